From an optimization exercise on the open Yosys and OpenROAD flow, aimed at small area, a short achievable clock period and few clock cycles; shortcuts taken in it are not production practice.
Where RTL was checked, it was by simulation tests only, not by an equivalence proof against the original.
Runs are listed by start time; runs that overlapped did not see each other's results, and the first one shown may already differ from the original design.
The series may have gaps, and a smaller design here may also do less where the tests do not look.
Only the layout flow was run in runs 1 and 3 to 6; the RTL was not checked for function there.
No activity file was given, so power comes from the tool's default toggle rates.

File: flow/run.sh
#!/bin/bash
# The standard layout, with two changes to the resizer's freedom: the ports get plain
# buffers (buf_2) instead of the delay cells buffer_ports picks by default, and cell sizing
# may change a cell's footprint, so a port buffer on a critical path can be sized up.
# make's full output goes to make_finish.log; ORFS keeps each step's log under orfs/logs.
set -euo pipefail
bash standard.sh MATCH_CELL_FOOTPRINT=0 \
	"BUFFER_PORTS_ARGS=-buffer_cell sky130_fd_sc_hd__buf_2" \
	finish > make_finish.log 2>&1
File: standard.sh
#!/bin/bash
# synth_recipe.tcl (not shown) runs the flow's synth.tcl, then flattens the netlist and writes it again
# the make line also repeats each setting of config.mk as NAME=value (left out here)
make -C /OpenROAD-flow-scripts/flow DESIGN_CONFIG=/design/flow/config.mk WORK_HOME=/design/flow/orfs CLKGATE_MAP_FILE= SYNTH_SCRIPT=/design/flow/synth_recipe.tcl "${@:-finish}"
File: config.mk
export PLATFORM = sky130hd
export DESIGN_NAME = dcache_top
export DESIGN_NICKNAME = dcache_top
export VERILOG_FILES = /design/flow/design.v
export SDC_FILE = /design/flow/constraint.sdc
export NUM_CORES = 4
export LEC_CHECK = 0
export CAP_MARGIN = 20
export CORE_MARGIN = 2
export CORE_UTILIZATION = 40
export SETUP_SLACK_MARGIN = 4.0
export SLEW_MARGIN = 20
File: constraint.sdc
create_clock -name core_clock -period 7.5 [get_ports {clk}]
set_input_delay 1.5000 -clock core_clock [delete_from_list [all_inputs] [get_ports {clk}]]
set_output_delay 1.5000 -clock core_clock [all_outputs]
set_load 0.01 [all_outputs]
File: design.v
package dcache_pkg;
	localparam int ADDR_WIDTH = 16;
	localparam int DATA_WIDTH = 32;
	localparam int INDEX_WIDTH = 4;
	localparam int OFFSET_WIDTH = 2;
	localparam int LINE_WORDS = 1 << OFFSET_WIDTH;
	localparam int NUM_LINES = 1 << INDEX_WIDTH;
	localparam int TAG_WIDTH = ADDR_WIDTH - INDEX_WIDTH - OFFSET_WIDTH - 2;
	typedef logic [ADDR_WIDTH - 1 : 0] addr_t;
	typedef logic [DATA_WIDTH - 1 : 0] word_t;
	typedef logic [TAG_WIDTH - 1 : 0] tag_t;
	typedef logic [INDEX_WIDTH - 1 : 0] index_t;
	typedef logic [OFFSET_WIDTH - 1 : 0] offset_t;
	typedef logic [LINE_WORDS - 1 : 0] beat_t;
	typedef enum logic [1:0] {
		STATE_READY,
		STATE_FLUSH,
		STATE_WAIT,
		STATE_REFILL
	} dcache_state_t;
endpackage
`timescale 1ns/1ps
module dcache_top (
	input  logic               clk,
	input  logic               rst_n,
	input  logic               i_req_valid,
	input  logic               i_req_write,
	input  dcache_pkg::addr_t  i_req_addr,
	input  dcache_pkg::addr_t  i_req_addr_next,
	input  dcache_pkg::word_t  i_req_wdata,
	output logic               o_resp_valid,
	output dcache_pkg::word_t  o_resp_rdata,
	output logic               o_mem_rd_go,
	output dcache_pkg::addr_t  o_mem_rd_base,
	input  logic               i_mem_rd_done,
	input  logic               i_mem_rd_valid,
	input  dcache_pkg::word_t  i_mem_rd_data,
	output logic               o_mem_wr_go,
	output dcache_pkg::addr_t  o_mem_wr_base,
	input  logic               i_mem_wr_done,
	output logic               o_mem_wr_valid,
	output dcache_pkg::word_t  o_mem_wr_data
);
	localparam int LINES = dcache_pkg::NUM_LINES;
	localparam int WORDS = dcache_pkg::LINE_WORDS;
	localparam int DW = dcache_pkg::DATA_WIDTH;
	logic [LINES * WORDS * DW - 1 : 0] data_q;
	logic [LINES - 1 : 0][dcache_pkg::TAG_WIDTH - 1 : 0] tag_q;
	logic [LINES - 1 : 0] valid_q, dirty_q;
	logic fill_active_q;
	dcache_pkg::index_t fill_index_q;
	dcache_pkg::offset_t fill_count_q;
	dcache_pkg::beat_t fill_skip_q;
	logic wb_active_q;
	dcache_pkg::offset_t wb_count_q;
	logic [WORDS - 2 : 0][DW - 1 : 0] flush_q;
	dcache_pkg::tag_t cur_tag_q, victim_tag_q;
	dcache_pkg::index_t cur_index_q;
	dcache_pkg::offset_t cur_offset_q;
	logic cur_hit_q, cur_crit_q, cur_wpresent_q, cur_miss_q, cur_conflict_q, cur_dirty_q;
	dcache_pkg::word_t cur_rdata_q;
	logic answer, store, go, fill_beat, store_fill_line;
	dcache_pkg::beat_t fill_write;
	assign answer = i_req_valid & (i_req_write
		? (cur_wpresent_q & ~(cur_conflict_q & i_mem_rd_valid))
		: (cur_hit_q | (cur_crit_q & i_mem_rd_valid)));
	assign store = answer & i_req_write;
	assign fill_beat = i_mem_rd_valid & fill_active_q;
	assign store_fill_line = store & fill_active_q & (cur_index_q == fill_index_q);
	always_comb
	begin
		for (int p = 0; p < WORDS; p++)
			fill_write[p] = fill_beat & (fill_count_q == p) & ~fill_skip_q[p]
				& ~(store_fill_line & (cur_offset_q == p));
	end
	assign go = i_req_valid & cur_miss_q & i_mem_rd_done & (~cur_dirty_q | i_mem_wr_done);
	assign o_resp_valid = answer;
	assign o_resp_rdata = cur_crit_q ? i_mem_rd_data : cur_rdata_q;
	assign o_mem_rd_go = go;
	assign o_mem_rd_base = {cur_tag_q, cur_index_q, 4'b0000};
	assign o_mem_wr_go = go & cur_dirty_q;
	assign o_mem_wr_base = {victim_tag_q, cur_index_q, 4'b0000};
	assign o_mem_wr_valid = wb_active_q;
	assign o_mem_wr_data = (wb_count_q == 2'd0) ? cur_rdata_q : flush_q[0];
	logic [WORDS - 1 : 0][DW - 1 : 0] wbus;
	always_comb
	begin
		for (int p = 0; p < WORDS; p++)
		begin
			if (fill_write[p])
				wbus[p] = i_mem_rd_data;
			else
				wbus[p] = i_req_wdata;
		end
	end
	for (genvar l = 0; l < LINES; l++)
	begin : g_line
		for (genvar p = 0; p < WORDS; p++)
		begin : g_word
			logic we;
			logic [DW - 1 : 0] word_q;
			assign we = (store && (cur_index_q == l) && (cur_offset_q == p))
				|| (fill_write[p] && (fill_index_q == l));
			always_ff @(posedge clk)
			begin
				if (we)
					word_q <= wbus[p];
			end
			assign data_q[(l * WORDS + p) * DW +: DW] = word_q;
		end
	end
	always_ff @(posedge clk)
	begin
		if (go)
			tag_q[cur_index_q] <= cur_tag_q;
	end
	always_ff @(posedge clk or negedge rst_n)
	begin
		if (!rst_n)
		begin
			valid_q <= '0;
			dirty_q <= '0;
		end
		else
		begin
			if (store)
				dirty_q[cur_index_q] <= 1'b1;
			if (go)
			begin
				valid_q[cur_index_q] <= 1'b1;
				dirty_q[cur_index_q] <= 1'b0;
			end
		end
	end
	always_ff @(posedge clk or negedge rst_n)
	begin
		if (!rst_n)
		begin
			fill_active_q <= 1'b0;
			fill_count_q <= '0;
			fill_skip_q <= '0;
			wb_active_q <= 1'b0;
			wb_count_q <= '0;
		end
		else
		begin
			if (go)
			begin
				fill_active_q <= 1'b1;
				fill_count_q <= '0;
				fill_skip_q <= '0;
			end
			else
			begin
				fill_skip_q <= skip_after;
				if (fill_beat)
				begin
					fill_count_q <= fill_count_q + 1'b1;
					if (fill_count_q == 2'd3)
						fill_active_q <= 1'b0;
				end
			end
			if (go && cur_dirty_q)
			begin
				wb_active_q <= 1'b1;
				wb_count_q <= '0;
			end
			else if (wb_active_q)
			begin
				wb_count_q <= wb_count_q + 1'b1;
				if (wb_count_q == 2'd3)
					wb_active_q <= 1'b0;
			end
		end
	end
	always_ff @(posedge clk)
	begin
		if (go)
			fill_index_q <= cur_index_q;
	end
	dcache_pkg::tag_t next_tag;
	dcache_pkg::index_t next_index;
	dcache_pkg::offset_t next_offset;
	logic [WORDS - 1 : 0][DW - 1 : 0] next_line;
	dcache_pkg::offset_t count_after;
	dcache_pkg::beat_t skip_after;
	logic active_after, present, filling, ready;
	dcache_pkg::word_t next_rdata;
	assign {next_tag, next_index, next_offset} = i_req_addr_next[dcache_pkg::ADDR_WIDTH - 1 : 2];
	always_comb
	begin
		next_line = '0;
		for (int l = 0; l < LINES; l++)
			next_line = next_line
				| (data_q[l * WORDS * DW +: WORDS * DW] & {(WORDS * DW){next_index == l}});
	end
	always_ff @(posedge clk)
	begin
		if (go && cur_dirty_q)
			flush_q <= next_line[WORDS - 1 : 1];
		else if (wb_active_q && (wb_count_q != 2'd0))
			flush_q <= {flush_q[WORDS - 2], flush_q[WORDS - 2 : 1]};
	end
	always_comb
	begin
		count_after = fill_count_q + fill_beat;
		active_after = fill_active_q & ~(fill_beat & (fill_count_q == 2'd3));
		present = valid_q[next_index] & (tag_q[next_index] == next_tag);
		skip_after = fill_skip_q
			| ({WORDS{store_fill_line}} & (4'b0001 << cur_offset_q));
		filling = active_after & (fill_index_q == next_index);
		ready = ~filling | (next_offset < count_after) | skip_after[next_offset];
		if (store && (cur_index_q == next_index) && (cur_offset_q == next_offset))
			next_rdata = i_req_wdata;
		else if (fill_write[next_offset] && (fill_index_q == next_index))
			next_rdata = i_mem_rd_data;
		else
			next_rdata = next_line[next_offset];
	end
	always_ff @(posedge clk)
	begin
		cur_tag_q <= next_tag;
		cur_index_q <= next_index;
		cur_offset_q <= next_offset;
		victim_tag_q <= tag_q[next_index];
		if (go && cur_dirty_q)
			cur_rdata_q <= next_line[0];
		else
			cur_rdata_q <= next_rdata;
	end
	always_ff @(posedge clk or negedge rst_n)
	begin
		if (!rst_n)
		begin
			cur_hit_q <= 1'b0;
			cur_crit_q <= 1'b0;
			cur_wpresent_q <= 1'b0;
			cur_miss_q <= 1'b0;
			cur_conflict_q <= 1'b0;
			cur_dirty_q <= 1'b0;
		end
		else if (go)
		begin
			cur_hit_q <= 1'b0;
			cur_crit_q <= (cur_offset_q == 2'd0);
			cur_wpresent_q <= 1'b1;
			cur_miss_q <= 1'b0;
			cur_conflict_q <= 1'b0;
			cur_dirty_q <= 1'b0;
		end
		else
		begin
			cur_hit_q <= present & ready;
			cur_crit_q <= present & ~ready & (next_offset == count_after);
			cur_wpresent_q <= present;
			cur_miss_q <= ~present;
			cur_conflict_q <= active_after & (count_after == next_offset)
				& (fill_index_q != next_index) & ~skip_after[next_offset];
			cur_dirty_q <= valid_q[next_index]
				& (dirty_q[next_index] | (store & (cur_index_q == next_index)));
		end
	end
endmodule
==> results of run 1 <==
==> critical path, cell delays in order <==
cell and delay (ps):
buf_6 70, nand2b_4 100, nand4_1 260, bufinv_16 310, nand2_8 100, clkinv_16 100
buf_6 110
==> registers in the layout, summed over array words and instances (netlist names), 2 cells and up <==
signal / flops
cur_index_q: 4
cur_offset_q: 2
cur_rdata_q: 32
cur_tag_q: 8
dirty_q: 16
fill_count_q: 2
fill_index_q: 4
fill_skip_q: 4
flush_q: 96
g_line.g_word.word_q: 2048
tag_q: 128
valid_q: 16
victim_tag_q: 8
wb_count_q: 2
==> synth_stat cells, types with 19 or more instances <==
library cell     n
edfxtp_1      2276
a22oi_1        693
nand2_1        612
mux2_2         197
clkbuf_1       177
o21ai_0        164
buf_2          158
nor2_1         149
a22o_1         147
nand3_1        117
o22ai_1         76
a221oi_1        71
a222oi_1        66
nand4_1         63
nor3_1          59
a21oi_1         57
mux2i_1         57
dfxtp_1         54
dfrtp_1         48
buf_1           40
a31oi_1         39
mux4_2          33
o211ai_1        33
buf_4           30
nor4_1          29
and3_1          21
o2111ai_1       20
inv_1           19
==> worst max-delay path by stage <==
stage / end / slack [ps]
final: o_mem_wr_go / 3450
after global routing: o_mem_wr_go / 3440
after CTS: o_mem_wr_go / 3440
after detailed placement: flush_q[13] / 2070
after global placement: flush_q[30] / 2000
after floorplan: o_mem_rd_go / 3480
==> placed cells by master (no fill, tap or decap), types with 20 or more instances in the layout <==
master	count
a21oi_1	52
a221oi_1	71
a222oi_1	66
a22o_1	147
a22oi_1	691
a31oi_1	39
buf_12	50
buf_2	93
buf_4	293
buf_6	95
bufinv_16	24
clkbuf_1	43
clkbuf_16	253
clkinv_1	56
clkinv_2	38
dfrtp_1	47
dfxtp_1	53
diode_2	44
edfxtp_1	2276
mux2_2	133
mux2_4	64
mux2i_1	57
mux4_2	33
nand2_1	589
nand3_1	114
nand4_1	63
nor2_1	130
nor3_1	29
nor3_2	20
o211ai_1	33
o21ai_0	157
o22ai_4	64
==> final cells by class <==
cell class / count / share of cell area
Sequential cell: 2378 / 0.6372
Clock buffer: 281 / 0.05417
Clock inverter: 143 / 0.01281
Antenna cell: 44 / 0.0009933
Timing Repair Buffer: 585 / 0.05374
Tap cell: 3043 / 0.03435
Inverter: 22 / 0.001253
Timing Repair inverter: 2 / 0.0001806
Multi-Input combinational cell: 2991 / 0.2054
==> cell families (layout without fill, tap and decap cells) <==
group / after synthesis / after routing / share of synthesized area
multiplexers: 288 / 288 / 0.03813
AND/OR/NAND/NOR: 1159 / 1168 / 0.05724
other: 1 / 52 / 0.00004033
adder cells (fa/ha/maj): 15 / 15 / 0.002018
buffers and inverters: 431 / 1033 / 0.02099
flip-flops: 2378 / 2378 / 0.7595
XOR/XNOR: 25 / 25 / 0.002355
AO/OA/AOI/OAI: 1487 / 1487 / 0.1197
==> metrics by stage <==
| stage | instance area [sq um] | utilization | worst slack (ps) | instances |
|---|---|---|---|---|
| floorplan | 93740 | - | 3479 | 5791 |
| global placement | 99030 | 0.4271 | 1996 | 8822 |
| detailed placement | 99070 | 0.4272 | 2072 | 8823 |
| CTS | 109900 | 0.4741 | 3437 | 9405 |
| global route | 110800 | 0.4776 | 3435 | 9448 |
| finish | 110900 | 0.4781 | 3449 | 9489 |
==> per-layer routing <==
| layer | wire (um) | vias up |
|---|---|---|
| li1 | - | 24420 |
| met1 | 128400 | 32370 |
| met2 | 167400 | 6069 |
| met5 | 109 | - |
| met4 | 32470 | 16 |
| met3 | 58350 | 1526 |
==> repair_timing <==
| item | 4_1_cts | 5_1_grt |
|---|---|---|
| gates resized for setup | 380 | 86 |
| endpoints found under the setup margin | 4323 | 2083 |
| setup buffers | 127 | 29 |
| pin swaps | 64 | 19 |
| cloned | 31 | 11 |
==> report_power, final <==
group | switching, mW | internal [mW]
Combinational | 2.92 | 1.26
Sequential | 0.166 | 15.5
Clock | 5.11 | 6.48
Total | 8.19 | 23.2
==> results.cfg, run 1 <==
[run_status]
status = complete, no violations

[worst_setup_path]
r2r_cells = 9
arrival_ps = 2550
cp-end-kind = primary output
crit_required_ps = 6000
crit_type = in -> out
r2r_end = cur_rdata_q[23]
startpoint_type = input port
r2r-start = fill_index_q[0]
critPathMaxFanout = 2
cp-startpoint = i_mem_wr_done
r2r_slack_ps = 3990

[yosys]
synth_edf_count = 2276
ys_seq_area_frac = 0.7595
syn_area_per_cell_sq_um = 16.08
synth_seq_cells = 2378
yosys_warnings = 1
synth.distinct_cells = 85
synth_top_area_share = 0.7350
synthArstFlopShare = 0.02019
synth.area.top_cells = edfxtp_1, a22oi_1, nand2_1
synth_area_leader_cell = edfxtp_1
synth_top_flop_cell = edfxtp_1
synthCells = 5784
netlist_area_sq_mm = 0.09299

[detailed_routing]
wl_per_cell_um = 40.75
wl_mm = 386.7
drc_errors = 0
drtIter0Drc = 12810
vias = 64400
viasPerCell = 6.787
final_antenna_net_count = 0
dr.pass1.iters = 8

[layout]
register_area_sq_mm = 0.07063
area_growth_pct = 19.21
drive_gt1_frac = 0.2224
nets = 6325
n_fill_cell = 19340
multi_input_area_sq_mm = 0.02276

[global_route]
grt_pass1_wl_mm = 505.3
met1_usage = 0.3891
grt_max_degree = 86
grt-busiest-layer = met2
use_met3 = 0.1017
grt_use_met2 = 0.4609
grt-ovfl-total = 0
track_usage = 0.3128
grt_pass1_vias = 58830
antenna_found_initial = 35

[min_path]
hold_class = reg -> reg
whs_path_depth = 1
hold_end = valid_q[0]
min_from = valid_q[0]

[clock_tree]
cts_sinks = 2378
insertion_delay_ps = 930
cts-root-buf = clkbuf_16
clk_pin_slew_ps = 60
numCtsBuffers = 227
clockBufferDepth = 3
h-tree-depth = 4
cts_tree = done
ctsHoldBuffers = 0

[floorplanning]
design.core.area_sq_mm = 0.2319
start_util = 0.4011
die-area_sq_mm = 0.2364
io_pins = 203
die_x_um = 486.2
die_h_um = 486.2
row_count = 177

[sta]
fin_hold_ws_ps = 464.4
slew_headroom = 0.1006
drv_slew = 0
fin_crit_sh = 0.5401
finalSetupViolations = 0
finalClockSkew_ps = 46.20
worst_slew_pin_slew_ps = 1348
hold_violations = 0
rsz0062_at_grt = yes
finalSetupTns_ps = 0
fmax_mhz = 246.8
min_period_ps = 4051

[power_and_ir_drop]
power_mw = 31.43
powerDensity_mw_per_mm2 = 283.5
max-vdd-ir-drop_mv = 0.2366
p_leak_nw = 36.44

[place]
port_buffers = 176
dp_hpwl_mm = 210.2
place.gp.congestion = 0.9630

[flow_run]
cap_violations = 0
==> run 2, diff against run 1 <==
--- a/design.v
+++ b/design.v
@@ -55,3 +55,3 @@
 	dcache_pkg::offset_t wb_count_q;
-	logic [WORDS - 2 : 0][DW - 1 : 0] flush_q;
+	logic [WORDS - 1 : 0][DW - 1 : 0] flush_q;
 	dcache_pkg::tag_t cur_tag_q, victim_tag_q;
@@ -83,3 +83,3 @@
 	assign o_mem_wr_valid = wb_active_q;
-	assign o_mem_wr_data = (wb_count_q == 2'd0) ? cur_rdata_q : flush_q[0];
+	assign o_mem_wr_data = flush_q[0];
 	logic [WORDS - 1 : 0][DW - 1 : 0] wbus;
@@ -199,5 +199,5 @@
 		if (go && cur_dirty_q)
-			flush_q <= next_line[WORDS - 1 : 1];
-		else if (wb_active_q && (wb_count_q != 2'd0))
-			flush_q <= {flush_q[WORDS - 2], flush_q[WORDS - 2 : 1]};
+			flush_q <= next_line;
+		else if (wb_active_q)
+			flush_q <= {flush_q[WORDS - 1], flush_q[WORDS - 1 : 1]};
 	end
@@ -225,6 +225,3 @@
 		victim_tag_q <= tag_q[next_index];
-		if (go && cur_dirty_q)
-			cur_rdata_q <= next_line[0];
-		else
-			cur_rdata_q <= next_rdata;
+		cur_rdata_q <= next_rdata;
 	end
==> run.sh (new file) <==
#!/bin/bash
# synth_recipe.tcl (not shown) runs the flow's synth.tcl, then flattens the netlist and writes it again
# the make line also repeats each setting of config.mk as NAME=value (left out here)
make -C /OpenROAD-flow-scripts/flow DESIGN_CONFIG=/design/flow/config.mk WORK_HOME=/design/flow/orfs CLKGATE_MAP_FILE= SYNTH_SCRIPT=/design/flow/synth_recipe.tcl finish
--- a/config.mk
+++ b/config.mk
@@ -7,2 +7,3 @@
 export LEC_CHECK = 0
+export ABC_CLOCK_PERIOD_IN_PS = 3500
 export CAP_MARGIN = 20
removed: flow/run.sh
removed: standard.sh
==> run 2 against run 1 <==
Against the previous run: total power down 2.0%; setup slack better by 200 ps; flip-flop and latch count grew 32; fmax up 5.1%; first-iteration DRC count decreased by 6.7%; cell area up 0.76%; routed wire length down 1.6%; synthesized cell count is 2.2% lower; clock skew grew 35 ps; via count shrank 2.6%; cell count decreased by 0.72%; critical path type is now reg -> out; highest routed layer unchanged.
==> results.cfg, run 2 <==
[run_status]
status = complete, no violations

[worst_setup_path]
crit_chain = buf_12 > buf_16 > buf_12 > buf_6 > mux2_2 > buf_6
r2r-start = fill_index_q[0]
critical_path_depth = 6
startpoint_type = flip-flop
r2r_cells = 7
crit_slowest_cell = dfrtp_2
r2r_slack_ps = 4000
crit_path_max_incr_delay_ps = 400
cp_top_family = buffers and inverters
arrival_ps = 2350
crit_required_ps = 6000
crit_buf_inv = 5
cp-end-kind = primary output
crit_type = reg -> out
critPathMaxFanout = 5
cp-startpoint = cur_crit_q

[power_and_ir_drop]
internal-power_mw = 22.97
max-vdd-ir-drop_mv = 0.2338
p_switching_mw = 7.843
seqPwrFrac = 0.513
p_comb_frac = 0.113
clkPwrFrac = 0.374
powerDensity_mw_per_mm2 = 275.8
p_leak_nw = 36.10
swShare = 0.2546

[yosys]
synth_area_leader_cell = edfxtp_1
synth_edf_count = 2308
netlist_area_sq_mm = 0.09437
synth_top_area_share = 0.7344
ys_seq_area_frac = 0.7586
synth_top_flop_cell = edfxtp_1
synth.distinct_cells = 95
synthArstFlopShare = 0.01992
yosysMostFrequentCell = edfxtp_1
synth_seq_cells = 2410
synth.area.top_cells = edfxtp_1, a22oi_1, mux2_2
syn_area_per_cell_sq_um = 16.68
synth_commonest_cells = edfxtp_1, a22oi_1, nand2_1, mux2_2, o21ai_0
yosys_warnings = 1
synthCells = 5658

[floorplanning]
die_h_um = 489.7
die_x_um = 489.7
start_util = 0.4017
row_count = 178
die-area_sq_mm = 0.2398
design.core.area_sq_mm = 0.2350
io_pins = 203

[layout]
area_growth_pct = 18.35
final_area_sq_mm = 0.1117
finish.utilization = 0.4754
n_fill_cell = 19660
top_regs = g_line.g_word.word_q x2048, flush_q x128, tag_q x128
drive_gt1_frac = 0.2197
nets = 6170
layout_commonest_cell = edfxtp_1
layout_common_cells = edfxtp_1, a22oi_1, nand2_1
largest-register = g_line.g_word.word_q
largest_reg_flops = 2048

[clock_tree]
cts_sinks = 2410
insertion_delay_ps = 930
clockBufferDepth = 3
numCtsBuffers = 234
ctsHoldBuffers = 0
h-tree-depth = 4
clk_pin_slew_ps = 60
cts-root-buf = clkbuf_16
cts_tree = done

[place]
dp_hpwl_mm = 211.0
place.gp.congestion = 0.9272
port_buffers = 176
post_dp_cell_area_sq_mm = 0.1013

[global_route]
grt-ovfl-total = 0
grt_pass1_vias = 57480
grt_max_degree = 97
grt_pass1_wl_mm = 501.3
antenna_found_initial = 31
track_usage = 0.3084

[detailed_routing]
viasPerCell = 6.657
wl_mm = 380.5
drtIter0Drc = 11940
wl_per_cell_um = 40.38
vias = 62720
drc_errors = 0
final_antenna_net_count = 0
dr.pass1.iters = 9

[sta]
hold_violations = 0
finalSetupTns_ps = 0
fin_crit_sh = 0.5139
slew_headroom = 0.1896
fmax_mhz = 259.5
min_period_ps = 3854
rsz0062_at_grt = yes
finalClockSkew_ps = 81.26
finalSetupViolations = 0
drv_slew = 0
worst_slew_pin_slew_ps = 1211

[min_path]
whs_path_depth = 1
hold_class = reg -> reg
min_from = valid_q[10]

[flow_run]
cap_violations = 0
[run 2: changes by cell type after synthesis, sizes merged, moves of 20 or more]
cell,before,now
a22o,147,127
a22oi,693,566
buf,231,292
clkbuf,178,135
edfxtp,2276,2308
mux2,197,283
mux2i,58,100
nand2,612,331
o21ai,164,219
o22ai,76,114
[run 2: final timing paths]
| path | to |
|---|---|
| setup / recovery | o_resp_rdata[29] |
| hold / removal | valid_q[10] |
| setup reg to reg | g_line[12].g_word[2].word_q[9] |
| max in group asynchronous | fill_skip_q[2] |
| min in group asynchronous | cur_dirty_q |
| hold reg to reg | valid_q[10] |
[run 2: final cells by class]
| cell class | count | area (sq um) | area share |
|---|---|---|---|
| multi-input combinational | 2820 | 22510 | 0.2016 |
| inverter | 21 | 108.9 | 0.0009746 |
| clock inverter | 147 | 1326 | 0.01187 |
| clock buffer | 286 | 6081 | 0.05444 |
| tap | 3150 | 3941 | 0.03529 |
| timing repair buffer | 566 | 6048 | 0.05415 |
| sequential | 2410 | 71620 | 0.6412 |
| antenna | 21 | 52.55 | 0.0004705 |
[run 2: routing by layer]
layer	up-vias	part of all wire	track usage
li1	24020	-	-
met1	32000	0.35	0.4052
met2	5590	0.43	0.4537
met3	1101	0.15	0.08761
met4	6	0.069	0.1866
met5	-	0.00048	0.004831
[run 2: through the flow]
stage | power [mW] | setup slack [ps] | hold WS (ps) | instances
6_report | 30.81 | 3646 | 462.4 | 9421
3_3_place_gp | 19.07 | 1905 | 444.0 | 8800
5_1_grt | 31.38 | 3629 | 478.9 | 9403
2_1_floorplan | 17.67 | 3424 | 423.3 | 5665
4_1_cts | 30.61 | 3531 | 462.7 | 9363
3_5_place_dp | 19.14 | 1952 | 448.6 | 8801
[run 2: logic make-up after synthesis]
family	synth area share
and+or+nand+nor	0.04443
muxes	0.05405
adders and majority gates	0.001856
other	0.00003974
xor gates and xnor gates	0.002042
AOI/OAI and AO/OA	0.1148
buffers and inverters	0.02424
DFF	0.7586
[run 2: what timing repair did]
action / 4_1_cts / 5_1_grt
endpoints found under the setup margin: 4009 / 2573
resized for setup: 487 / 155
setup buffers: 105 / 32
gates cloned: 24 / 5
pin swaps: 35 / 12
[run 2: power by group through the flow]
stage	Combinational (mW)	Sequential (mW)	Clock (mW)
detailed placement	3.07	16.1	0
finish	3.49	15.8	11.5
global route	3.53	15.8	12.0
floorplan	1.68	16.0	0
CTS	3.28	15.8	11.5
global placement	3.01	16.1	0
Testbench counts for the RTL of run 2, summed over its fixed seeds: cycles 13,249.
==> run 3, diff against run 2 <==
--- a/design.v
+++ b/design.v
@@ -59,9 +59,9 @@
 	dcache_pkg::offset_t cur_offset_q;
-	logic cur_hit_q, cur_crit_q, cur_wpresent_q, cur_miss_q, cur_conflict_q, cur_dirty_q;
+	logic cur_hit_q, cur_hitc_q, cur_wp_q, cur_wpnc_q, cur_crit_q, cur_mc_q, cur_md_q;
 	dcache_pkg::word_t cur_rdata_q;
-	logic answer, store, go, fill_beat, store_fill_line;
+	logic answer, store, go, wr_go, fill_beat, store_fill_line;
 	dcache_pkg::beat_t fill_write;
-	assign answer = i_req_valid & (i_req_write
-		? (cur_wpresent_q & ~(cur_conflict_q & i_mem_rd_valid))
-		: (cur_hit_q | (cur_crit_q & i_mem_rd_valid)));
+	assign answer = i_req_valid & (i_mem_rd_valid
+		? (i_req_write ? cur_wpnc_q : cur_hitc_q)
+		: (i_req_write ? cur_wp_q : cur_hit_q));
 	assign store = answer & i_req_write;
@@ -75,3 +75,3 @@
 	end
-	assign go = i_req_valid & cur_miss_q & i_mem_rd_done & (~cur_dirty_q | i_mem_wr_done);
+	assign go = i_req_valid & i_mem_rd_done & (cur_mc_q | (cur_md_q & i_mem_wr_done));
 	assign o_resp_valid = answer;
@@ -80,3 +80,4 @@
 	assign o_mem_rd_base = {cur_tag_q, cur_index_q, 4'b0000};
-	assign o_mem_wr_go = go & cur_dirty_q;
+	assign wr_go = i_req_valid & i_mem_rd_done & i_mem_wr_done & cur_md_q;
+	assign o_mem_wr_go = wr_go;
 	assign o_mem_wr_base = {victim_tag_q, cur_index_q, 4'b0000};
@@ -162,3 +163,3 @@
 			end
-			if (go && cur_dirty_q)
+			if (wr_go)
 			begin
@@ -177,3 +178,3 @@
 	begin
-		if (go)
+		if (!fill_active_q)
 			fill_index_q <= cur_index_q;
@@ -198,5 +199,5 @@
 	begin
-		if (go && cur_dirty_q)
+		if (!wb_active_q)
 			flush_q <= next_line;
-		else if (wb_active_q)
+		else
 			flush_q <= {flush_q[WORDS - 1], flush_q[WORDS - 1 : 1]};
@@ -227,21 +228,21 @@
 	end
-	always_ff @(posedge clk or negedge rst_n)
-	begin
-		if (!rst_n)
+	logic conflict, dirty_after;
+	always_comb
+	begin
+		conflict = active_after & (count_after == next_offset)
+			& (fill_index_q != next_index) & ~skip_after[next_offset];
+		dirty_after = valid_q[next_index]
+			& (dirty_q[next_index] | (store & (cur_index_q == next_index)));
+	end
+	always_ff @(posedge clk)
+	begin
+		if (go)
 		begin
 			cur_hit_q <= 1'b0;
-			cur_crit_q <= 1'b0;
-			cur_wpresent_q <= 1'b0;
-			cur_miss_q <= 1'b0;
-			cur_conflict_q <= 1'b0;
-			cur_dirty_q <= 1'b0;
-		end
-		else if (go)
-		begin
-			cur_hit_q <= 1'b0;
+			cur_hitc_q <= (cur_offset_q == 2'd0);
+			cur_wp_q <= 1'b1;
+			cur_wpnc_q <= 1'b1;
 			cur_crit_q <= (cur_offset_q == 2'd0);
-			cur_wpresent_q <= 1'b1;
-			cur_miss_q <= 1'b0;
-			cur_conflict_q <= 1'b0;
-			cur_dirty_q <= 1'b0;
+			cur_mc_q <= 1'b0;
+			cur_md_q <= 1'b0;
 		end
@@ -250,9 +251,8 @@
 			cur_hit_q <= present & ready;
+			cur_hitc_q <= present & (ready | (next_offset == count_after));
+			cur_wp_q <= present;
+			cur_wpnc_q <= present & ~conflict;
 			cur_crit_q <= present & ~ready & (next_offset == count_after);
-			cur_wpresent_q <= present;
-			cur_miss_q <= ~present;
-			cur_conflict_q <= active_after & (count_after == next_offset)
-				& (fill_index_q != next_index) & ~skip_after[next_offset];
-			cur_dirty_q <= valid_q[next_index]
-				& (dirty_q[next_index] | (store & (cur_index_q == next_index)));
+			cur_mc_q <= ~present & ~dirty_after;
+			cur_md_q <= ~present & dirty_after;
 		end
--- a/config.mk
+++ b/config.mk
@@ -7,3 +7,2 @@
 export LEC_CHECK = 0
-export ABC_CLOCK_PERIOD_IN_PS = 3500
 export CAP_MARGIN = 20
==> run 3 against run 2 <==
Against the previous run: highest routed layer unchanged; non-clock buffer count decreased by 36; worst hold slack got worse by 38 ps; critical endpoint is now o_resp_rdata[30]; routed wire length fell by 2.2%; total power rose by 1.2%; register-to-register slack got worse by 90 ps.
==> results.cfg, run 3 <==
[run_status]
status = complete, no violations

[yosys]
synth_edf_count = 2212
syn_area_per_cell_sq_um = 16.52
ys_seq_area_frac = 0.7542
synthArstFlopShare = 0.01742
yosysMostFrequentCell = edfxtp_1
synth_top_area_share = 0.7094
yosys_warnings = 1
synth.distinct_cells = 94
synth_commonest_cells = edfxtp_1, a22oi_1, mux2_2, nand2_1, nor2_1
synthCells = 5668
synth_top_flop_cell = edfxtp_1
synth.area.top_cells = edfxtp_1, a22oi_1, mux2_2
synth_area_leader_cell = edfxtp_1
netlist_area_sq_mm = 0.09363
synth_seq_cells = 2411

[detailed_routing]
top_layer = met5
vias = 61960
drc_errors = 0
wl_mm = 372.1
wl_met1_mm = 134.1
final_antenna_net_count = 0
route.met3.wl_mm = 53.14
wl_per_cell_um = 39.69
viasPerCell = 6.608
dr.pass1.iters = 9
drtIter0Drc = 11050
routed-wl-met2_mm = 161.3

[layout]
top_regs = g_line.g_word.word_q x2048, flush_q x128, tag_q x128
largest-register = g_line.g_word.word_q
layout_commonest_cell = edfxtp_1
area_growth_pct = 17.95
largest_reg_flops = 2048
drive_gt1_frac = 0.2185
layout_common_cells = edfxtp_1, a22oi_1, nand2_1
nets = 6147

[clock_tree]
insertion_delay_ps = 890
cts_sinks = 2411
ctsHoldBuffers = 0
numCtsBuffers = 228
cts-root-buf = clkbuf_16
h-tree-depth = 4
clk_pin_slew_ps = 60
cts_tree = done
clockBufferDepth = 3

[sta]
fin_hold_ws_ps = 424.3
finalClockSkew_ps = 64.52
rsz0062_at_grt = yes
slew_headroom = 0.2294
min_period_ps = 3829
fmax_mhz = 261.1
finalSetupViolations = 0
hold_violations = 0
worst_slew_pin_slew_ps = 1156
drv_slew = 0
fin_crit_sh = 0.5106
finalSetupTns_ps = 0

[floorplanning]
die-area_sq_mm = 0.2380
design.core.area_sq_mm = 0.2328
die_h_um = 487.8
io_pins = 203
row_count = 177
start_util = 0.4023
die_x_um = 487.8

[worst_setup_path]
startpoint_type = flip-flop
cp-end-kind = primary output
arrival_ps = 2330
critPathMaxFanout = 4
crit_required_ps = 6000
crit_type = reg -> out

[place]
port_buffers = 176
place.gp.congestion = 0.8712
dp_hpwl_mm = 200.3

[global_route]
grt_max_degree = 82
track_usage = 0.3051
grt_pass1_wl_mm = 493.9
grt-ovfl-total = 0
grt_pass1_vias = 56890
antenna_found_initial = 25

[min_path]
hold_class = reg -> reg

[power_and_ir_drop]
p_leak_nw = 35.91
power_mw = 31.17
powerDensity_mw_per_mm2 = 282.3
max-vdd-ir-drop_mv = 0.2170

[flow_run]
cap_violations = 0
## run 3: cell count changes after synthesis, moves of 27 or more
cell,change
dfxtp_1,+103
a21oi_1,+79
inv_1,+35
o21ai_0,-74
nor2_1,+36
a22oi_1,+27
edfxtp_1,-96
nand2_1,-44
## run 3: worst max-delay path, stage by stage, from the launching register on
cell and delay [ps]:
dfxtp_4 340, buf_12 150, buf_12 130, buf_16 140
buf_12 130, buf_6 100, mux2_4 300, buf_6 130
## run 3: final cells by class
cell class / count / area, sq um
clock buffers: 315 / 6304
flip-flops and latches: 2411 / 70640
inverters: 56 / 244.0
clock inverters: 110 / 1047
repair buffers: 530 / 5685
fillers: 19680 / 122300
multi-input cells: 2801 / 22520
repair inverters: 2 / 32.53
diodes: 19 / 47.55
well taps: 3132 / 3919
## run 3: layer usage
| metal | GRT usage | vias up |
|---|---|---|
| met5 | 0 | - |
| met2 | 0.4509 | 5300 |
| li1 | - | 23830 |
| met1 | 0.4110 | 31810 |
| met3 | 0.08315 | 1015 |
| met4 | 0.1609 | 8 |
## run 3: stage by stage
| step | cells | setup slack [ps] | utilization | instance area [sq um] |
|---|---|---|---|---|
| after floorplan | 5675 | 3698 | - | 94980 |
| after global placement | 8773 | 1929 | 0.4308 | 100300 |
| after detailed placement | 8775 | 1850 | 0.4310 | 100300 |
| after CTS | 9339 | 3621 | 0.4723 | 109900 |
| after global routing | 9361 | 3650 | 0.4743 | 110400 |
| final | 9376 | 3671 | 0.4745 | 110400 |
## run 3: what timing repair did
action / 4_1_cts / 5_1_grt
pin swaps: 42 / 13
endpoints found under the setup margin: 3567 / 1477
setup buffers: 116 / 15
gates cloned: 23 / 2
gates resized for setup: 546 / 94
## run 3: power by group
| group | internal, mW | switching (mW) | total, mW |
|---|---|---|---|
| combinational | 1.12 | 2.64 | 3.76 |
| clock | 6.35 | 5.13 | 11.5 |
| sequential | 15.7 | 0.210 | 15.9 |
## run 3: path summary, 6_finish.rpt
check / cells after the start / slack (ps) / endpoint / from
setup reg to reg: 5 / 3910 / g_line[11].g_word[0].word_q[19] / cur_offset_q[1]
min in group asynchronous: 1 / 780 / wb_count_q[0] / rst_n
setup / recovery: 7 / 3670 / o_resp_rdata[30] / cur_crit_q
hold / removal: 2 / 420 / flush_q[30] / flush_q[62]
hold reg to reg: 2 / 420 / flush_q[30] / flush_q[62]
max in group asynchronous: 1 / 6050 / wb_active_q / rst_n
## run 3: cells by family (layout without fill, tap and decap cells)
logic type,Yosys count,count (layout),synth area share
xor gates and xnor gates,24,24,0.002245
AOI/OAI and AO/OA,1419,1419,0.1102
buffers and inverters,469,1013,0.02457
muxes,442,442,0.05928
other,1,27,0.00004005
and+or+nand+nor,888,894,0.04755
DFF,2411,2411,0.7542
adders and majority gates,14,14,0.001871
==> run 4, diff against run 3 <==
==> flow/run.sh (new file) <==
#!/bin/bash
# The standard layout, with two changes to the resizer's freedom: the ports get plain
# buffers (buf_2) instead of the delay cells buffer_ports picks by default, and cell sizing
# may change a cell's footprint, so a port buffer on a critical path can be sized up.
# make's full output goes to make_finish.log; ORFS keeps each step's log under orfs/logs.
set -euo pipefail
bash standard.sh MATCH_CELL_FOOTPRINT=0 \
	"BUFFER_PORTS_ARGS=-buffer_cell sky130_fd_sc_hd__buf_2" \
	finish > make_finish.log 2>&1
==> standard.sh (new file) <==
#!/bin/bash
# synth_recipe.tcl (not shown) runs the flow's synth.tcl, then flattens the netlist and writes it again
# the make line also repeats each setting of config.mk as NAME=value (left out here)
make -C /OpenROAD-flow-scripts/flow DESIGN_CONFIG=/design/flow/config.mk WORK_HOME=/design/flow/orfs CLKGATE_MAP_FILE= SYNTH_SCRIPT=/design/flow/synth_recipe.tcl "${@:-finish}"
removed: run.sh
==> run 4 against run 3 <==
Against the previous run: clock-buffer cell count increased by 22; cell area is 0.55% lower; clock power about the same; synthesized area is the same; fmax up 0.62%; core utilization fell by 0.26 points; non-clock buffer count down 8; synthesized cell count unchanged; clock skew is 15 ps lower.
==> results.cfg, run 4 <==
[layout]
layout_commonest_cell = edfxtp_1
layout_common_cells = edfxtp_1, a22oi_1, nand2_1
nets = 6137
largest-register = g_line.g_word.word_q
top_regs = g_line.g_word.word_q x2048, flush_q x128, tag_q x128
largest_reg_flops = 2048
n_fill_cell = 19670
fin_cells = 9376
final_area_sq_mm = 0.1098
multi_input_area_sq_mm = 0.02245
area_growth_pct = 17.30
drive_gt1_frac = 0.2302
finish.utilization = 0.4719
register_area_sq_mm = 0.07063

[min_path]
min_from = flush_q[94]
hold_end = flush_q[62]
hold_class = reg -> reg
whs_path_depth = 2

[place]
post_dp_cell_area_sq_mm = 0.09961
port_buffers = 176
place_ws_ps = 2043
placedCellCount = 8789
place.gp.congestion = 0.8665
dp_hpwl_mm = 204.2

[worst_setup_path]
crit_path_max_incr_delay_ps = 470
crit_required_ps = 6000
cp_top_family = multiplexers
r2r_end = cur_rdata_q[17]
critPathMaxFanout = 2
crit_slowest_cell = mux4_2
r2r-start = cur_index_q[1]
crit_chain = buf_6 > mux4_2 > and2_4 > buf_6
r2r_cells = 10
arrival_ps = 2310
cp_common_cell = buf_6
crit_type = in -> out
startpoint_type = input port
crit_buf_inv = 2
cp-end-kind = primary output
r2r_slack_ps = 4080

[flow_run]
cap_violations = 0

[sta]
worst_slew_pin_slew_ps = 1167
finalSetupTns_ps = 0
finalClockSkew_ps = 49.15
setup_slack_ps = 3694
rsz0062_at_grt = yes
drv_slew = 0
hold_violations = 0
slew_headroom = 0.2221
fin_hold_ws_ps = 436.4
fin_crit_sh = 0.5074
min_period_ps = 3806
fmax_mhz = 262.8
finalSetupViolations = 0

[global_route]
grt-ovfl-total = 0
grt_pass1_wl_mm = 496.5
antenna_found_initial = 23
grt_pass1_vias = 56860
track_usage = 0.3067
grt_max_degree = 102

[power_and_ir_drop]
p_comb_frac = 0.116
internal-power_mw = 23.25
max-vdd-ir-drop_mv = 0.2152
powerDensity_mw_per_mm2 = 283.7
clkPwrFrac = 0.373
p_switching_mw = 7.913
power_mw = 31.16
p_leak_nw = 35.86
swShare = 0.2539
seqPwrFrac = 0.511

[yosys]
netlist_area_sq_mm = 0.09363
synth_commonest_cells = edfxtp_1, a22oi_1, mux2_2, nand2_1, nor2_1
synth_area_leader_cell = edfxtp_1
yosysMostFrequentCell = edfxtp_1
ys_seq_area_frac = 0.7542
synth.distinct_cells = 94
syn_area_per_cell_sq_um = 16.52
synth_seq_cells = 2411
synth_top_flop_cell = edfxtp_1
synth_edf_count = 2212
synthCells = 5668
synth.area.top_cells = edfxtp_1, a22oi_1, mux2_2
yosys_warnings = 1
synth_top_area_share = 0.7094
synthArstFlopShare = 0.01742

[floorplanning]
die_x_um = 487.8
die_h_um = 487.8
row_count = 177
design.core.area_sq_mm = 0.2328
start_util = 0.4023
io_pins = 203
die-area_sq_mm = 0.2380

[detailed_routing]
vias = 62380
wl_per_cell_um = 40.04
final_antenna_net_count = 0
dr.pass1.iters = 7
drc_errors = 0
viasPerCell = 6.653
wl_mm = 375.4
drtIter0Drc = 12100

[clock_tree]
clockBufferDepth = 3
insertion_delay_ps = 870
clk_pin_slew_ps = 60
h-tree-depth = 4
ctsHoldBuffers = 0
cts-root-buf = clkbuf_16
cts_tree = done
cts_sinks = 2411
numCtsBuffers = 228

[run_status]
status = complete, no violations
==> run 4: area by class of cell <==
class,instances,share of cell area
well taps,3132,0.03568
multi-input cells,2801,0.2044
repair buffers,522,0.04623
flip-flops and latches,2411,0.6431
inverters,56,0.002039
clock inverters,93,0.009353
clock buffers,337,0.05872
diodes,24,0.0005468
==> run 4: how the worst max path moves through the flow <==
stage                             from         endpoint  slack, ps  depth (start not counted)
floorplan                i_mem_wr_done      o_mem_rd_go       3630                          4
global placement    i_req_addr_next[6]  cur_rdata_q[26]       2050                         10
detailed placement  i_req_addr_next[6]  cur_rdata_q[17]       2040                          9
CTS                 i_req_addr_next[6]  cur_rdata_q[17]       3630                         10
global route               i_req_write     o_resp_valid       3660                          4
finish                     i_req_write     o_resp_valid       3690                          4
==> run 4: tightest hold or removal path: stages (launching register included) <==
cell and delay (ps):
dfxtp_1 300, inv_1 40, a21oi_1 50
==> run 4: kinds of logic (layout without fill, tap and decap cells) <==
kind of cell             after synthesis  in the layout  share of synthesized area
other                                  1             32                 0.00004005
AO/OA/AOI/OAI                       1419           1419                     0.1102
XOR/XNOR                              24             24                   0.002245
buffers and inverters                469           1008                    0.02457
adder cells (fa/ha/maj)               14             14                   0.001871
multiplexers                         442            442                    0.05928
AND/OR/NAND/NOR                      888            894                    0.04755
flip-flops                          2411           2411                     0.7542
==> run 4: power groups by stage <==
stage	clock network, mW	logic [mW]	registers, mW
final	11.6	3.60	15.9
after global routing	12.1	3.68	16.0
after CTS	11.6	3.44	15.9
after detailed placement	0	3.24	16.2
after global placement	0	3.18	16.2
after floorplan	0	1.92	16.1
==> run 4: per-layer routing <==
metal | track usage | wire length, um
met1 | 0.4165 | 135100
met2 | 0.4482 | 160700
met3 | 0.09926 | 58850
met4 | 0.1385 | 20590
met5 | 0 | 161
==> run 4: timing repair <==
action / in CTS / in global routing
cloned: 19 / 5
pin swaps: 38 / 9
endpoints found under the setup margin: 1135 / 499
resized for setup: 234 / 54
setup buffers: 101 / 7
==> run 5, diff against run 4 <==
--- a/design.v
+++ b/design.v
@@ -79,6 +79,6 @@
 	assign o_mem_rd_go = go;
-	assign o_mem_rd_base = {cur_tag_q, cur_index_q, 4'b0000};
+	assign o_mem_rd_base = {i_req_addr[dcache_pkg::ADDR_WIDTH - 1 : 4], 4'b0000};
 	assign wr_go = i_req_valid & i_mem_rd_done & i_mem_wr_done & cur_md_q;
 	assign o_mem_wr_go = wr_go;
-	assign o_mem_wr_base = {victim_tag_q, cur_index_q, 4'b0000};
+	assign o_mem_wr_base = {victim_tag_q, i_req_addr[7 : 4], 4'b0000};
 	assign o_mem_wr_valid = wb_active_q;
==> run 5 against run 4 <==
Against the previous run: still clean on timing, DRC and antenna; combinational power hardly changed; non-clock buffer count is 60 lower; synthesized area hardly changed; core utilization hardly changed; register-to-register slack hardly changed; critical path type unchanged; largest cell class unchanged; largest power group unchanged; highest routed layer unchanged.
==> results.cfg, run 5 <==
[power_and_ir_drop]
p_leak_nw = 35.71
power_mw = 31.63
max-vdd-ir-drop_mv = 0.2461
powerDensity_mw_per_mm2 = 288.2

[global_route]
antenna_found_initial = 31
grt_max_degree = 85
grt_pass1_vias = 57010
grt_pass1_wl_mm = 492.6
track_usage = 0.3035
grt-ovfl-total = 0

[sta]
finalSetupTns_ps = 0
fin_crit_sh = 0.5072
fmax_mhz = 262.9
drv_slew = 0
hold_violations = 0
worst_slew_pin_slew_ps = 1129
finalClockSkew_ps = 74.05
rsz0062_at_grt = yes
min_period_ps = 3804
slew_headroom = 0.2443
fin_hold_ws_ps = 435.3
finalSetupViolations = 0

[detailed_routing]
wl_met1_mm = 134.5
wl_per_cell_um = 39.56
vias = 61490
wl_mm = 368.9
routed-wl-met2_mm = 159.3
drc_errors = 0
top_layer = met5
route.met3.wl_mm = 52.97
dr.pass1.iters = 8
drtIter0Drc = 11600
final_antenna_net_count = 0
viasPerCell = 6.594

[layout]
layout_commonest_cell = edfxtp_1
finish.utilization = 0.4715
area_growth_pct = 17.10
largest_reg_flops = 2048
layout_common_cells = edfxtp_1, a22oi_1, nand2_1
drive_gt1_frac = 0.2273
nets = 6083
top_regs = g_line.g_word.word_q x2048, flush_q x128, tag_q x128
largest-register = g_line.g_word.word_q

[flow_run]
cap_violations = 0

[yosys]
yosys_warnings = 1
synth.distinct_cells = 94
synth_top_area_share = 0.7087
synthArstFlopShare = 0.01742
ys_seq_area_frac = 0.7535
synth_top_flop_cell = edfxtp_1
netlist_area_sq_mm = 0.09372
synth_area_leader_cell = edfxtp_1
syn_area_per_cell_sq_um = 16.50
synth.area.top_cells = edfxtp_1, a22oi_1, mux2_2
synth_seq_cells = 2411
synth_edf_count = 2212
synth_commonest_cells = edfxtp_1, a22oi_1, mux2_2, nand2_1, nor2_1
yosysMostFrequentCell = edfxtp_1
synthCells = 5680

[worst_setup_path]
crit_type = in -> out
cp-end-kind = primary output
startpoint_type = input port
crit_required_ps = 6000
arrival_ps = 2300
critPathMaxFanout = 2
r2r_cells = 9

[floorplanning]
start_util = 0.4027
design.core.area_sq_mm = 0.2328
die-area_sq_mm = 0.2382
die_x_um = 488.1
die_h_um = 488.1
row_count = 177
io_pins = 203

[place]
place.gp.congestion = 0.8759
port_buffers = 160
dp_hpwl_mm = 198.8

[min_path]
hold_class = reg -> reg
whs_path_depth = 2

[run_status]
status = complete, no violations

[clock_tree]
cts_sinks = 2411
cts_tree = done
clockBufferDepth = 3
clk_pin_slew_ps = 60
ctsHoldBuffers = 0
numCtsBuffers = 231
h-tree-depth = 4
cts-root-buf = clkbuf_16
insertion_delay_ps = 900
-- run 5: worst paths after layout --
kind | slack (ps) | to | from
hold reg to reg | 440 | flush_q[62] | flush_q[94]
setup / recovery | 3700 | o_resp_valid | i_req_write
min in group asynchronous | 530 | wb_count_q[1] | rst_n
setup reg to reg | 4080 | g_line[13].g_word[2].word_q[13] | cur_index_q[2]
max in group asynchronous | 6490 | dirty_q[7] | rst_n
hold / removal | 440 | flush_q[62] | flush_q[94]
-- run 5: logic make-up (layout without fill, tap and decap cells) --
| kind of cell | Yosys count | after routing | synth area share |
|---|---|---|---|
| mux | 442 | 442 | 0.05922 |
| other cells | 1 | 28 | 0.00004001 |
| fa+ha+maj | 14 | 14 | 0.001869 |
| buf+inv | 481 | 960 | 0.02551 |
| compound gates | 1419 | 1419 | 0.1101 |
| xor+xnor | 24 | 24 | 0.002243 |
| simple gates | 888 | 895 | 0.04750 |
| flops | 2411 | 2411 | 0.7535 |
-- run 5: per-layer routing --
metal | vias to the layer above | GRT usage
met2 | 5123 | 0.4454
li1 | 23700 | -
met5 | - | 0
met4 | 38 | 0.1560
met1 | 31670 | 0.4077
met3 | 961 | 0.09094
-- run 5: area by class of cell --
cell class	instances	area (sq um)
clock buffer	288	6167
timing repair buffer	462	4544
antenna	20	50.05
timing repair inverter	2	10.01
tap	3132	3919
sequential	2411	70620
clock inverter	152	1689
inverter	56	224.0
multi-input combinational	2802	22520
fill	19660	123000
-- run 5: per-stage QoR --
stage	setup slack, ps	cell area, sq um	std cells
after global placement	1971	99380	8750
after detailed placement	1994	99590	8757
after floorplan	3635	95010	5687
after CTS	3496	109400	9298
after global routing	3653	109700	9309
final	3696	109700	9325
-- run 5: critical path: stages --
cell	delay (ps)
buf_8	70
mux4_2	470
and2_4	150
buf_6	110
-- run 5: power by group --
group | switching (mW) | internal [mW] | leakage [nW] | total (mW)
sequential | 0.210 | 15.7 | 21.9 | 15.9
combinational | 2.58 | 1.02 | 10.0 | 3.59
clock | 5.28 | 6.83 | 3.81 | 12.1
-- run 5: timing repair --
action / in CTS / in global routing
resized for setup: 205 / 46
endpoints found under the setup margin: 2411 / 454
setup buffers: 83 / 6
pin swaps: 34 / 7
gates cloned: 18 / 0
==> run 6, diff against run 5 <==
--- a/config.mk
+++ b/config.mk
@@ -10,2 +10,4 @@
 export CORE_UTILIZATION = 40
+export CTS_CLUSTER_DIAMETER = 100
+export CTS_CLUSTER_SIZE = 30
 export SETUP_SLACK_MARGIN = 4.0
==> run 6 against run 5 <==
Against the previous run: still clean on timing, DRC and antenna; routed wire length is 0.54% lower; synthesized area unchanged; combinational power hardly changed; die area stayed put; fmax did not move; register-to-register slack gained 70 ps; global-route usage is 0.27 points lower; sequential power about the same; cell count decreased by 2.6%; first-iteration DRC count shrank 0.29%; flip-flop and latch count stayed put; critical path type unchanged.
==> results.cfg, run 6 <==
[run_status]
status = complete, no violations

[sta]
finalSetupTns_ps = 0
hold_violations = 0
fmax_mhz = 262.9
drv_slew = 0
finalClockSkew_ps = 41.36
rsz0062_at_grt = yes
fin_crit_sh = 0.5072
finalSetupViolations = 0
setup_slack_ps = 3696
slew_headroom = 0.2517
worst_slew_pin_slew_ps = 1123
min_period_ps = 3804

[place]
dp_hpwl_mm = 198.8
place_ws_ps = 1994
place.gp.congestion = 0.8759
post_dp_cell_area_sq_mm = 0.09959
port_buffers = 160
placedCellCount = 8757

[layout]
fin_cells = 9084
register_area_sq_mm = 0.07062
top_regs = g_line.g_word.word_q x2048, flush_q x128, tag_q x128
area_growth_pct = 12.20
largest-register = g_line.g_word.word_q
n_fill_cell = 20130
largest_reg_flops = 2048
layout_common_cells = edfxtp_1, a22oi_1, nand2_1
drive_gt1_frac = 0.1999
layout_commonest_cell = edfxtp_1
nets = 5968
final_area_sq_mm = 0.1052
multi_input_area_sq_mm = 0.02256

[min_path]
hold_class = reg -> reg
min_from = flush_q[94]

[global_route]
grt-ovfl-total = 0
grt_pass1_wl_mm = 487.5
grt_pass1_vias = 55540
track_usage = 0.3008
antenna_found_initial = 20
grt_max_degree = 85

[clock_tree]
cts-root-buf = clkbuf_16
numCtsBuffers = 93
clk_pin_slew_ps = 100
cts_tree = done
h-tree-depth = 3
insertion_delay_ps = 790
clockBufferDepth = 3
cts_sinks = 2411
ctsHoldBuffers = 0

[yosys]
synth_seq_cells = 2411
syn_area_per_cell_sq_um = 16.50
synthCells = 5680
synth_top_flop_cell = edfxtp_1
synth_edf_count = 2212
yosys-mux-area-fraction = 0.05922
synth_top_area_share = 0.7087
synth_compound_area_frac = 0.1101
synth.area.top_cells = edfxtp_1, a22oi_1, mux2_2
synth_comb_area_leader = compound AO/OA/AOI/OAI gates
yosysMostFrequentCell = edfxtp_1
ys_seq_area_frac = 0.7535
synthArstFlopShare = 0.01742
yosys_warnings = 1
synth.distinct_cells = 94
synth_xor_area_frac = 0.002243
synth_fa_ha_area_frac = 0.001869
synth_commonest_cells = edfxtp_1, a22oi_1, mux2_2, nand2_1, nor2_1
synth_area_leader_cell = edfxtp_1
synth_simple_gate_area_share = 0.04750
netlist_area_sq_mm = 0.09372

[worst_setup_path]
critPathMaxFanout = 2
crit_required_ps = 6000
crit_path_max_incr_delay_ps = 470
crit_buf_inv = 2
arrival_ps = 2300
crit_chain = buf_8 > mux4_2 > and2_4 > buf_6
cp_top_family = multiplexers
crit_slowest_cell = mux4_2
crit_type = in -> out
startpoint_type = input port
cp-end-kind = primary output
cp-startpoint = i_req_write
r2r-start = cur_offset_q[1]

[floorplanning]
io_pins = 203
design.core.area_sq_mm = 0.2328
start_util = 0.4027
die_x_um = 488.1
die-area_sq_mm = 0.2382
row_count = 177
die_h_um = 488.1

[detailed_routing]
drc_errors = 0
final_antenna_net_count = 0
viasPerCell = 6.723
vias = 61070
drtIter0Drc = 11570
wl_mm = 366.9
wl_per_cell_um = 40.39
dr.pass1.iters = 8

[power_and_ir_drop]
max-vdd-ir-drop_mv = 0.2205
p_leak_nw = 33.44
powerDensity_mw_per_mm2 = 249.0

[flow_run]
cap_violations = 0
run 6: logic make-up after synthesis:
| logic type | after synthesis |
|---|---|
| compound gates | 1419 |
| xor+xnor | 24 |
| fa+ha+maj | 14 |
| buf+inv | 481 |
| flops | 2411 |
| mux | 442 |
| other cells | 1 |
| simple gates | 888 |
run 6: where the power goes:
part           total (mW)  internal, mW  switching [mW]
clock network        6.66          2.49            4.17
logic                3.62          1.04            2.58
registers            15.9          15.7           0.208
run 6: cell type report:
class	instances	share of cell area
clock inverters	14	0.002058
repair buffers	485	0.04707
well taps	3132	0.03727
inverters	56	0.002166
flip-flops and latches	2411	0.6716
multi-input cells	2802	0.2145
clock buffers	159	0.02469
repair inverters	2	0.00009519
diodes	23	0.0005473
run 6: per-stage QoR:
step / util / hold WS [ps] / total power, mW
3_3_place_gp: 0.4270 / 431.5 / 19.36
5_1_grt: 0.4516 / 461.0 / 26.73
4_1_cts: 0.4498 / 444.9 / 26.02
3_5_place_dp: 0.4279 / 428.8 / 19.45
6_report: 0.4518 / 442.4 / 26.18
2_1_floorplan: - / 405.2 / 18.04
run 6: path summary, 6_finish.rpt:
kind | end | slack [ps] | cells past startpoint
min in group asynchronous | fill_skip_q[3] | 690 | 1
hold reg to reg | flush_q[62] | 440 | 2
setup reg to reg | g_line[4].g_word[0].word_q[16] | 4150 | 5
max in group asynchronous | wb_active_q | 6410 | 1
hold / removal | flush_q[62] | 440 | 2
setup / recovery | o_resp_valid | 3700 | 4
run 6: metal layers:
metal	share of wire	wire (um)	up-vias	GRT usage
met3	0.14	50870	923	0.08240
met2	0.43	159200	5126	0.4433
li1	-	-	23290	-
met5	0.00039	144	-	0
met4	0.060	21880	24	0.1520
met1	0.37	134800	31710	0.4086
run 6: timing repair:
action | CTS | global route
setup buffers | 92 | 18
resized for setup | 264 | 52
setup endpoints to repair | 2824 | 1015
pin swaps | 35 | 15
cloned | 20 | 1
hold endpoints to repair | 0 | 0
run 6: tightest hold or removal path, stage by stage (launching register included):
cell	delay [ps]
dfxtp_1	310
inv_1	40
a21oi_1	50
==> run 7, diff against run 6 <==
--- a/design.v
+++ b/design.v
@@ -63,5 +63,7 @@
 	dcache_pkg::beat_t fill_write;
-	assign answer = i_req_valid & (i_mem_rd_valid
-		? (i_req_write ? cur_wpnc_q : cur_hitc_q)
-		: (i_req_write ? cur_wp_q : cur_hit_q));
+	assign answer = i_req_valid & (
+		(~i_req_write & cur_hit_q)
+		| (~i_req_write & i_mem_rd_valid & cur_hitc_q)
+		| (i_req_write & cur_wpnc_q)
+		| (i_req_write & ~i_mem_rd_valid & cur_wp_q));
 	assign store = answer & i_req_write;
--- a/config.mk
+++ b/config.mk
@@ -10,4 +10,2 @@
 export CORE_UTILIZATION = 40
-export CTS_CLUSTER_DIAMETER = 100
-export CTS_CLUSTER_SIZE = 30
 export SETUP_SLACK_MARGIN = 4.0
==> run 7 against run 6 <==
Against the previous run: critical path depth shrank 1; worst hold slack lost 13 ps; clock power grew 79%; critical endpoint is now o_resp_rdata[2]; highest routed layer unchanged.
==> results.cfg, run 7 <==
[detailed_routing]
route.met3.wl_mm = 60.73
routed-wl-met2_mm = 168.2
top_layer = met5
vias = 63850
viasPerCell = 6.626
wl_mm = 391.9
dr.pass1.iters = 8
wl_met1_mm = 133.1
drtIter0Drc = 12390
drc_errors = 0
final_antenna_net_count = 0
wl_per_cell_um = 40.66

[clock_tree]
h-tree-depth = 4
cts-root-buf = clkbuf_16
cts_tree = done
numCtsBuffers = 231
clk_pin_slew_ps = 70
ctsHoldBuffers = 0
clockBufferDepth = 3
insertion_delay_ps = 930
cts_sinks = 2411

[yosys]
synth_edf_count = 2212
synth_area_leader_cell = edfxtp_1
synth.distinct_cells = 96
synth_seq_cells = 2411
synth.area.top_cells = edfxtp_1, a22oi_1, dfxtp_1
synthArstFlopShare = 0.01742
netlist_area_sq_mm = 0.09407
ys_seq_area_frac = 0.7507
synth_top_area_share = 0.7061
yosys_warnings = 1
synth_top_flop_cell = edfxtp_1
yosysMostFrequentCell = edfxtp_1
synth_commonest_cells = edfxtp_1, a22oi_1, nand2_1, mux2_2, nor2_1
synthCells = 5927
syn_area_per_cell_sq_um = 15.87

[floorplanning]
design.core.area_sq_mm = 0.2345
row_count = 178
die_h_um = 488.9
start_util = 0.4011
die_x_um = 488.9
die-area_sq_mm = 0.2391
io_pins = 203

[place]
port_buffers = 160
dp_hpwl_mm = 223.3
place.gp.congestion = 0.9577
post_dp_cell_area_sq_mm = 0.1001

[layout]
final_area_sq_mm = 0.1111
top_regs = g_line.g_word.word_q x2048, flush_q x128, tag_q x128
largest-register = g_line.g_word.word_q
drive_gt1_frac = 0.2243
layout_commonest_cell = edfxtp_1
n_fill_cell = 19760
layout_common_cells = edfxtp_1, a22oi_1, nand2_1
largest_reg_flops = 2048
area_growth_pct = 18.13
finish.utilization = 0.4738
nets = 6381

[sta]
drv_slew = 0
slew_headroom = 0.1528
min_period_ps = 3704
finalSetupTns_ps = 0
worst_slew_pin_slew_ps = 1264
finalClockSkew_ps = 69.99
fin_crit_sh = 0.4939
hold_violations = 0
finalSetupViolations = 0
fin_hold_ws_ps = 429.7
rsz0062_at_grt = yes
fmax_mhz = 270.0

[worst_setup_path]
cp_top_family = flip-flops
startpoint_type = flip-flop
crit_slowest_cell = dfxtp_4
cp-end-kind = primary output
crit_type = reg -> out
crit_path_max_incr_delay_ps = 480
r2r_end = g_line[8].g_word[0].word_q[19]
r2r_slack_ps = 4090
crit_required_ps = 6000
r2r_cells = 8
critPathMaxFanout = 6
crit_chain = buf_12 > mux2_4 > buf_6
crit_buf_inv = 2
arrival_ps = 2200
r2r-start = cur_index_q[2]

[global_route]
grt_pass1_wl_mm = 514.5
track_usage = 0.3177
grt_max_degree = 79
grt_pass1_vias = 58470
antenna_found_initial = 34
grt-ovfl-total = 0

[min_path]
hold_end = flush_q[33]
whs_path_depth = 2
min_from = flush_q[65]
hold_class = reg -> reg

[power_and_ir_drop]
powerDensity_mw_per_mm2 = 291.6
p_leak_nw = 36.69
max-vdd-ir-drop_mv = 0.2220

[run_status]
status = complete, no violations

[flow_run]
cap_violations = 0
run 7: cell count changes after synthesis, moves of 16 or more:
cell / delta
nand2_1: +281
mux2_2: -87
a22oi_1: +74
o21ai_0: -62
clkbuf_1: +42
a22o_1: +36
mux2i_1: -27
a21oi_1: -22
mux4_2: -22
o211ai_1: +18
o2bb2ai_1: +18
a211oi_1: +16
buf_2: +16
run 7: metrics by stage:
step	worst slack [ps]	power, mW	cells
final	3796	32.41	9637
after global routing	3740	32.99	9632
after CTS	3788	32.05	9565
after detailed placement	2070	20.30	9032
after global placement	2075	20.19	9028
after floorplan	3644	18.53	5934
run 7: how the worst max path moves through the flow:
stage | to | start | depth (start not counted) | slack [ps]
after floorplan | o_mem_rd_go | i_mem_wr_done | 6 | 3640
after global placement | cur_rdata_q[17] | i_req_addr_next[4] | 11 | 2070
after detailed placement | cur_rdata_q[0] | i_req_addr_next[3] | 12 | 2070
after CTS | o_resp_rdata[15] | cur_crit_q | 3 | 3790
after global routing | o_resp_valid | i_mem_rd_valid | 5 | 3740
final | o_resp_rdata[2] | cur_crit_q | 3 | 3800
run 7: tightest hold or removal path, cell delays in order (launching register included):
cell,delay (ps)
dfxtp_1,300
inv_1,50
a21oi_1,50
run 7: logic make-up (layout without fill, tap and decap cells):
family,Yosys count,count (layout),share of synthesized area
adder cells (fa/ha/maj),14,14,0.001862
buffers and inverters,515,1047,0.02683
flip-flops,2411,2411,0.7507
XOR/XNOR,29,29,0.002700
AND/OR/NAND/NOR,1150,1154,0.05737
AO/OA/AOI/OAI,1500,1500,0.1197
multiplexers,307,307,0.04077
other,1,25,0.00003986
run 7: where the power goes:
| part | internal [mW] | switching (mW) |
|---|---|---|
| logic | 1.06 | 3.23 |
| registers | 16.0 | 0.242 |
| clock network | 6.58 | 5.28 |
run 7: timing repair:
action | in CTS | in global routing
hold endpoints to repair | 0 | 0
endpoints found under the setup margin | 3474 | 1442
setup buffers | 73 | 48
pin swaps | 20 | 17
gates cloned | 21 | 7
gates resized for setup | 242 | 184
run 7: metal layers:
metal | GRT usage | up-vias
met5 | 0.004630 | -
met4 | 0.1988 | 34
met2 | 0.4691 | 5712
li1 | - | 24560
met3 | 0.1088 | 1205
met1 | 0.4005 | 32340
run 7: area by class of cell:
class	instances	area (sq um)	share of cell area
repair buffers	553	5534	0.04980
flip-flops and latches	2411	70630	0.6355
diodes	17	42.54	0.0003828
clock buffers	279	6062	0.05455
well taps	3150	3941	0.03547
multi-input cells	3012	23080	0.2077
repair inverters	3	33.78	0.0003040
clock inverters	160	1579	0.01421
inverters	52	226.5	0.002038
Testbench counts for the RTL of run 7, summed over its fixed seeds: cycles 13,249.
==> run 8, diff against run 7 <==
--- a/config.mk
+++ b/config.mk
@@ -10,2 +10,4 @@
 export CORE_UTILIZATION = 40
+export CTS_CLUSTER_DIAMETER = 60
+export CTS_CLUSTER_SIZE = 24
 export SETUP_SLACK_MARGIN = 4.0
==> run 8 against run 7 <==
Against the previous run: clock skew shrank 12 ps; non-clock buffer count grew 6; cell area shrank 2.0%; total power shrank 8.5%; combinational power is essentially flat; die area is the same; routed wire length grew 0.44%; setup slack lost 15 ps; critical path type is now in -> out; largest power group unchanged.
==> results.cfg, run 8 <==
[sta]
fin_hold_ws_ps = 450.6
finalClockSkew_ps = 57.73
setup_slack_ps = 3781
slew_headroom = 0.1365
rsz0062_at_grt = yes
min_period_ps = 3719
drv_slew = 0
fmax_mhz = 268.9
finalSetupViolations = 0
fin_crit_sh = 0.4959
worst_slew_pin_slew_ps = 1285
hold_violations = 0
finalSetupTns_ps = 0

[place]
port_buffers = 160
placedCellCount = 9032
place.gp.congestion = 0.9577
place_ws_ps = 2070
dp_hpwl_mm = 223.3

[power_and_ir_drop]
powerDensity_mw_per_mm2 = 272.4
p_leak_nw = 35.51
p_comb_frac = 0.145
internal-power_mw = 21.21
clkPwrFrac = 0.307
seqPwrFrac = 0.547
max-vdd-ir-drop_mv = 0.2139
swShare = 0.2849
p_switching_mw = 8.451

[clock_tree]
insertion_delay_ps = 890
h-tree-depth = 4
ctsHoldBuffers = 0
numCtsBuffers = 152
cts_sinks = 2411
clockBufferDepth = 3
clk_pin_slew_ps = 90
cts_tree = done
cts-root-buf = clkbuf_16

[layout]
drive_gt1_frac = 0.2145
register_area_sq_mm = 0.07063
area_growth_pct = 15.75
layout_common_cells = edfxtp_1, a22oi_1, nand2_1
multi_input_area_sq_mm = 0.02309
largest-register = g_line.g_word.word_q
largest_reg_flops = 2048
nets = 6308
top_regs = g_line.g_word.word_q x2048, flush_q x128, tag_q x128
n_fill_cell = 19950
fin_cells = 9500
layout_commonest_cell = edfxtp_1

[yosys]
synth.distinct_cells = 96
synthCells = 5927
synth_commonest_cells = edfxtp_1, a22oi_1, nand2_1, mux2_2, nor2_1
synth_top_area_share = 0.7061
yosysMostFrequentCell = edfxtp_1
ys_seq_area_frac = 0.7507
syn_area_per_cell_sq_um = 15.87
synthArstFlopShare = 0.01742
synth_seq_cells = 2411
synth_top_flop_cell = edfxtp_1
synth_edf_count = 2212
yosys_warnings = 1
synth.area.top_cells = edfxtp_1, a22oi_1, dfxtp_1
synth_area_leader_cell = edfxtp_1
netlist_area_sq_mm = 0.09407

[floorplanning]
die_x_um = 488.9
die_h_um = 488.9
start_util = 0.4011
design.core.area_sq_mm = 0.2345
io_pins = 203
die-area_sq_mm = 0.2391
row_count = 178

[worst_setup_path]
r2r_end = tag_q[104]
cp_top_family = buffers and inverters
crit_chain = buf_12 > nor2b_4 > nor2_4 > a21oi_4 > buf_6
critPathMaxFanout = 4
r2r_slack_ps = 3910
crit_type = in -> out
crit_buf_inv = 2
startpoint_type = input port
crit_slowest_cell = a21oi_4
cp-end-kind = primary output
crit_required_ps = 6000
r2r-start = cur_index_q[0]
r2r_cells = 7
crit_path_max_incr_delay_ps = 240
arrival_ps = 2220

[detailed_routing]
wl_mm = 393.6
viasPerCell = 6.707
final_antenna_net_count = 0
drtIter0Drc = 12470
drc_errors = 0
dr.pass1.iters = 8
vias = 63720
wl_per_cell_um = 41.43

[global_route]
grt_pass1_vias = 57720
grt_max_degree = 79
antenna_found_initial = 36
grt_pass1_wl_mm = 515.5
grt-ovfl-total = 0
track_usage = 0.3197

[min_path]
hold_end = flush_q[36]
hold_class = reg -> reg
whs_path_depth = 2
min_from = flush_q[68]

[flow_run]
cap_violations = 0

[run_status]
status = complete, no violations
[run 8: cell families after synthesis]
kind of cell	share of synthesized area
fa+ha+maj	0.001862
xor+xnor	0.002700
mux	0.04077
buf+inv	0.02683
compound gates	0.1197
simple gates	0.05737
flops	0.7507
other cells	0.00003986
[run 8: metrics by stage]
stage,utilization,power (mW),area (sq um)
2_1_floorplan,-,18.53,95150
3_3_place_gp,0.4267,20.19,100100
3_5_place_dp,0.4270,20.30,100100
4_1_cts,0.4611,29.37,108100
5_1_grt,0.4641,30.20,108800
6_report,0.4643,29.66,108900
[run 8: cell type report]
class / instances / area share
Antenna cell: 34 / 0.0007814
Clock buffer: 183 / 0.03725
Clock inverter: 96 / 0.009537
Inverter: 52 / 0.002080
Multi-Input combinational cell: 3012 / 0.2120
Sequential cell: 2411 / 0.6486
Tap cell: 3150 / 0.03620
Timing Repair Buffer: 559 / 0.05321
Timing Repair inverter: 3 / 0.0003103
[run 8: per-layer routing]
metal  share of wire  up-vias  track usage
li1                -    24330            -
met4           0.075       24       0.2076
met1            0.34    32390       0.4053
met5          0.0010        -     0.004630
met2            0.43     5711       0.4684
met3            0.15     1261       0.1062
[run 8: worst max path at each step]
| stage | slack [ps] | start | cells past startpoint | to |
|---|---|---|---|---|
| floorplan | 3640 | i_mem_wr_done | 6 | o_mem_rd_go |
| global placement | 2070 | i_req_addr_next[4] | 11 | cur_rdata_q[17] |
| detailed placement | 2070 | i_req_addr_next[3] | 12 | cur_rdata_q[0] |
| CTS | 3800 | i_mem_rd_valid | 5 | o_resp_valid |
| global route | 3740 | cur_index_q[0] | 7 | tag_q[45] |
| finish | 3780 | i_mem_rd_valid | 5 | o_resp_valid |
[run 8: power by group through the flow]
stage	combinational [mW]	clock (mW)	sequential (mW)
5_1_grt	4.37	9.54	16.3
4_1_cts	4.03	9.11	16.2
2_1_floorplan	2.12	0	16.4
3_5_place_dp	3.76	0	16.5
6_report	4.31	9.11	16.2
3_3_place_gp	3.68	0	16.5
[run 8: worst min-delay path, stage by stage, from the launching register on]
cell	delay, ps
dfxtp_1	310
inv_1	40
a21oi_1	50
[run 8: timing repair]
| item | CTS | global route |
|---|---|---|
| gates resized for setup | 379 | 105 |
| setup buffers | 96 | 26 |
| pin swaps | 30 | 22 |
| gates cloned | 29 | 4 |
| endpoints found under the setup margin | 3578 | 1214 |
==> run 9, diff against run 8 <==
--- a/design.v
+++ b/design.v
@@ -79,3 +79,3 @@
 	assign o_resp_valid = answer;
-	assign o_resp_rdata = cur_crit_q ? i_mem_rd_data : cur_rdata_q;
+	assign o_resp_rdata = cur_rdata_q | (i_mem_rd_data & {DW{cur_crit_q}});
 	assign o_mem_rd_go = go;
@@ -228,3 +228,7 @@
 		victim_tag_q <= tag_q[next_index];
-		cur_rdata_q <= next_rdata;
+		if ((i_req_valid && (cur_mc_q || cur_md_q) && (cur_offset_q == 2'd0))
+			|| (filling && (next_offset == count_after) && !skip_after[next_offset]))
+			cur_rdata_q <= '0;
+		else
+			cur_rdata_q <= next_rdata;
 	end
==> run 9 against run 8 <==
Against the previous run: sequential power about the same; worst hold slack got worse by 8.3 ps; highest routed layer unchanged; clock skew grew 3.1 ps; first-iteration DRC count grew 1.1%; non-clock buffer count is 30 higher; critical endpoint is now cur_rdata_q[11]; die area is 0.57% lower; cell area fell by 0.74%; critical path type is now in -> reg; combinational power down 5%; still clean; register-to-register slack improved by 90 ps.
==> results.cfg, run 9 <==
[layout]
drive_gt1_frac = 0.2052
area_growth_pct = 15.56
largest_reg_flops = 2048
layout_commonest_cell = edfxtp_1
fin_cells = 9423
finish.utilization = 0.4648
layout_common_cells = edfxtp_1, nand2_1, a22oi_1
top_regs = g_line.g_word.word_q x2048, flush_q x128, tag_q x128
nets = 6335
largest-register = g_line.g_word.word_q

[yosys]
synth.distinct_cells = 91
ys_seq_area_frac = 0.7550
synth_top_area_share = 0.7102
synthArstFlopShare = 0.01742
synthCells = 5907
synth_top_flop_cell = edfxtp_1
synth_edf_count = 2212
synth_commonest_cells = edfxtp_1, nand2_1, a22oi_1, clkbuf_1, mux2_2
netlist_area_sq_mm = 0.09353
syn_area_per_cell_sq_um = 15.83
yosys_warnings = 1
synth_seq_cells = 2411
yosysMostFrequentCell = edfxtp_1
synth.area.top_cells = edfxtp_1, a22oi_1, dfxtp_1
synth_area_leader_cell = edfxtp_1

[sta]
fin_crit_sh = 0.5006
drv_slew = 0
slew_headroom = 0.1738
finalSetupTns_ps = 0
worst_slew_pin_slew_ps = 1239
fmax_mhz = 266.4
finalClockSkew_ps = 60.86
fin_hold_ws_ps = 442.3
min_period_ps = 3754
finalSetupViolations = 0
hold_violations = 0
rsz0062_at_grt = yes

[worst_setup_path]
cp_top_family = compound AO/OA/AOI/OAI gates
crit_type = in -> reg
crit_path_max_incr_delay_ps = 850
crit_required_ps = 8220
cp-end-kind = flip-flop
crit_slowest_cell = a211oi_1
critPathMaxFanout = 16
arrival_ps = 4480
crit_chain = buf_16 > buf_8 > and4b_4 > buf_4 > buf_12 > a221o_1 > a211oi_1 > a22oi_1 > o211ai_1 > a2111oi_2
crit_buf_inv = 4
startpoint_type = input port

[clock_tree]
cts_tree = done
numCtsBuffers = 150
insertion_delay_ps = 880
clockBufferDepth = 3
clk_pin_slew_ps = 100
h-tree-depth = 4
cts-root-buf = clkbuf_16
ctsHoldBuffers = 0
cts_sinks = 2411

[power_and_ir_drop]
seqPwrFrac = 0.547
powerDensity_mw_per_mm2 = 273.7
p_comb_frac = 0.139
swShare = 0.2835
power_mw = 29.59
max-vdd-ir-drop_mv = 0.1878
clkPwrFrac = 0.314
internal-power_mw = 21.20
p_switching_mw = 8.389
p_leak_nw = 35.67

[detailed_routing]
final_antenna_net_count = 0
wl_mm = 380.0
dr.pass1.iters = 9
viasPerCell = 6.724
drtIter0Drc = 12600
wl_per_cell_um = 40.32
drc_errors = 0
vias = 63360

[global_route]
grt_use_met2 = 0.4501
grt_pass1_wl_mm = 500.6
use_met3 = 0.08607
grt-ovfl-total = 0
grt_pass1_vias = 57020
antenna_found_initial = 61
grt-busiest-layer = met2
grt_max_degree = 83
met1_usage = 0.4068
track_usage = 0.3091

[floorplanning]
die-area_sq_mm = 0.2377
start_util = 0.4022
io_pins = 203
die_h_um = 487.6
die_x_um = 487.6
row_count = 177
design.core.area_sq_mm = 0.2325

[place]
port_buffers = 160
place.gp.congestion = 0.9575
dp_hpwl_mm = 213.0
placedCellCount = 8909

[min_path]
hold_class = reg -> reg

[flow_run]
cap_violations = 0

[run_status]
status = complete, no violations
-- run 9: cell type report --
type | instances | area (sq um)
clock inverter | 105 | 1344
inverter | 34 | 162.7
tap | 3043 | 3807
clock buffer | 168 | 3864
sequential | 2411 | 70630
multi-input combinational | 3029 | 22430
timing repair inverter | 3 | 33.78
antenna | 41 | 102.6
fill | 19750 | 124500
timing repair buffer | 589 | 5713
-- run 9: cells by family (layout without fill, tap and decap cells) --
| family | after synthesis | count (layout) | synth area share |
|---|---|---|---|
| xor gates and xnor gates | 27 | 27 | 0.002528 |
| adders and majority gates | 14 | 14 | 0.001873 |
| other | 1 | 49 | 0.00004009 |
| AOI/OAI and AO/OA | 1455 | 1455 | 0.1159 |
| muxes | 297 | 297 | 0.03859 |
| and+or+nand+nor | 1222 | 1228 | 0.06167 |
| DFF | 2411 | 2411 | 0.7550 |
| buffers and inverters | 480 | 899 | 0.02433 |
-- run 9: worst register-to-register path, cell delays in order (launching register included) --
cell      delay, ps
dfxtp_1         490
nand2b_4        530
nor3b_1         180
a31oi_4         440
nand3_4         270
buf_4           390
o22ai_4         250
buf_6           500
-- run 9: per-stage QoR --
stage | area, sq um | setup WS, ps
3_5_place_dp | 99450 | 2010
4_1_cts | 107200 | 3852
5_1_grt | 108000 | 3847
3_3_place_gp | 99410 | 2024
2_1_floorplan | 95360 | 3659
6_report | 108100 | 3746
-- run 9: what timing repair did --
item                                    4_1_cts  5_1_grt
resized for setup                           236       73
endpoints found under the setup margin     3981      910
cloned                                       25        7
pin swaps                                    41       12
setup buffers                               128       40
-- run 9: worst paths after layout --
path,startpoint,endpoint,slack (ps),depth (start not counted)
min,flush_q[94],flush_q[62],440,2
max reg2reg,cur_offset_q[0],g_line[4].g_word[2].word_q[14],4000,7
min reg2reg,flush_q[94],flush_q[62],440,2
max in group asynchronous,rst_n,wb_active_q,6000,1
max,i_req_addr_next[7],cur_rdata_q[11],3750,10
min in group asynchronous,rst_n,valid_q[13],800,1
-- run 9: power groups by stage --
stage	clock network (mW)	logic [mW]	registers [mW]
after floorplan	0	2.05	16.4
after global placement	0	3.53	16.5
after detailed placement	0	3.61	16.5
after CTS	9.26	3.81	16.2
after global routing	9.70	4.15	16.2
final	9.28	4.11	16.2
-- run 9: routing by layer --
metal	routed length, um	part of all wire
met4	28030	0.074
met2	163000	0.43
met3	56670	0.15
met1	132100	0.35
met5	155	0.00041
Testbench counts for the RTL of run 9, summed over its fixed seeds: cycles 13,249.
==> run 10, diff against run 9 <==
--- a/config.mk
+++ b/config.mk
@@ -9,3 +9,3 @@
 export CORE_MARGIN = 2
-export CORE_UTILIZATION = 40
+export CORE_UTILIZATION = 50
 export CTS_CLUSTER_DIAMETER = 60
==> run 10 against run 9 <==
Against the previous run: still clean; clock-buffer cell count increased by 7; worst hold slack improved by 2.5 ps; sequential power about the same; largest cell class unchanged.
==> results.cfg, run 10 <==
[power_and_ir_drop]
clkPwrFrac = 0.318
powerDensity_mw_per_mm2 = 275.0
max-vdd-ir-drop_mv = 0.2416
swShare = 0.2811
p_switching_mw = 8.362
p_comb_frac = 0.138
internal-power_mw = 21.39
p_leak_nw = 36.06
seqPwrFrac = 0.544

[floorplanning]
start_util = 0.5038
row_count = 158
design.core.area_sq_mm = 0.1856
io_pins = 203
die-area_sq_mm = 0.1905
die_h_um = 436.5
die_x_um = 436.5

[detailed_routing]
wl_per_cell_um = 42.19
vias = 62970
final_antenna_net_count = 0
route.met3.wl_mm = 57.34
wl_mm = 374.9
routed-wl-met2_mm = 160.2
wl_met1_mm = 132.8
drc_errors = 0
dr.pass1.iters = 8
top_layer = met5
drtIter0Drc = 12450
viasPerCell = 7.087

[worst_setup_path]
cp-end-kind = primary output
crit_path_max_incr_delay_ps = 290
r2r_slack_ps = 4070
arrival_ps = 2240
crit_required_ps = 6000
r2r-start = fill_index_q[0]
startpoint_type = input port
crit_slowest_cell = a21oi_4
crit_type = in -> out
critPathMaxFanout = 3
r2r_end = g_line[3].g_word[3].word_q[13]
r2r_cells = 7
crit_chain = buf_12 > a211o_1 > nand2_2 > a21oi_4 > buf_6

[sta]
finalSetupViolations = 0
slew_headroom = 0.2292
min_period_ps = 3743
hold_violations = 0
finalClockSkew_ps = 44.47
worst_slew_pin_slew_ps = 1156
rsz0062_at_grt = yes
fin_crit_sh = 0.4990
fmax_mhz = 267.2
drv_slew = 0
finalSetupTns_ps = 0

[global_route]
grt_pass1_vias = 57020
track_usage = 0.3866
grt-ovfl-total = 0
grt_pass1_wl_mm = 499.4
antenna_found_initial = 34
grt_max_degree = 124

[yosys]
yosys_warnings = 1
netlist_area_sq_mm = 0.09353
synthArstFlopShare = 0.01742
synth_seq_cells = 2411
synthCells = 5907
synth_commonest_cells = edfxtp_1, nand2_1, a22oi_1, clkbuf_1, mux2_2
yosysMostFrequentCell = edfxtp_1
synth_edf_count = 2212
synth_area_leader_cell = edfxtp_1
syn_area_per_cell_sq_um = 15.83
synth_top_area_share = 0.7102
synth.area.top_cells = edfxtp_1, a22oi_1, dfxtp_1
synth.distinct_cells = 91
synth_top_flop_cell = edfxtp_1
ys_seq_area_frac = 0.7550

[layout]
area_growth_pct = 15.65
layout_commonest_cell = edfxtp_1
largest_reg_flops = 2048
largest-register = g_line.g_word.word_q
layout_common_cells = edfxtp_1, nand2_1, a22oi_1
nets = 6375
top_regs = g_line.g_word.word_q x2048, flush_q x128, tag_q x128
drive_gt1_frac = 0.2133
fin_cells = 8885

[clock_tree]
cts_tree = done
clockBufferDepth = 3
insertion_delay_ps = 870
cts-root-buf = clkbuf_16
numCtsBuffers = 156
clk_pin_slew_ps = 80
cts_sinks = 2411
h-tree-depth = 4

[place]
place.gp.congestion = 0.9519
placedCellCount = 8356
dp_hpwl_mm = 213.1
port_buffers = 160

[min_path]
min_from = flush_q[91]
whs_path_depth = 2
hold_class = reg -> reg
hold_end = flush_q[59]

[run_status]
status = complete, no violations

[flow_run]
cap_violations = 0
==> run 10: cell counts after synthesis <==
No cell type changed its count.
==> run 10: stage by stage <==
stage / power [mW] / area [sq um] / hold WS, ps / setup slack, ps / utilization
finish: 29.75 / 108200 / 444.8 / 3757 / 0.5827
global route: 30.31 / 108100 / 457.0 / 3733 / 0.5825
CTS: 29.47 / 107500 / 440.9 / 3768 / 0.5790
detailed placement: 20.06 / 99000 / 421.1 / 2096 / 0.5333
global placement: 19.97 / 98910 / 412.6 / 2061 / 0.5329
floorplan: 18.41 / 95360 / 405.2 / 3659 / -
==> run 10: kinds of logic after synthesis <==
kind of cell / count (synthesis) / synth area share
simple gates: 1222 / 0.06167
flops: 2411 / 0.7550
mux: 297 / 0.03859
xor+xnor: 27 / 0.002528
fa+ha+maj: 14 / 0.001873
compound gates: 1455 / 0.1159
buf+inv: 480 / 0.02433
other cells: 1 / 0.00004009
==> run 10: power groups by stage <==
stage | Sequential [mW] | Combinational (mW) | Clock, mW
after floorplan | 16.4 | 2.05 | 0
after global placement | 16.5 | 3.51 | 0
after detailed placement | 16.5 | 3.57 | 0
after CTS | 16.2 | 3.84 | 9.46
after global routing | 16.2 | 4.15 | 9.93
final | 16.2 | 4.10 | 9.47
==> run 10: worst max path at each step <==
stage                        from               to  slack [ps]  cells past startpoint
2_1_floorplan       i_mem_wr_done      o_mem_rd_go        3660                      6
3_3_place_gp   i_req_addr_next[4]  cur_rdata_q[13]        2060                     10
3_5_place_dp   i_req_addr_next[4]  cur_rdata_q[13]        2100                     10
4_1_cts            i_mem_rd_valid     o_resp_valid        3770                      5
5_1_grt            i_mem_rd_valid     o_resp_valid        3730                      5
6_report              i_req_write     o_resp_valid        3760                      5
==> run 10: layout make-up <==
type	count	area (sq um)
clock inverter	110	1241
sequential	2411	70630
fill	14130	77460
tap	2480	3103
inverter	34	162.7
timing repair inverter	3	33.78
clock buffer	175	4167
multi-input combinational	3035	22680
antenna	20	50.05
timing repair buffer	617	6106
==> run 10: metal layers <==
metal	GRT usage	vias to the layer above
met2	0.5606	5374
met4	0.2009	22
met5	0.0005040	-
met3	0.1241	1061
li1	-	24420
met1	0.5228	32090
==> run 10: worst max-delay path: cells and delay by family <==
family / cells / cell delay [ps]
AND/OR/NAND/NOR: 1 / 60
buffers and inverters: 2 / 270
AO/OA/AOI/OAI: 2 / 400
==> run 10: timing repair <==
item | in CTS | in global routing
endpoints found under the setup margin | 3793 | 1733
pin swaps | 50 | 18
gates cloned | 37 | 3
endpoints found under the hold margin | 0 | 0
setup buffers | 154 | 30
gates resized for setup | 213 | 88
hold buffers | 0 | 0

==> what the ideal ports hide <==
Ports are ideal in the flow. The routed layouts listed here were re-timed in OpenROAD. Step 1, drivers: a clkbuf_16 drives clk and a buf_2 each remaining input, both assumed. Step 2 moves the port delays by t, midway between the first and last clock arrival at a register: inputs arrive t later, outputs are due t later. That takes back most of the time a late clock gives input paths. Slacks: ideal ports / drivers / drivers and shift; pairs: ideal ports / drivers.
| run | t (ns) | setup slack, ns | clock arrival spread, ns | slew at the worst register clock pin (ns) | pins driven straight from the clock port |
|---|---|---|---|---|---|
| run 1 | 0.989 | 3.449 / 3.410 / 2.602 | 0.048 / 0.047 | 0.07 / 0.07 | 1 |
| run 2 | 0.980 | 3.646 / 3.553 / 2.699 | 0.082 / 0.081 | 0.07 / 0.07 | 1 |
| run 3 | 0.958 | 3.671 / 3.576 / 2.717 | 0.072 / 0.072 | 0.07 / 0.07 | 1 |
| run 4 | 0.953 | 3.694 / 3.636 / 2.713 | 0.077 / 0.077 | 0.07 / 0.07 | 1 |
| run 5 | 0.965 | 3.696 / 3.641 / 2.679 | 0.087 / 0.086 | 0.07 / 0.07 | 1 |
| run 6 | 0.877 | 3.696 / 3.641 / 2.860 | 0.068 / 0.067 | 0.12 / 0.12 | 1 |
| run 7 | 0.984 | 3.796 / 3.584 / 2.600 | 0.086 / 0.086 | 0.07 / 0.07 | 1 |
| run 8 | 0.945 | 3.781 / 3.539 / 2.594 | 0.061 / 0.061 | 0.10 / 0.10 | 1 |
| run 9 | 0.943 | 3.746 / 3.534 / 2.592 | 0.073 / 0.073 | 0.10 / 0.10 | 1 |
| run 10 | 0.939 | 3.757 / 3.694 / 2.777 | 0.054 / 0.054 | 0.10 / 0.10 | 1 |
After both steps every run listed still meets setup and hold. For run 7, which loses most, drivers alone change the setup slack by -0.212 ns; drivers and shift together by -1.196 ns.
